Context: an optimization exercise on an open-source flow, tuned for small area. The choices shown serve that exercise and are no tape-out recipe.
Function was checked by simulation only, so behaviour that the tests miss may differ from the original.
The runs stand in the order in which they began. Some may have run side by side, so a run need not build on the results above it, and the first need not be the original design.
Not every run is shown, and edits may drop behaviour that the tests do not exercise.
No activity file was given, so power comes from the tool's default toggle rates.

==> flow/design.v <==
`default_nettype none
module mat_vec_loader #(
  parameter int DATA_WIDTH = 8,
  parameter int ADDR_WIDTH = 32
) (
  input  logic                      clk,
  input  logic                      rst,
  input  logic                      start,
  input  logic [ADDR_WIDTH-1:0]     base_addr,
  output logic                      busy,
  output logic                      done,
  output logic [24*DATA_WIDTH-1:0]  result,           
  output logic [ADDR_WIDTH-1:0]     mem_address,
  output logic                      mem_read,
  input  logic                      mem_waitrequest,
  input  logic [8*DATA_WIDTH-1:0]   mem_readdata,
  input  logic                      mem_readdatavalid,
  output logic                      mvm_clr,
  output logic                      mvm_a_wren,
  output logic [8*DATA_WIDTH-1:0]   mvm_a_fifo_in,    
  output logic                      mvm_b_wren,
  output logic [DATA_WIDTH-1:0]     mvm_b_fifo_in,
  input  logic                      mvm_done,
  input  logic [24*DATA_WIDTH-1:0]  mvm_out           
);
  localparam int WORD_W = 8 * DATA_WIDTH;
  localparam int RES_W  = 3 * DATA_WIDTH;
  typedef enum logic [2:0] {
    S_IDLE      = 3'd0,
    S_REQ       = 3'd1,
    S_WAIT      = 3'd2,
    S_PUSH      = 3'd3,
    S_WAIT_DONE = 3'd4,
    S_CAPTURE   = 3'd5
  } state_t;
  state_t                  state_q, state_d;
  logic [3:0]              k_q, k_d;            
  logic [2:0]              j_q, j_d;            
  logic [ADDR_WIDTH-1:0]   base_q, base_d;
  logic                    done_prev_q, done_prev_d;
  logic [WORD_W-1:0]       rows_q [7:0];
  logic [WORD_W-1:0]       rows_d [7:0];
  logic [WORD_W-1:0]       bvec_q, bvec_d;
  logic [RES_W-1:0]        result_q [7:0];
  logic [RES_W-1:0]        result_d [7:0];
  logic                    busy_q, busy_d;
  logic                    done_q, done_d;
  logic                    mem_read_q, mem_read_d;
  logic [ADDR_WIDTH-1:0]   mem_address_q, mem_address_d;
  logic                    mvm_clr_q, mvm_clr_d;
  logic                    a_wren_q, a_wren_d;
  logic                    b_wren_q, b_wren_d;
  logic [DATA_WIDTH-1:0]   a_fifo_q [7:0];
  logic [DATA_WIDTH-1:0]   a_fifo_d [7:0];
  logic [DATA_WIDTH-1:0]   b_fifo_q, b_fifo_d;
  logic [2:0]              col;
  logic [WORD_W-1:0]       bsrc;
  logic                    push_load;
  logic [ADDR_WIDTH-1:0]   next_addr;
  assign next_addr = base_q + {{(ADDR_WIDTH-4){1'b0}}, k_q + 4'd1};
  always_comb begin
    state_d       = state_q;
    k_d           = k_q;
    j_d           = j_q;
    base_d        = base_q;
    done_prev_d   = done_prev_q;
    bvec_d        = bvec_q;
    for (int i = 0; i < 8; i++) begin
      rows_d[i]   = rows_q[i];
      result_d[i] = result_q[i];
    end
    busy_d        = busy_q;
    done_d        = 1'b0;
    mem_read_d    = 1'b0;
    mem_address_d = '0;
    mvm_clr_d     = 1'b0;
    a_wren_d      = 1'b0;
    b_wren_d      = 1'b0;
    b_fifo_d      = '0;
    for (int i = 0; i < 8; i++) begin
      a_fifo_d[i] = '0;
    end
    col       = 3'd0;
    bsrc      = bvec_q;
    push_load = 1'b0;
    case (state_q)
      S_IDLE: begin
        if (start) begin
          base_d        = base_addr;
          k_d           = 4'd0;
          done_prev_d   = mvm_done;
          busy_d        = 1'b1;
          mvm_clr_d     = 1'b1;
          mem_read_d    = 1'b1;
          mem_address_d = base_addr;
          state_d       = S_REQ;
        end
      end
      S_REQ: begin
        if (mem_waitrequest) begin
          mem_read_d    = 1'b1;
          mem_address_d = mem_address_q;
        end else begin
          state_d = S_WAIT;
        end
      end
      S_WAIT: begin
        if (mem_readdatavalid) begin
          if (k_q == 4'd8) begin
            bvec_d    = mem_readdata;
            bsrc      = mem_readdata;
            j_d       = 3'd0;
            col       = 3'd0;
            push_load = 1'b1;
            state_d   = S_PUSH;
          end else begin
            rows_d[k_q[2:0]] = mem_readdata;
            k_d              = k_q + 4'd1;
            mem_read_d       = 1'b1;
            mem_address_d    = next_addr;
            state_d          = S_REQ;
          end
        end
      end
      S_PUSH: begin
        if (j_q == 3'd7) begin
          state_d = S_WAIT_DONE;
        end else begin
          j_d       = j_q + 3'd1;
          col       = j_q + 3'd1;
          push_load = 1'b1;
        end
      end
      S_WAIT_DONE: begin
        done_prev_d = mvm_done;
        if (mvm_done && !done_prev_q) begin
          for (int i = 0; i < 8; i++) begin
            result_d[i] = mvm_out[i*RES_W +: RES_W];
          end
          done_d   = 1'b1;
          busy_d   = 1'b0;
          state_d  = S_CAPTURE;
        end
      end
      S_CAPTURE: begin
        state_d = S_IDLE;
      end
      default: begin
        state_d = S_IDLE;
      end
    endcase
    if (push_load) begin
      a_wren_d = 1'b1;
      b_wren_d = 1'b1;
      b_fifo_d = bsrc[int'(col)*DATA_WIDTH +: DATA_WIDTH];
      for (int i = 0; i < 8; i++) begin
        a_fifo_d[i] = rows_d[i][int'(col)*DATA_WIDTH +: DATA_WIDTH];
      end
    end
  end
  always_ff @(posedge clk) begin
    if (rst) begin
      state_q       <= S_IDLE;
      k_q           <= '0;
      j_q           <= '0;
      base_q        <= '0;
      done_prev_q   <= 1'b0;
      bvec_q        <= '0;
      busy_q        <= 1'b0;
      done_q        <= 1'b0;
      mem_read_q    <= 1'b0;
      mem_address_q <= '0;
      mvm_clr_q     <= 1'b0;
      a_wren_q      <= 1'b0;
      b_wren_q      <= 1'b0;
      b_fifo_q      <= '0;
      for (int i = 0; i < 8; i++) begin
        rows_q[i]   <= '0;
        result_q[i] <= '0;
        a_fifo_q[i] <= '0;
      end
    end else begin
      state_q       <= state_d;
      k_q           <= k_d;
      j_q           <= j_d;
      base_q        <= base_d;
      done_prev_q   <= done_prev_d;
      bvec_q        <= bvec_d;
      busy_q        <= busy_d;
      done_q        <= done_d;
      mem_read_q    <= mem_read_d;
      mem_address_q <= mem_address_d;
      mvm_clr_q     <= mvm_clr_d;
      a_wren_q      <= a_wren_d;
      b_wren_q      <= b_wren_d;
      b_fifo_q      <= b_fifo_d;
      for (int i = 0; i < 8; i++) begin
        rows_q[i]   <= rows_d[i];
        result_q[i] <= result_d[i];
        a_fifo_q[i] <= a_fifo_d[i];
      end
    end
  end
  assign busy          = busy_q;
  assign done          = done_q;
  assign mem_address   = mem_address_q;
  assign mem_read      = mem_read_q;
  assign mvm_clr       = mvm_clr_q;
  assign mvm_a_wren    = a_wren_q;
  assign mvm_b_wren    = b_wren_q;
  assign mvm_b_fifo_in = b_fifo_q;
  for (genvar g = 0; g < 8; g++) begin : g_flat
    assign result[g*RES_W +: RES_W]             = result_q[g];
    assign mvm_a_fifo_in[g*DATA_WIDTH +: DATA_WIDTH] = a_fifo_q[g];
  end
endmodule
`default_nettype wire
==> flow/run.sh <==
#!/bin/bash
# synth_recipe.tcl (not shown) runs the flow's synth.tcl, then flattens the netlist and writes it again
# the make line also repeats each setting of config.mk as NAME=value (left out here)
make -C /OpenROAD-flow-scripts/flow DESIGN_CONFIG=/design/flow/config.mk WORK_HOME=/design/flow/orfs CLKGATE_MAP_FILE= SYNTH_SCRIPT=/design/flow/synth_recipe.tcl finish
==> flow/config.mk <==
export PLATFORM = sky130hd
export DESIGN_NAME = mat_vec_loader
export DESIGN_NICKNAME = mat_vec_loader
export VERILOG_FILES = /design/flow/design.v
export SDC_FILE = /design/flow/constraint.sdc
export NUM_CORES = 4
export LEC_CHECK = 0
export CAP_MARGIN = 20
export CORE_MARGIN = 2
export CORE_UTILIZATION = 40
export SLEW_MARGIN = 20
==> flow/constraint.sdc <==
create_clock -name core_clock -period 5.0 [get_ports {clk}]
set_input_delay 1.0000 -clock core_clock [delete_from_list [all_inputs] [get_ports {clk}]]
set_output_delay 1.0000 -clock core_clock [all_outputs]
set_load 0.01 [all_outputs]
==> qor.yml, run 1 <==
outcome: "complete, no violations"
dieHeight_um: 314
synth_warnings: 7
core_um2: 95000
async_flop_share_pct: 0
cts_root_buffer: "clkbuf_16"
regArea_um2: 18400
seqPwrFrac_pct: 44.8
syn2layout_area_growth_pct: 27.3
chipWidth_um: 314
finalSetupTns_ns: 0
critPathCaptureType: "flip-flop"
syn-cell-area_um2: 38400
tightest_slew_ns: 1.22
path_cells: "ha_1 -> ha_1 -> or3b_1 -> or3_2 -> a211oi_1 -> a2111oi_0 -> and3_1"
min_path_cells: 2
wl_per_cell_um: 27.2
gr-total-overflow: 0
final_common_cell: "nand2_1"
ctsResizeCount: 0
path_clk_slew_ns: 0.06
yosysUniqueCellTypes: 94
power_density_nw_per_um2: 342
crit_path_top_delay_cell: "or3_2"
grt_pass1_vias: 34800
drive_gt1_share_pct: 7.15
cts_tree: "done"
die_area_um2: 98400
initial_utilization_pct: 40.4
first_pass_iters: 6
gp_congestion: 1.00
synthCells: 4877
fin_cells: 6617
ant_nets: 0
dominantRegCellSynth: "dfxtp_1"
cts_sinks: 920
drt_drc_violations_left: 0
cp.arrival_ns: 4.61
layout.nets: 5564
cpMostUsedCell: "ha_1"
grt_pass1_wl_um: 253000
rows: 113
slew_violations: 0
fmax_ghz: 0.251
hold_class: "flip-flop to flip-flop"
multi_input_area_um2: 18100
clock_latency_ns: 0.69
crit_required_ns: 5.63
fin_crit_sh_pct: 79.6
dp_cells: 6418
startpoint_type: "flip-flop"
syn_nets: 5185
swShare_pct: 25.4
max_cap_viol_count: 0
grt_usage_pct: 35.2
crit_fanout: 23
antenna_found_initial: 24
rsz0062_at_grt: "no"
cts_hold_buffers: 0
ir_worst_vdd_v: 0.000267
p_leak_nw: 17.0
final_cell_mix: "1,466 x nand2_1, 920 x dfxtp_1, 808 x a21oi_1, 593 x clkdlybuf4s50_1, 202 x nor2_1"
grt_max_degree: 157
cts_made_buffers: 101
clkPwrFrac_pct: 46.7
netSwitchingPower_mw: 4.24
internal_power_mw: 12.5
h-tree-depth: 3
routed_wl_um: 180000
seq_area_frac_synth_pct: 48.0
fin_crit_ns: 3.98
io_pins: 596
fin_skew_ns: 0.0233
via_per_inst: 5.74
p_comb_share_pct: 8.5
synth_edf_count: 0
ys_ff_latch: 920
cts.path.max_buffers: 3
setup_viol: 0
dp_hpwl_um: 124000
drt_iter0_markers: 4841
vias: 38000
hold_viol: 0
rr_worst_depth: 7
fillers: 9283
cts_setup_buffers: 0
slowest_delay_ns: 0.87
critPathKind: "flip-flop to flip-flop"
relSlewSlack_pct: 18.1
portBuffers: 595
avgSynthCellArea_um2: 7.86
critical path: cells and delay by family, from the launching register on:
family / cells / cell delay (ns)
fa+ha+maj: 2 / 0.62
flops: 1 / 0.63
compound gates: 2 / 0.72
simple gates: 3 / 1.93
sequential cells by signal, indices dropped and copies added (netlist names), 3 cells and up:
register       count
state_q            3
mem_address_q     32
rows_q           512
a_fifo_q          64
bvec_q            64
b_fifo_q           8
k_q                4
base_q            32
result_q         192
j_q                3
metrics by stage:
stage	total power [mW]	hold slack (ns)	worst slack (ns)	area [um^2]	utilization, %
4_1_cts	16.7	0.451	1.21	48800	51.4
5_1_grt	17.1	0.463	1.00	48800	51.4
3_5_place_dp	9.03	0.442	0.837	45400	47.7
6_report	16.7	0.448	1.02	48800	51.4
3_3_place_gp	9.02	0.437	0.746	45300	47.7
2_1_floorplan	8.26	0.429	2.42	38400	-
cells by family (layout without fill, tap and decap cells):
group / count (synthesis) / after routing / share of synthesized area, %
AO/OA/AOI/OAI: 1252 / 1252 / 19.5
XOR/XNOR: 25 / 25 / 0.571
adder cells (fa/ha/maj): 14 / 14 / 0.476
buffers and inverters: 482 / 944 / 5.34
flip-flops: 920 / 920 / 48.0
multiplexers: 123 / 123 / 3.46
other: 0 / 13 / 0
AND/OR/NAND/NOR: 2061 / 2061 / 22.7
power by group through the flow:
stage          clock network, mW  registers (mW)  logic, mW
2_1_floorplan                  0            7.63      0.624
3_3_place_gp                   0            7.65       1.38
3_5_place_dp                   0            7.65       1.38
4_1_cts                     7.86            7.49       1.39
5_1_grt                     8.16            7.50       1.46
6_report                    7.79            7.49       1.42
path summary, 6_finish.rpt:
check / end / from / slack, ns
max: a_fifo_q[1][3] / j_q[0] / 1.02
min: rows_q[1][26] / rows_q[1][26] / 0.45
max reg2reg: a_fifo_q[1][3] / j_q[0] / 1.02
min reg2reg: rows_q[1][26] / rows_q[1][26] / 0.45
layer usage:
layer | GRT usage [%] | up-vias | routed length [um]
met1 | 44.9 | 18100 | 70800
met4 | 20.9 | 18 | 12200
met3 | 11.3 | 427 | 20000
li1 | - | 17500 | -
met5 | 0 | - | 115
met2 | 51.7 | 1934 | 77200
synthesized netlist by cell type (all sizes together) (9+ instances only):
cell type / count / area (um^2)
clkbuf: 328 / 1230
and4: 18 / 158
nand4: 43 / 269
inv: 9 / 33.8
nand3: 120 / 618
o22ai: 23 / 144
o2bb2ai: 11 / 96.3
dfxtp: 920 / 18400
nor3: 33 / 165
xnor2: 10 / 87.6
a221oi: 17 / 155
o2111a: 11 / 124
and2: 16 / 100
mux2: 16 / 180
a311oi: 14 / 123
ha: 13 / 163
a31oi: 38 / 238
xor2: 15 / 131
nor2: 206 / 792
and3: 106 / 663
nand2: 1470 / 5530
a211oi: 99 / 743
a22oi: 34 / 255
a21oi: 809 / 4050
o21ai: 62 / 310
mux2i: 101 / 1010
buf: 144 / 779
a2111oi: 18 / 170
layout make-up:
cell class | count | share of cell area (%)
antenna | 13 | 0.0666
clock buffer | 148 | 6.03
clock inverter | 38 | 1.02
inverter | 10 | 0.0769
multi-input combinational | 3475 | 37.0
sequential | 920 | 37.7
tap | 1265 | 3.24
timing repair buffer | 748 | 14.9
==> run 2: changes to the inputs <==
==> flow/design.v (replaced) <==
`default_nettype none
module mat_vec_loader #(
  parameter int DATA_WIDTH = 8,
  parameter int ADDR_WIDTH = 32
) (
  input  logic                      clk,
  input  logic                      rst,
  input  logic                      start,
  input  logic [ADDR_WIDTH-1:0]     base_addr,
  output logic                      busy,
  output logic                      done,
  output logic [24*DATA_WIDTH-1:0]  result,           
  output logic [ADDR_WIDTH-1:0]     mem_address,
  output logic                      mem_read,
  input  logic                      mem_waitrequest,
  input  logic [8*DATA_WIDTH-1:0]   mem_readdata,
  input  logic                      mem_readdatavalid,
  output logic                      mvm_clr,
  output logic                      mvm_a_wren,
  output logic [8*DATA_WIDTH-1:0]   mvm_a_fifo_in,    
  output logic                      mvm_b_wren,
  output logic [DATA_WIDTH-1:0]     mvm_b_fifo_in,
  input  logic                      mvm_done,
  input  logic [24*DATA_WIDTH-1:0]  mvm_out           
);
  localparam int WORD_W = 8 * DATA_WIDTH;
  localparam int RES_W  = 3 * DATA_WIDTH;
  logic                  req_q, wait_q, push_q, wd_q, cap_q;
  logic                  clr_q;
  logic                  done_prev_q;
  logic [3:0]            cnt_q;               
  logic [ADDR_WIDTH-1:0] base_q;
  logic [WORD_W-1:0]     rows_q [7:0];
  logic [WORD_W-1:0]     bvec_q;
  logic [RES_W-1:0]      result_q [7:0];
  logic idle, accept, got, last, edge_seen, push_end;
  assign idle      = ~(req_q | wait_q | push_q | wd_q | cap_q);
  assign accept    = idle & start;
  assign got       = wait_q & mem_readdatavalid;
  assign last      = cnt_q[3];
  assign edge_seen = wd_q & mvm_done & ~done_prev_q;
  assign push_end  = push_q & (cnt_q[2:0] == 3'd7);
  always_ff @(posedge clk) begin
    if (rst) begin
      req_q  <= 1'b0;
      wait_q <= 1'b0;
      push_q <= 1'b0;
      wd_q   <= 1'b0;
      cap_q  <= 1'b0;
      clr_q  <= 1'b0;
    end else begin
      req_q  <= accept | (got & ~last) | (req_q & mem_waitrequest);
      wait_q <= (req_q & ~mem_waitrequest) | (wait_q & ~mem_readdatavalid);
      push_q <= (got & last) | (push_q & ~push_end);
      wd_q   <= push_end | (wd_q & ~edge_seen);
      cap_q  <= edge_seen;
      clr_q  <= accept;
    end
  end
  always_ff @(posedge clk) begin
    if (accept) begin
      base_q <= base_addr;
    end
    if (accept | wd_q) begin
      done_prev_q <= mvm_done;
    end
    if (accept | (got & last)) begin
      cnt_q <= 4'd0;
    end else if (got | push_q) begin
      cnt_q <= cnt_q + 4'd1;
    end
    for (int r = 0; r < 8; r++) begin
      if (got & ~last & (cnt_q[2:0] == 3'(r))) begin
        rows_q[r] <= mem_readdata;
      end
    end
    if (got & last) begin
      bvec_q <= mem_readdata;
    end
  end
  always_ff @(posedge clk) begin
    for (int i = 0; i < 8; i++) begin
      if (rst) begin
        result_q[i] <= '0;
      end else if (edge_seen) begin
        result_q[i] <= mvm_out[i*RES_W +: RES_W];
      end
    end
  end
  logic [ADDR_WIDTH-1:0] addr;
  logic [ADDR_WIDTH:0]   carry;
  always_comb begin
    carry[0] = 1'b0;
    for (int b = 0; b < ADDR_WIDTH; b++) begin
      if (b < 4) begin
        addr[b]    = base_q[b] ^ cnt_q[b] ^ carry[b];
        carry[b+1] = (base_q[b] & cnt_q[b]) | (carry[b] & (base_q[b] ^ cnt_q[b]));
      end else begin
        addr[b]    = base_q[b] ^ carry[b];
        carry[b+1] = base_q[b] & carry[b];
      end
    end
  end
  logic [7:0] sel;
  always_comb begin
    for (int n = 0; n < 8; n++) begin
      sel[n] = push_q & (cnt_q[2:0] == 3'(n));
    end
  end
  always_comb begin
    mvm_b_fifo_in = '0;
    mvm_a_fifo_in = '0;
    for (int n = 0; n < 8; n++) begin
      mvm_b_fifo_in = mvm_b_fifo_in | (bvec_q[n*DATA_WIDTH +: DATA_WIDTH] & {DATA_WIDTH{sel[n]}});
      for (int i = 0; i < 8; i++) begin
        mvm_a_fifo_in[i*DATA_WIDTH +: DATA_WIDTH] = mvm_a_fifo_in[i*DATA_WIDTH +: DATA_WIDTH] |
          (rows_q[i][n*DATA_WIDTH +: DATA_WIDTH] & {DATA_WIDTH{sel[n]}});
      end
    end
  end
  assign busy        = req_q | wait_q | push_q | wd_q;
  assign done        = cap_q;
  assign mem_read    = req_q;
  assign mem_address = addr & {ADDR_WIDTH{req_q}};
  assign mvm_clr     = clr_q;
  assign mvm_a_wren  = push_q;
  assign mvm_b_wren  = push_q;
  for (genvar g = 0; g < 8; g++) begin : g_flat
    assign result[g*RES_W +: RES_W] = result_q[g];
  end
endmodule
`default_nettype wire
==> run 2 against run 1 <==
The layout now fails its checks (negative setup slack). Design area decreased by 18%. Non-clock buffer count fell by 104. Clock skew shrank 0.0027 ns. Power fell by 17%. Largest power group is now registers.
==> qor.yml, run 2 <==
outcome: "failed layout checks"
so.violations: "negative setup slack"
synth_area_leader_cell: "edfxtp_1"
synth_commonest_cells: "609 x edfxtp_1, 414 x nand2_1, 217 x a21oi_1"
cts_root_buffer: "clkbuf_16"
syn_nets: 2450  # -53%
fmax_ghz: 0.132  # -48%
grt_pass1_vias: 20100  # -42%
cts_tree: "done"
cts_setup_buffers: 0  # unchanged
ir_worst_vdd_v: 0.000258  # -3.4%
fin_crit_ns: 7.58  # +3.60 ns
met3WireLength_um: 7090  # -65%
relSlewSlack_pct: 32.7  # +15 points
timing.rr.start: "cnt_q[0]"
async_flop_share_pct: 0  # unchanged
syn2layout_area_growth_pct: 34.0
syn-cell-area_um2: 29900  # -22%
slowest_delay_ns: 0.36  # -0.51 ns
hold_class: "flip-flop to flip-flop"
yosysMostFrequentCell: "edfxtp_1"
routed.top_layer: "met5"
final_cell_mix: "609 x edfxtp_1, 573 x clkdlybuf4s50_1, 414 x nand2_1, 217 x a21oi_1, 198 x dfxtp_1"
io_pins: 596  # unchanged
antenna_found_initial: 11  # -54%
grt_max_degree: 132  # -16%
cts_sinks: 811  # -12%
fin_util_pct: 54.0  # +2.6 points
core_um2: 74200  # -22%
portBuffers: 595  # unchanged
rsz0062_at_grt: "yes"
final_common_cell: "edfxtp_1"
critPathCaptureType: "output port"
slew_violations: 0  # unchanged
synth_edf_count: 609  # +609
initial_utilization_pct: 40.3  # -0.061 points
wl_per_cell_um: 26.2  # -4.0%
setup_viol: 18  # +18
yosysUniqueCellTypes: 41  # -56%
top_register: "rows_q"
fin_ws_ns: -2.58  # -3.60 ns
via_per_inst: 5.45  # -5.1%
synthCells: 2119  # -57%
first_pass_iters: 6  # unchanged
drt_iter0_markers: 1821  # -62%
dieHeight_um: 277  # -12%
synth_area_leaders: "edfxtp_1 61%, dfxtp_1 14%, nand2_1 5.2%"
yosys.area.top_type_share_pct: 61.2  # +13 points
cts_hold_buffers: 0  # unchanged
rr_endpoint: "rows_q[4][29]"
rows: 100  # -12%
critPathKind: "flip-flop to output port"
ys_ff_latch: 811  # -12%
max_cap_viol_count: 0  # unchanged
seq_area_frac_synth_pct: 74.7  # +27 points
r2r_slack_ns: 1.98  # +0.96 ns
path_clk_slew_ns: 0.06  # about the same
synthSimpleGateAreaFrac_pct: 6.53  # -16 points
power_density_nw_per_um2: 346  # +1.2%
tightest_slew_ns: 1.01  # -0.214 ns
reg_top3: "rows_q: 512 flops, result_q: 192 flops, bvec_q: 64 flops"
crit_fanout: 1  # -96%
grt_usage_pct: 24.7  # -11 points
grt_pass1_wl_um: 140000  # -45%
largest_reg_flops: 512  # unchanged
gr-total-overflow: 0  # unchanged
cts.path.max_buffers: 3  # unchanged
synth_compound_area_share_pct: 14.2  # -5.2 points
dominantRegCellSynth: "edfxtp_1"
drt_drc_violations_left: 0  # unchanged
avgSynthCellArea_um2: 14.1  # +79%
crit_required_ns: 4.00  # -1.63 ns
dp_hpwl_um: 66700  # -46%
fin_skew_ns: 0.0206  # -0.00266 ns
gp_congestion: 0.896  # -11%
fin_crit_sh_pct: 152  # +72 points
synth_comb_area_leader: "compound AO/OA/AOI/OAI gates"
h-tree-depth: 3  # unchanged
diodes: 0  # -13
cp.arrival_ns: 6.58  # +1.97 ns
crit_start: "base_q[0]"
cts_made_buffers: 87  # -14%
chipWidth_um: 277  # -12%
layout.nets: 3023  # -46%
vias: 20300  # -47%
rr_worst_depth: 7  # unchanged
startpoint_type: "flip-flop"
cpMostUsedCell: "ha_4"
routed_wl_um: 97500  # -46%
p_leak_nw: 13.0  # -23%
endpoint: "mem_address[31]"
hold_viol: 0  # unchanged
die_area_um2: 77000  # -22%
pre_cts_slack_ns: -2.48  # -3.31 ns
synth_warnings: 3  # -4
drive_gt1_share_pct: 9.93  # +2.8 points
synthAdderAreaFrac_pct: 1.62  # +1.1 points
finalPower_mw: 13.9  # -17%
synth_mux_area_share_pct: 0.640  # -2.8 points
wl_met2_um: 49900  # -35%
ant_nets: 0  # unchanged
wl_met1_um: 36800  # -48%
clock_latency_ns: 0.63  # -0.06 ns
synth-xor-area-share_pct: 0.0293  # -0.54 points
crit_path_top_delay_cell: "edfxtp_1"
==> run 2: changes by cell type in the layout (fill, tap and decap cells not counted), moves of 103 or more <==
cell | previous run | this run
nand3_1 | 116 | 1
nand2_1 | 1466 | 414
dfxtp_1 | 920 | 198
and3_1 | 103 | 0
nor2_1 | 202 | 4
a21oi_1 | 808 | 217
buf_4 | 140 | 31
edfxtp_1 | 0 | 609
==> run 2: final cells by class <==
type	instances	area [um^2]
Inverter	8	30.0
Multi-Input combinational cell	1140	7340
Sequential cell	811	22300
Clock buffer	116	2350
Timing Repair Buffer	644	6540
Clock inverter	39	260
Tap cell	969	1210
Fill cell	6133	34100
==> run 2: repair_timing <==
action,in CTS,in global routing
endpoints found under the setup margin,22,20
cloned,0,0
resized for setup,91,2
pin swaps,5,0
==> run 2: worst max-delay path: cells and delay by family (launching register included) <==
| kind | cells | cell delay, ns |
|---|---|---|
| buf+inv | 3 | 0.20 |
| flops | 1 | 0.36 |
| xor+xnor | 1 | 0.15 |
| fa+ha+maj | 31 | 5.04 |
| simple gates | 1 | 0.16 |
==> run 2: cells by family after synthesis <==
logic type | count (synthesis)
xor+xnor | 1
compound gates | 609
simple gates | 476
mux | 17
fa+ha+maj | 37
buf+inv | 168
flops | 811
==> run 2: where the power goes <==
part           total (mW)  internal (mW)  switching (mW)
clock network        5.97           3.39            2.57
logic               0.610          0.317           0.293
registers            7.29           7.27          0.0260
total                13.9           11.0            2.89
==> run 2: through the flow <==
step                area [um^2]  TNS [ns]  std cells  hold slack (ns)
floorplan                 30300    -12.53       2119            0.481
global placement          37500    -21.88       3572            0.442
detailed placement        37500    -22.30       3572            0.447
CTS                       40100    -25.14       3727            0.455
global route              40100    -26.88       3727            0.474
finish                    40100    -24.04       3727            0.454
==> run 2: metal layers <==
layer	track usage (%)	up-vias
met2	43.4	847
met1	29.3	10100
met3	6.06	156
met5	0	-
li1	-	9185
met4	8.81	16
==> run 2: worst min-delay path by stage <==
stage                          startpoint               to  depth (start not counted)
after detailed placement  result_q[0][20]  result_q[0][20]                          2
final                     result_q[5][13]  result_q[5][13]                          2
after global placement     result_q[2][0]   result_q[2][0]                          2
after global routing      result_q[0][13]  result_q[0][13]                          2
after CTS                 result_q[0][20]  result_q[0][20]                          2
after floorplan            result_q[0][0]   result_q[0][0]                          2
==> run 3: changes to the inputs <==
--- a/flow/design.v
+++ b/flow/design.v
@@ -90,13 +90,20 @@
   logic [ADDR_WIDTH-1:0] addr;
-  logic [ADDR_WIDTH:0]   carry;
+  logic [4:0]            lo;
+  logic [ADDR_WIDTH-4:0] grp;                 
+  logic [ADDR_WIDTH-1:4] cy;
+  assign lo = {1'b0, base_q[3:0]} + {1'b0, cnt_q};
   always_comb begin
-    carry[0] = 1'b0;
-    for (int b = 0; b < ADDR_WIDTH; b++) begin
-      if (b < 4) begin
-        addr[b]    = base_q[b] ^ cnt_q[b] ^ carry[b];
-        carry[b+1] = (base_q[b] & cnt_q[b]) | (carry[b] & (base_q[b] ^ cnt_q[b]));
-      end else begin
-        addr[b]    = base_q[b] ^ carry[b];
-        carry[b+1] = base_q[b] & carry[b];
+    grp[0] = lo[4];
+    for (int g = 1; g <= (ADDR_WIDTH-4)/4; g++) begin
+      grp[g] = grp[g-1] & (&base_q[4*g +: 4]);
+    end
+    for (int b = 4; b < ADDR_WIDTH; b++) begin
+      cy[b] = grp[(b-4)/4];
+      for (int p = 4*((b-4)/4) + 4; p < b; p++) begin
+        cy[b] = cy[b] & base_q[p];
       end
+    end
+    addr[3:0] = lo[3:0];
+    for (int b = 4; b < ADDR_WIDTH; b++) begin
+      addr[b] = base_q[b] ^ cy[b];
     end
==> flow/flow/run.sh (new file) <==
#!/bin/bash
# Standard ORFS layout (standard synthesis unchanged) with two changes:
#  - port buffers are the smallest buffer, sky130_fd_sc_hd__buf_1 (every port still buffered);
#  - clock tree built from clkbuf_8 with larger sink clusters and no dummy loads.
set -euo pipefail
export BUFFER_PORTS_ARGS="-buffer_cell sky130_fd_sc_hd__buf_1"
export CTS_ARGS="-sink_clustering_enable -repair_clock_nets -dont_use_dummy_load -buf_list sky130_fd_sc_hd__clkbuf_8 -sink_clustering_size 16 -sink_clustering_max_diameter 60"
bash standard.sh > standard_flow.log 2>&1
==> flow/standard.sh (new file) <==
#!/bin/bash
# synth_recipe.tcl (not shown) runs the flow's synth.tcl, then flattens the netlist and writes it again
# the make line also repeats each setting of config.mk as NAME=value (left out here)
make -C /OpenROAD-flow-scripts/flow DESIGN_CONFIG=/design/flow/config.mk WORK_HOME=/design/flow/orfs CLKGATE_MAP_FILE= SYNTH_SCRIPT=/design/flow/synth_recipe.tcl "${@:-finish}"
--- a/flow/config.mk
+++ b/flow/config.mk
@@ -9,3 +9,3 @@
 export CORE_MARGIN = 2
-export CORE_UTILIZATION = 40
+export CORE_UTILIZATION = 70
 export SLEW_MARGIN = 20
removed: flow/run.sh
==> run 3 against run 2 <==
Now clean on timing, DRC and antenna. Largest cell class unchanged. Critical endpoint is now mem_address[23]. Largest power group unchanged. Critical path type unchanged. Non-clock buffer count is 4 lower. Worst hold slack better by 0.0031 ns. Core utilization increased by 26 points.
==> qor.yml, run 3 <==
outcome: "complete, no violations"
wl_per_cell_um: 31.2  # +19%
startpoint_type: "flip-flop"
cts_made_buffers: 58  # -33%
cts_setup_buffers: 0  # unchanged
cts_hold_buffers: 0  # unchanged
ant_nets: 0  # unchanged
drt_drc_violations_left: 0  # unchanged
largest_reg_flops: 512  # unchanged
async_flop_share_pct: 0  # unchanged
max_cap_viol_count: 0  # unchanged
cts_sinks: 811  # unchanged
cts.path.max_buffers: 3  # unchanged
crit_path_top_delay_cell: "dfxtp_2"
slew_violations: 0  # unchanged
initial_utilization_pct: 71.3  # +31 points
slowest_delay_ns: 0.74  # +0.38 ns
finalSetupTns_ns: 0  # +24.04 ns
p_leak_nw: 10.3  # -21%
ys_ff_latch: 811  # unchanged
fmax_ghz: 0.207  # +57%
yosys.area.top_type_share_pct: 62.6  # +1.4 points
hold_class: "flip-flop to flip-flop"
dp_cells: 3056  # -14%
rows: 74  # -26%
hold_viol: 0  # unchanged
vias: 21700  # +6.7%
crit_family: "adder cells"
critPathCaptureType: "output port"
yosysMostFrequentCell: "edfxtp_1"
fin_skew_ns: 0.0678  # +0.0472 ns
syn-cell-area_um2: 29200  # -2.2%
fin_crit_ns: 4.82  # -2.76 ns
critPathKind: "flip-flop to output port"
via_per_inst: 6.91  # +27%
core_um2: 41000  # -45%
clock_latency_ns: 0.72  # +0.09 ns
grt_pass1_wl_um: 137000  # -1.9%
syn2layout_area_growth_pct: 12.4
dieHeight_um: 208  # -25%
rsz0062_at_grt: "no"
syn_nets: 2359  # -3.7%
top_register: "rows_q"
fin_cells: 3133  # -16%
gp_congestion: 1.06  # +19%
path_cells: "ha_1 -> nor2b_1 -> o22ai_1 -> nor4_1 -> ha_1 -> ha_1 -> ha_1 -> xor2_1 -> and2_1 -> buf_1"
die_area_um2: 43400  # -44%
synthCells: 2033  # -4.1%
grt_usage_pct: 44.2  # +20 points
drive_gt1_share_pct: 4.96  # -5.0 points
synth_warnings: 3  # unchanged
ir_worst_vdd_v: 0.000312  # +21%
synth_edf_count: 609  # unchanged
fin_crit_sh_pct: 96.4  # -55 points
relSlewSlack_pct: 25.3  # -7.4 points
worst-path-buf-inv: 1  # -2
final_cell_mix: "609 x edfxtp_1, 594 x buf_1, 396 x nand2_1, 201 x a21oi_1, 199 x dfxtp_1"
routed_wl_um: 97600  # +0.12%
seq_area_frac_synth_pct: 76.4  # +1.7 points
fillers: 2280  # -63%
io_pins: 596  # unchanged
layout.nets: 2911  # -3.7%
h-tree-depth: 2  # -1
portBuffers: 595  # unchanged
synth_area_leader_cell: "edfxtp_1"
synth_commonest_cells: "609 x edfxtp_1, 396 x nand2_1, 202 x dfxtp_1"
yosysUniqueCellTypes: 42  # +2.4%
cp.arrival_ns: 3.82  # -2.76 ns
gr-total-overflow: 0  # unchanged
grt_pass1_vias: 19800  # -1.3%
crit_required_ns: 4.00  # about the same
setup_viol: 0  # -18
tightest_slew_ns: 1.12  # +0.108 ns
grt_max_degree: 95  # -28%
cts_tree: "done"
avgSynthCellArea_um2: 14.4  # +1.9%
cpMostUsedCell: "ha_1"
power_density_nw_per_um2: 322  # -7.1%
first_pass_iters: 9  # +3
final_common_cell: "edfxtp_1"
chipWidth_um: 208  # -25%
ctsResizeCount: 0  # -100%
crit_fanout: 33  # +32
dp_hpwl_um: 68400  # +2.5%
cts_root_buffer: "clkbuf_8"
antenna_found_initial: 19  # +8
drt_iter0_markers: 4474  # +150%
dominantRegCellSynth: "edfxtp_1"
synth_area_leaders: "edfxtp_1 63%, dfxtp_1 14%, nand2_1 5.1%"
reg_top3: "rows_q: 512 flops, result_q: 192 flops, bvec_q: 64 flops"
path_clk_slew_ns: 0.09  # +0.03 ns
## run 3: cell types whose count changed after synthesis, moves of 17 or more
cell      delta
a221oi_1    +52
a221o_1     -48
a22oi_1     -43
a32o_1      -19
nand2_1     -18
a21o_1      -30
a21boi_0    -36
mux2_2      -17
a22o_1      -53
a222oi_1    +60
and4_1      +52
nand3_1     +68
o22ai_1     -30
## run 3: worst min-delay path: stages (launching register included)
cell and delay [ns]:
dfxtp_1 0.31, nand2_1 0.05, a21oi_1 0.05
## run 3: power by group
group	total [mW]	switching, mW	internal, mW
Combinational	0.300	0.215	0.0851
Sequential	7.28	0.0251	7.25
Clock	2.99	1.95	1.03
Total	10.6	2.19	8.37
## run 3: layer usage
metal  vias to the layer above  track usage (%)  part of all wire, %
met2                      2112             64.6                   44
met3                       278             14.3                   16
met1                     10400             62.3                   35
met4                         8             18.2                  4.8
met5                         -                0                0.047
li1                       8825                -                    -
## run 3: worst paths after layout
| path | slack, ns | start | endpoint | depth (start not counted) |
|---|---|---|---|---|
| max | 0.18 | cnt_q[2] | mem_address[23] | 10 |
| min | 0.46 | result_q[3][12] | result_q[3][12] | 2 |
| max reg2reg | 2.17 | cnt_q[1] | rows_q[4][46] | 5 |
| min reg2reg | 0.46 | result_q[3][12] | result_q[3][12] | 2 |
## run 3: cell families (layout without fill, tap and decap cells)
group,Yosys count,in the layout,share of synthesized area [%]
multiplexers,1,1,0.0342
flip-flops,811,811,76.4
adder cells (fa/ha/maj),32,32,1.40
AO/OA/AOI/OAI,424,424,10.1
other,0,18,0
AND/OR/NAND/NOR,603,603,9.73
buffers and inverters,155,705,2.12
XOR/XNOR,7,7,0.210
## run 3: final cells by class
type	count	area (um^2)	area share, %
diodes	18	45.0	0.137
clock buffers	58	798	2.43
inverters	7	26.3	0.0800
multi-input cells	1067	6310	19.2
flip-flops and latches	811	22300	68.0
well taps	532	666	2.03
repair buffers	640	2660	8.11
## run 3: metrics by stage
step	util (%)	area [um^2]	power (mW)	worst slack [ns]	hold slack (ns)
2_1_floorplan	-	29200	7.51	0.736	0.481
3_3_place_gp	78.0	32000	7.71	1.01	0.441
3_5_place_dp	78.0	32000	7.72	0.975	0.446
4_1_cts	79.9	32800	10.5	0.255	0.446
5_1_grt	80.0	32800	10.8	0.0363	0.466
6_report	80.1	32800	10.6	0.178	0.457
==> run 4: changes to the inputs <==
--- a/flow/design.v
+++ b/flow/design.v
@@ -27,6 +27,7 @@
   localparam int RES_W  = 3 * DATA_WIDTH;
-  logic                  req_q, wait_q, push_q, wd_q, cap_q;
+  logic                  req_q, wait_q, wd_q, cap_q;
+  logic [7:0]            sel_q;
   logic                  clr_q;
   logic                  done_prev_q;
-  logic [3:0]            cnt_q;               
+  logic [3:0]            k_q;                 
   logic [ADDR_WIDTH-1:0] base_q;
@@ -35,9 +36,9 @@
   logic [RES_W-1:0]      result_q [7:0];
-  logic idle, accept, got, last, edge_seen, push_end;
-  assign idle      = ~(req_q | wait_q | push_q | wd_q | cap_q);
+  logic push, idle, accept, got, last, edge_seen;
+  assign push      = |sel_q;
+  assign idle      = ~(req_q | wait_q | push | wd_q | cap_q);
   assign accept    = idle & start;
   assign got       = wait_q & mem_readdatavalid;
-  assign last      = cnt_q[3];
+  assign last      = k_q[3];
   assign edge_seen = wd_q & mvm_done & ~done_prev_q;
-  assign push_end  = push_q & (cnt_q[2:0] == 3'd7);
   always_ff @(posedge clk) begin
@@ -46,3 +47,3 @@
       wait_q <= 1'b0;
-      push_q <= 1'b0;
+      sel_q  <= '0;
       wd_q   <= 1'b0;
@@ -53,4 +54,4 @@
       wait_q <= (req_q & ~mem_waitrequest) | (wait_q & ~mem_readdatavalid);
-      push_q <= (got & last) | (push_q & ~push_end);
-      wd_q   <= push_end | (wd_q & ~edge_seen);
+      sel_q  <= {sel_q[6:0], got & last};
+      wd_q   <= sel_q[7] | (wd_q & ~edge_seen);
       cap_q  <= edge_seen;
@@ -59,6 +60,7 @@
   end
+  logic base_ld, base_hold;
+  assign base_ld   = accept & ~rst;
+  assign base_hold = ~accept & ~rst;
   always_ff @(posedge clk) begin
-    if (accept) begin
-      base_q <= base_addr;
-    end
+    base_q <= (base_addr & {ADDR_WIDTH{base_ld}}) | (base_q & {ADDR_WIDTH{base_hold}});
     if (accept | wd_q) begin
@@ -66,23 +68,30 @@
     end
-    if (accept | (got & last)) begin
-      cnt_q <= 4'd0;
-    end else if (got | push_q) begin
-      cnt_q <= cnt_q + 4'd1;
-    end
-    for (int r = 0; r < 8; r++) begin
-      if (got & ~last & (cnt_q[2:0] == 3'(r))) begin
-        rows_q[r] <= mem_readdata;
-      end
-    end
-    if (got & last) begin
-      bvec_q <= mem_readdata;
+    if (accept) begin
+      k_q <= 4'd0;
+    end else if (got) begin
+      k_q <= k_q + 4'd1;
     end
   end
+  logic [8:0] wr_ld, wr_hold;
+  always_comb begin
+    for (int r = 0; r < 8; r++) begin
+      wr_ld[r] = got & ~last & (k_q[2:0] == 3'(r)) & ~rst;
+      wr_hold[r] = ~(got & ~last & (k_q[2:0] == 3'(r))) & ~rst;
+    end
+    wr_ld[8]   = got & last & ~rst;
+    wr_hold[8] = ~(got & last) & ~rst;
+  end
+  always_ff @(posedge clk) begin
+    for (int r = 0; r < 8; r++) begin
+      rows_q[r] <= (mem_readdata & {WORD_W{wr_ld[r]}}) | (rows_q[r] & {WORD_W{wr_hold[r]}});
+    end
+    bvec_q <= (mem_readdata & {WORD_W{wr_ld[8]}}) | (bvec_q & {WORD_W{wr_hold[8]}});
+  end
+  logic res_ld, res_hold;
+  assign res_ld   = edge_seen & ~rst;
+  assign res_hold = ~edge_seen & ~rst;
   always_ff @(posedge clk) begin
     for (int i = 0; i < 8; i++) begin
-      if (rst) begin
-        result_q[i] <= '0;
-      end else if (edge_seen) begin
-        result_q[i] <= mvm_out[i*RES_W +: RES_W];
-      end
+      result_q[i] <= (mvm_out[i*RES_W +: RES_W] & {RES_W{res_ld}}) |
+                     (result_q[i] & {RES_W{res_hold}});
     end
@@ -93,3 +102,3 @@
   logic [ADDR_WIDTH-1:4] cy;
-  assign lo = {1'b0, base_q[3:0]} + {1'b0, cnt_q};
+  assign lo = {1'b0, base_q[3:0]} + {1'b0, k_q};
   always_comb begin
@@ -111,7 +120,3 @@
   logic [7:0] sel;
-  always_comb begin
-    for (int n = 0; n < 8; n++) begin
-      sel[n] = push_q & (cnt_q[2:0] == 3'(n));
-    end
-  end
+  assign sel = sel_q;
   always_comb begin
@@ -127,3 +132,3 @@
   end
-  assign busy        = req_q | wait_q | push_q | wd_q;
+  assign busy        = req_q | wait_q | push | wd_q;
   assign done        = cap_q;
@@ -132,4 +137,4 @@
   assign mvm_clr     = clr_q;
-  assign mvm_a_wren  = push_q;
-  assign mvm_b_wren  = push_q;
+  assign mvm_a_wren  = push;
+  assign mvm_b_wren  = push;
   for (genvar g = 0; g < 8; g++) begin : g_flat
==> run 4 against run 3 <==
Clock power increased by 2%. Clock-buffer cell count decreased by 1. Register-to-register slack improved by 0.10 ns. Die area is 2.7% lower. Worst setup slack gained 0.15 ns. Core utilization down 1.0 points. Critical path type unchanged. Critical endpoint is now mem_address[31]. Largest power group unchanged.
==> qor.yml, run 4 <==
drive_gt1_share_pct: 4.76  # -0.20 points
cts_made_buffers: 57  # -1.7%
rr_worst_depth: 3  # -2
cts_tree: "done"
ys_ff_latch: 818  # +0.86%
cts.path.max_buffers: 3  # unchanged
dp_cells: 3304  # +8.1%
dp_hpwl_um: 74200  # +8.6%
relSlewSlack_pct: 21.1  # -4.2 points
crit_required_ns: 4.00  # about the same
rr_endpoint: "done_prev_q"
setup_viol: 0  # unchanged
yosysMostFrequentCell: "dfxtp_1"
fin_cells: 3380  # +7.9%
ant_nets: 0  # unchanged
chipWidth_um: 205  # -1.4%
synth_comb_area_leader: "compound AO/OA/AOI/OAI gates"
r2r_slack_ns: 2.27  # +0.10 ns
tightest_slew_ns: 1.18  # +0.0663 ns
max_cap_viol_count: 0  # unchanged
clock_latency_ns: 0.75  # +0.03 ns
fin_worst_hold_slack_ns: 0.449  # -0.00759 ns
final_common_cell: "dfxtp_1"
wl_per_cell_um: 32.8  # +5.4%
syn2layout_area_growth_pct: 11.0
antenna_found_initial: 22  # +3
drt_iter0_markers: 4033  # -9.9%
routed_wl_um: 111000  # +14%
via_per_inst: 7.39  # +7.0%
crit_fanout: 7  # -79%
critPathCaptureType: "output port"
rsz0062_at_grt: "no"
synth_compound_area_share_pct: 32.9  # +23 points
synth_mux_area_share_pct: 0.0352  # +0.00098 points
p_leak_nw: 11.8  # +14%
synth-xor-area-share_pct: 0.247  # +0.037 points
fmax_ghz: 0.214  # +3.3%
synth_area_leaders: "dfxtp_1 58%, a22o_1 25%, a22oi_1 7.6%"
largest_reg_flops: 512  # unchanged
outcome: "complete, no violations"
syn_nets: 2772  # +18%
first_pass_iters: 8  # -1
finalSetupTns_ns: 0  # unchanged
initial_utilization_pct: 71.2  # -0.072 points
drt_drc_violations_left: 0  # unchanged
die_area_um2: 42200  # -2.7%
hold_class: "input pin to flip-flop"
grt_pass1_vias: 22700  # +15%
cts_setup_buffers: 0  # unchanged
vias: 25000  # +15%
portBuffers: 595  # unchanged
grt_usage_pct: 50.5  # +6.3 points
synth_edf_count: 1  # -99.8%
synthCells: 2446  # +20%
pre_cts_slack_ns: 1.08  # +0.107 ns
cts_root_buffer: "clkbuf_8"
seq_area_frac_synth_pct: 57.7  # -19 points
fin_crit_sh_pct: 93.4  # -3.1 points
synthSimpleGateAreaFrac_pct: 3.59  # -6.1 points
grt_max_degree: 194  # +100%
core_um2: 39900  # -2.7%
dominantRegCellSynth: "dfxtp_1"
finalPower_mw: 10.1  # -4.3%
hold_viol: 0  # unchanged
min_path_cells: 2  # unchanged
ctsResizeCount: 0  # unchanged
gp_congestion: 1.10  # +3.7%
synth_warnings: 3  # unchanged
dieHeight_um: 205  # -1.4%
ir_worst_vdd_v: 0.000310  # -0.69%
cts_hold_buffers: 0  # unchanged
final_cell_mix: "809 x dfxtp_1, 800 x a22o_1, 594 x buf_1, 288 x a22oi_1, 76 x nand4_1"
startpoint_type: "flip-flop"
yosys.area.top_type_share_pct: 57.6  # -5.0 points
synth_area_leader_cell: "dfxtp_1"
slew_violations: 0  # unchanged
top_register: "rows_q"
yosysUniqueCellTypes: 44  # +4.8%
hold_end: "result_q[6][13]"
fin_crit_ns: 4.67  # -0.153 ns
async_flop_share_pct: 0  # unchanged
synth_commonest_cells: "817 x dfxtp_1, 800 x a22o_1, 288 x a22oi_1"
syn-cell-area_um2: 28400  # -2.8%
reg_top3: "rows_q: 512 flops, result_q: 192 flops, bvec_q: 64 flops"
critPathKind: "flip-flop to output port"
cts_sinks: 818  # +0.86%
timing.rr.start: "sel_q[6]"
worstHoldStart: "mvm_out[157]"
path_clk_slew_ns: 0.10  # about the same
layout.nets: 3164  # +8.7%
io_pins: 596  # unchanged
rows: 73  # -1.4%
cp.arrival_ns: 3.67  # -0.15 ns
fin_skew_ns: 0.0705  # +0.00272 ns
power_density_nw_per_um2: 320  # -0.40%
grt_pass1_wl_um: 155000  # +13%
fin_ws_ns: 0.331  # +0.153 ns
gr-total-overflow: 0  # unchanged
h-tree-depth: 2  # unchanged
synthAdderAreaFrac_pct: 1.44  # +0.040 points
avgSynthCellArea_um2: 11.6  # -19%
-- run 4: cell types whose count changed after synthesis, sizes merged, moves of 93 or more --
cell | previous run | this run
nand2 | 396 | 5
clkbuf | 115 | 208
a22oi | 77 | 288
dfxtp | 202 | 817
edfxtp | 609 | 1
a22o | 0 | 800
a21oi | 201 | 16
-- run 4: worst max path at each step --
| stage | from | to | slack, ns | cells past startpoint |
|---|---|---|---|---|
| after floorplan | k_q[0] | mem_address[31] | 1.58 | 11 |
| after global placement | k_q[0] | mem_address[31] | 1.11 | 13 |
| after detailed placement | k_q[0] | mem_address[31] | 1.08 | 13 |
| after CTS | k_q[0] | mem_address[31] | 0.35 | 13 |
| after global routing | k_q[0] | mem_address[31] | 0.08 | 13 |
| final | k_q[0] | mem_address[31] | 0.33 | 13 |
-- run 4: through the flow --
stage               utilization (%)  cell area [um^2]
floorplan                         -             28400
CTS                            78.9             31500
global route                   79.0             31500
finish                         79.1             31600
detailed placement             77.0             30700
global placement               76.8             30700
-- run 4: cell families after synthesis --
logic type                 count (synthesis)
muxes                                      1
xor gates and xnor gates                   8
DFF                                      818
buffers and inverters                    311
and+or+nand+nor                          159
adders and majority gates                 32
AOI/OAI and AO/OA                       1117
-- run 4: area by class of cell --
type / count / area, um^2
Timing Repair Buffer: 636 / 2640
Inverter: 8 / 30.0
Tap cell: 525 / 657
Fill cell: 2653 / 8360
Clock buffer: 57 / 785
Antenna cell: 19 / 47.5
Multi-Input combinational cell: 1317 / 11000
Sequential cell: 818 / 16400
-- run 4: report_power, final --
part / leakage [nW] / switching (mW) / internal (mW)
combinational: 4.75 / 0.366 / 0.120
clock: 0.410 / 2.03 / 1.02
sequential: 6.60 / 0.0343 / 6.55
-- run 4: layer usage --
layer,global-route usage [%],part of all wire [%],vias up
met5,2.02,0.13,-
li1,-,-,10300
met3,21.1,14,456
met4,44.9,10,8
met2,69.2,41,2078
met1,60.1,34,12100
-- run 4: critical path, cell delays in order (launching register included) --
cell	delay [ns]
dfxtp_1	0.43
ha_1	0.20
inv_1	0.05
fa_1	0.38
nor2b_1	0.18
o21ai_1	0.08
buf_4	0.16
a2111oi_0	0.54
ha_1	0.26
ha_1	0.14
ha_1	0.15
xor2_1	0.12
and2_1	0.13
buf_1	0.15
==> run 5: changes to the inputs <==
==> flow/flow/run.sh (replaced) <==
#!/bin/bash
# Standard ORFS layout (standard synthesis unchanged) with two changes:
#  - port buffers are the smallest buffer, sky130_fd_sc_hd__buf_1 (every port still buffered);
#  - clock tree built from clkbuf_4 with larger sink clusters and no dummy loads.
set -euo pipefail
export BUFFER_PORTS_ARGS="-buffer_cell sky130_fd_sc_hd__buf_1"
export CTS_ARGS="-sink_clustering_enable -repair_clock_nets -dont_use_dummy_load -buf_list sky130_fd_sc_hd__clkbuf_4 -sink_clustering_size 10 -sink_clustering_max_diameter 50"
bash standard.sh > standard_flow.log 2>&1
==> run 5 against run 4 <==
Worst setup slack worse by 0.064 ns. Core utilization shrank 0.22 points. Routed wire length up 0.67%. Sequential share of layout area grew 0.14 points. Clock-buffer cell count is 35 higher. Clock skew increased by 0.011 ns.
==> qor.yml, run 5 <==
grt_usage_pct: 51.3  # +0.79 points
crit_fanout: 7  # unchanged
layout.nets: 3199  # +1.1%
synth_warnings: 3  # unchanged
tightest_slew_ns: 1.20  # +0.0142 ns
cp.arrival_ns: 3.73  # +0.06 ns
path_clk_slew_ns: 0.12  # +0.02 ns
gp_congestion: 1.10  # unchanged
initial_utilization_pct: 71.2  # unchanged
hold_end: "result_q[7][0]"
setup_viol: 0  # unchanged
fin_crit_ns: 4.73  # +0.0639 ns
synth_compound_area_share_pct: 32.9  # unchanged
wl_per_cell_um: 32.7  # -0.42%
reg_top3: "rows_q: 512 flops, result_q: 192 flops, bvec_q: 64 flops"
cts_sinks: 818  # unchanged
yosysMostFrequentCell: "dfxtp_1"
syn_nets: 2772  # unchanged
fin_crit_sh_pct: 94.7  # +1.3 points
largest_reg_flops: 512  # unchanged
synth_area_leaders: "dfxtp_1 58%, a22o_1 25%, a22oi_1 7.6%"
met3WireLength_um: 17400  # +8.4%
min_path_cells: 2  # unchanged
synth_comb_area_leader: "compound AO/OA/AOI/OAI gates"
fin_worst_hold_slack_ns: 0.328  # -0.122 ns
gr-total-overflow: 0  # unchanged
routed.top_layer: "met5"
grt_pass1_wl_um: 157000  # +1.3%
async_flop_share_pct: 0  # unchanged
finalPower_mw: 9.97  # -1.4%
syn2layout_area_growth_pct: 10.7
syn-cell-area_um2: 28400  # unchanged
yosysUniqueCellTypes: 44  # unchanged
rsz0062_at_grt: "no"
yosys.area.top_type_share_pct: 57.6  # unchanged
vias: 25200  # +0.83%
r2r_slack_ns: 2.22  # -0.05 ns
critPathCaptureType: "output port"
rows: 73  # unchanged
cts.path.max_buffers: 3  # unchanged
place_area_um2: 30700  # unchanged
slew_violations: 0  # unchanged
cts_made_buffers: 92  # +61%
routed_wl_um: 112000  # +0.67%
timing.rr.start: "sel_q[6]"
fin_ws_ns: 0.267  # -0.0639 ns
hold_viol: 0  # unchanged
ant_nets: 0  # unchanged
cts_tree: "done"
die_area_um2: 42200  # unchanged
wl_met2_um: 45000  # -1.1%
grt_pass1_vias: 23200  # +2.2%
relSlewSlack_pct: 20.1  # -0.95 points
drt_drc_violations_left: 0  # unchanged
max_cap_viol_count: 0  # unchanged
synth_commonest_cells: "817 x dfxtp_1, 800 x a22o_1, 288 x a22oi_1"
cts_root_buffer: "clkbuf_4"
top_register: "rows_q"
synth_mux_area_share_pct: 0.0352  # unchanged
power_density_nw_per_um2: 317  # -1.2%
dominantRegCellSynth: "dfxtp_1"
dieHeight_um: 205  # unchanged
fmax_ghz: 0.211  # -1.4%
grt_max_degree: 194  # unchanged
avgSynthCellArea_um2: 11.6  # unchanged
rr_worst_depth: 3  # unchanged
io_pins: 596  # unchanged
synth-xor-area-share_pct: 0.247  # unchanged
antenna_found_initial: 27  # +23%
synth_edf_count: 1  # unchanged
ys_ff_latch: 818  # unchanged
hold_class: "input pin to flip-flop"
seq_area_frac_synth_pct: 57.7  # unchanged
h-tree-depth: 3  # +1
crit_start: "k_q[0]"
clock_latency_ns: 0.88  # +0.13 ns
final_common_cell: "dfxtp_1"
ir_worst_vdd_v: 0.000234  # -25%
fin_skew_ns: 0.0813  # +0.0108 ns
first_pass_iters: 6  # -2
dp_hpwl_um: 74200  # unchanged
pre_cts_slack_ns: 1.08  # unchanged
fin_area_um2: 31500  # -0.28%
rr_endpoint: "done_prev_q"
via_per_inst: 7.38  # -0.26%
p_leak_nw: 11.8  # +0.11%
startpoint_type: "flip-flop"
synthSimpleGateAreaFrac_pct: 3.59  # unchanged
synthCells: 2446  # unchanged
drt_iter0_markers: 3834  # -4.9%
final_cell_mix: "809 x dfxtp_1, 800 x a22o_1, 594 x buf_1, 288 x a22oi_1, 92 x clkbuf_4"
synth_area_leader_cell: "dfxtp_1"
finalSetupTns_ns: 0  # unchanged
wl_met1_um: 37500  # -1.1%
synthAdderAreaFrac_pct: 1.44  # unchanged
critPathKind: "flip-flop to output port"
outcome: "complete, no violations"
drive_gt1_share_pct: 5.92  # +1.2 points
worstHoldStart: "mvm_out[168]"
crit_required_ns: 4.00  # about the same
portBuffers: 595  # unchanged
core_um2: 39900  # unchanged
chipWidth_um: 205  # unchanged
[run 5: worst max path at each step]
| stage | end | slack (ns) | depth (start not counted) |
|---|---|---|---|
| final | mem_address[31] | 0.27 | 13 |
| after global routing | mem_address[31] | 0.004 | 13 |
| after CTS | mem_address[31] | 0.18 | 13 |
| after detailed placement | mem_address[31] | 1.08 | 13 |
| after global placement | mem_address[31] | 1.11 | 13 |
| after floorplan | mem_address[31] | 1.58 | 11 |
[run 5: what timing repair did]
| action | in CTS | in global routing |
|---|---|---|
| hold buffers | 0 | 0 |
| setup buffers | 0 | 0 |
| gates resized for setup | 0 | 1 |
| endpoints found under the setup margin | 0 | 1 |
[run 5: critical path: stages, from the launching register on]
cell       delay, ns
dfxtp_1         0.43
ha_1            0.20
inv_1           0.05
fa_1            0.38
nor2b_1         0.18
o21ai_1         0.08
buf_4           0.17
a2111oi_1       0.48
ha_1            0.24
ha_1            0.14
ha_1            0.15
xor2_1          0.12
and2_1          0.13
buf_1           0.15
[run 5: layout make-up]
type                       count  area, um^2
multi-input combinational   1317       11000
inverter                       8        30.0
sequential                   818       16400
fill                        2681        8440
tap                          525         657
antenna                       21        52.6
clock buffer                  92         691
timing repair buffer         636        2640
[run 5: cells by family (layout without fill, tap and decap cells)]
kind of cell,count (synthesis),count (layout)
AOI/OAI and AO/OA,1117,1117
other,0,21
adders and majority gates,32,32
and+or+nand+nor,159,159
DFF,818,818
muxes,1,1
xor gates and xnor gates,8,8
buffers and inverters,311,736
[run 5: through the flow]
stage	cells	util (%)
6_report	3417	78.8
5_1_grt	3411	78.8
4_1_cts	3396	78.7
3_5_place_dp	3304	77.0
3_3_place_gp	3302	76.8
2_1_floorplan	2446	-
[run 5: power breakdown]
group	switching, mW	internal (mW)	leakage (nW)
Clock	2.05	0.845	0.423
Combinational	0.366	0.120	4.75
Sequential	0.0341	6.55	6.60
Total	2.45	7.51	11.8
[run 5: layer usage]
metal | up-vias | GRT usage [%]
li1 | 10400 | -
met1 | 12100 | 60.6
met2 | 2190 | 69.1
met3 | 470 | 22.9
met4 | 14 | 46.7
met5 | - | 2.74
==> run 6: changes to the inputs <==
==> flow/flow/run.sh (replaced) <==
#!/bin/bash
# Standard ORFS layout (standard synthesis unchanged) with two changes:
#  - port buffers are the smallest buffer, sky130_fd_sc_hd__buf_1 (every port still buffered);
#  - clock tree built from clkbuf_8 with larger sink clusters and no dummy loads.
set -euo pipefail
export BUFFER_PORTS_ARGS="-buffer_cell sky130_fd_sc_hd__buf_1"
export CTS_ARGS="-sink_clustering_enable -repair_clock_nets -dont_use_dummy_load -buf_list sky130_fd_sc_hd__clkbuf_8 -sink_clustering_size 16 -sink_clustering_max_diameter 60"
bash standard.sh > standard_flow.log 2>&1
--- a/flow/config.mk
+++ b/flow/config.mk
@@ -9,3 +9,3 @@
 export CORE_MARGIN = 2
-export CORE_UTILIZATION = 70
+export CORE_UTILIZATION = 80
 export SLEW_MARGIN = 20
==> run 6 against run 5 <==
Via count increased by 3.6%. Routed wire length grew 4.2%. Largest cell class unchanged. Core utilization grew 10 points. Clock power is 6% higher. Worst hold slack improved by 0.13 ns.
==> qor.yml, run 6 <==
startpoint_type: "flip-flop"
cts.path.max_buffers: 3  # unchanged
cts_root_buffer: "clkbuf_8"
worst-path-buf-inv: 2  # -1
vias: 26100  # +3.6%
cp.arrival_ns: 3.64  # -0.09 ns
wl_per_cell_um: 35.2  # +7.6%
pre_cts_slack_ns: 1.12  # +0.0339 ns
synth_area_leader_cell: "dfxtp_1"
grt_max_degree: 194  # unchanged
initial_utilization_pct: 80.5  # +9.3 points
max_cap_viol_count: 0  # unchanged
path_cells: "ha_1 -> inv_1 -> fa_1 -> nor2b_1 -> o21ai_1 -> a2111oi_1 -> ha_1 -> ha_1 -> ha_1 -> xor2_1 -> and2_1 -> buf_1"
syn-cell-area_um2: 28400  # unchanged
setup_viol: 0  # unchanged
rr_endpoint: "done_prev_q"
first_pass_iters: 12  # +6
rr_worst_depth: 3  # unchanged
hold_class: "input pin to flip-flop"
grt_pass1_vias: 23600  # +1.9%
hold_end: "result_q[6][2]"
cts_made_buffers: 57  # -38%
rsz0062_at_grt: "no"
min_path_cells: 2  # unchanged
ir_worst_vdd_v: 0.000320  # +37%
crit_fanout: 7  # unchanged
portBuffers: 595  # unchanged
fin_worst_hold_slack_ns: 0.458  # +0.130 ns
p_leak_nw: 11.7  # -0.41%
fin_ws_ns: 0.355  # +0.0884 ns
grt_usage_pct: 61.3  # +10 points
yosys.area.top_type_share_pct: 57.6  # unchanged
dominantRegCellSynth: "dfxtp_1"
avgSynthCellArea_um2: 11.6  # unchanged
gr-total-overflow: 0  # unchanged
outcome: "complete, no violations"
routed_wl_um: 116000  # +4.2%
drive_gt1_share_pct: 4.63  # -1.3 points
largest_reg_flops: 512  # unchanged
path_clk_slew_ns: 0.11  # about the same
fmax_ghz: 0.215  # +1.9%
layout.nets: 3158  # -1.3%
top_register: "rows_q"
ant_nets: 0  # unchanged
seq_area_frac_synth_pct: 57.7  # unchanged
drt_drc_violations_left: 0  # unchanged
core_um2: 35300  # -12%
gp_congestion: 1.06  # -3.5%
syn_nets: 2772  # unchanged
final_common_cell: "dfxtp_1"
fin_skew_ns: 0.0472  # -0.0341 ns
synth_edf_count: 1  # unchanged
fin_crit_sh_pct: 92.9  # -1.8 points
worstHoldStart: "mvm_out[146]"
hold_viol: 0  # unchanged
cts_sinks: 818  # unchanged
rows: 69  # -5.5%
critPathKind: "flip-flop to output port"
cts_tree: "done"
async_flop_share_pct: 0  # unchanged
yosysUniqueCellTypes: 44  # unchanged
antenna_found_initial: 19  # -30%
slowest_delay_ns: 0.49  # about the same
drt_iter0_markers: 4703  # +23%
relSlewSlack_pct: 20.5  # +0.37 points
clock_latency_ns: 0.74  # -0.14 ns
syn2layout_area_growth_pct: 10.5
io_pins: 596  # unchanged
chipWidth_um: 192  # -6.3%
slew_violations: 0  # unchanged
synth_warnings: 3  # unchanged
timing.rr.start: "sel_q[2]"
cpMostUsedCell: "ha_1"
finalSetupTns_ns: 0  # unchanged
synthCells: 2446  # unchanged
crit_required_ns: 4.00  # about the same
synth_commonest_cells: "817 x dfxtp_1, 800 x a22o_1, 288 x a22oi_1"
reg_top3: "rows_q: 512 flops, result_q: 192 flops, bvec_q: 64 flops"
via_per_inst: 7.89  # +7.0%
fin_crit_ns: 4.64  # -0.0884 ns
synth_area_leaders: "dfxtp_1 58%, a22o_1 25%, a22oi_1 7.6%"
grt_pass1_wl_um: 163000  # +4.1%
crit_path_top_delay_cell: "a2111oi_1"
crit_family: "adder cells"
ys_ff_latch: 818  # unchanged
fin_util_pct: 88.9  # +10 points
critPathCaptureType: "output port"
dp_hpwl_um: 74700  # +0.58%
dieHeight_um: 192  # -6.3%
yosysMostFrequentCell: "dfxtp_1"
power_density_nw_per_um2: 322  # +1.7%
h-tree-depth: 2  # -1
r2r_slack_ns: 2.25  # +0.03 ns
die_area_um2: 37000  # -12%
final_cell_mix: "809 x dfxtp_1, 800 x a22o_1, 592 x buf_1, 288 x a22oi_1, 76 x nand4_1"
tightest_slew_ns: 1.19  # -0.00549 ns
==> run 6: cell counts after synthesis <==
Identical to the previous run, type by type.
==> run 6: worst max path at each step <==
stage | slack [ns] | cells after the start | to | start
2_1_floorplan | 1.58 | 11 | mem_address[31] | k_q[0]
3_3_place_gp | 1.28 | 12 | mem_address[31] | k_q[0]
3_5_place_dp | 1.12 | 12 | mem_address[31] | k_q[0]
4_1_cts | 0.37 | 12 | mem_address[31] | k_q[0]
5_1_grt | 0.08 | 12 | mem_address[31] | k_q[0]
6_report | 0.36 | 12 | mem_address[31] | k_q[0]
==> run 6: cell type report <==
type / count / area, um^2
Antenna cell: 17 / 42.5
Inverter: 8 / 30.0
Clock buffer: 57 / 785
Multi-Input combinational cell: 1317 / 11000
Fill cell: 1655 / 3910
Timing Repair Buffer: 630 / 2560
Tap cell: 461 / 577
Sequential cell: 818 / 16400
==> run 6: kinds of logic after synthesis <==
group | after synthesis | share of synthesized area (%)
AOI/OAI and AO/OA | 1117 | 32.9
DFF | 818 | 57.7
buffers and inverters | 311 | 4.16
and+or+nand+nor | 159 | 3.59
adders and majority gates | 32 | 1.44
xor gates and xnor gates | 8 | 0.247
muxes | 1 | 0.0352
==> run 6: report_power, final <==
| part | internal (mW) | switching [mW] |
|---|---|---|
| registers | 6.55 | 0.0372 |
| clock network | 1.02 | 2.04 |
| logic | 0.116 | 0.362 |
==> run 6: through the flow <==
step | cell area, um^2 | instances | power, mW
floorplan | 28400 | 2446 | 6.94
global placement | 30600 | 3234 | 7.14
detailed placement | 30600 | 3234 | 7.16
CTS | 31300 | 3291 | 9.98
global route | 31400 | 3300 | 10.3
finish | 31400 | 3308 | 10.1
==> run 6: metal layers <==
layer	up-vias	global-route usage [%]	wire, um
li1	10300	-	-
met1	12300	65.8	34200
met2	2628	81.5	45900
met3	855	34.8	20100
met4	14	62.4	16000
met5	-	4.95	220
==> run 6: what timing repair did <==
item	4_1_cts	5_1_grt
resized for setup	0	1
setup endpoints to repair	0	1
setup buffers	0	0
hold buffers	0	0
hold endpoints to repair	0	0
==> run 6: worst reg2reg max path: stages, from the launching register on <==
cell	delay, ns
dfxtp_2	0.68
or4_4	0.69
nor4_1	0.85
or2_2	0.25
==> run 7: changes to the inputs <==
==> flow/flow/run.sh (replaced) <==
#!/bin/bash
# Standard ORFS layout (standard synthesis unchanged) with two changes:
#  - port buffers are the smallest buffer, sky130_fd_sc_hd__buf_1 (every port still buffered);
#  - clock tree built from clkbuf_4 with larger sink clusters and no dummy loads.
set -euo pipefail
export BUFFER_PORTS_ARGS="-buffer_cell sky130_fd_sc_hd__buf_1"
export CTS_ARGS="-sink_clustering_enable -repair_clock_nets -dont_use_dummy_load -buf_list sky130_fd_sc_hd__clkbuf_4 -sink_clustering_size 10 -sink_clustering_max_diameter 50"
bash standard.sh > standard_flow.log 2>&1
==> run 7 against run 6 <==
Via count is 0.80% higher. Largest power group unchanged. Critical path type unchanged. Synthesized cell count stayed put. Critical endpoint unchanged. Clock skew is 0.0069 ns higher. First-iteration DRC count is 1.9% higher. Register-to-register slack better by 0.07 ns. Design area is 0.14% lower. Routed wire length is 1.5% lower.
==> qor.yml, run 7 <==
wl_per_cell_um: 34.2  # -2.8%
p_leak_nw: 11.7  # +0.13%
synth_area_leader_cell: "dfxtp_1"
path_clk_slew_ns: 0.11  # about the same
crit_path_top_delay_cell: "dfxtp_1"
rr_worst_depth: 3  # unchanged
r2r_slack_ns: 2.32  # +0.07 ns
busiest_layer: "met2"
syn-cell-area_um2: 28400  # unchanged
yosysUniqueCellTypes: 44  # unchanged
fmax_ghz: 0.211  # -2.1%
layout.nets: 3193  # +1.1%
grt.met3_usage_pct: 34.9  # +0.073 points
dp_hpwl_um: 74700  # unchanged
relSlewSlack_pct: 21.4  # +0.96 points
synth_commonest_cells: "817 x dfxtp_1, 800 x a22o_1, 288 x a22oi_1"
slowest_delay_ns: 0.45  # -0.04 ns
synth_area_leaders: "dfxtp_1 58%, a22o_1 25%, a22oi_1 7.6%"
critPathKind: "flip-flop to output port"
crit_start: "k_q[0]"
syn2layout_area_growth_pct: 10.3
core_um2: 35300  # unchanged
cts_tree: "done"
rsz0062_at_grt: "no"
synthCells: 2446  # unchanged
top_register: "rows_q"
io_pins: 596  # unchanged
rr_endpoint: "done_prev_q"
cts_hold_buffers: 0  # unchanged
fin_crit_sh_pct: 94.9  # +2.0 points
avgSynthCellArea_um2: 11.6  # unchanged
path_cells: "ha_1 -> inv_1 -> fa_1 -> nor2b_1 -> o21ai_1 -> a2111oi_2 -> ha_1 -> ha_1 -> ha_1 -> xor2_1 -> and2_1 -> buf_1"
critPathCaptureType: "output port"
grt_pass1_vias: 24200  # +2.5%
crit_required_ns: 4.00  # about the same
power_density_nw_per_um2: 317  # -1.7%
cts_made_buffers: 91  # +60%
cpMostUsedCell: "ha_1"
cts.path.max_buffers: 3  # unchanged
ys_ff_latch: 818  # unchanged
drive_gt1_share_pct: 5.76  # +1.1 points
synth_edf_count: 1  # unchanged
drt_iter0_markers: 4792  # +1.9%
portBuffers: 595  # unchanged
vias: 26300  # +0.80%
pre_cts_slack_ns: 1.12  # unchanged
hold_viol: 0  # unchanged
cts_root_buffer: "clkbuf_4"
place_area_um2: 30600  # unchanged
tightest_slew_ns: 1.18  # -0.0145 ns
ir_worst_vdd_v: 0.000275  # -14%
rows: 69  # unchanged
chipWidth_um: 192  # unchanged
synth_warnings: 3  # unchanged
slew_violations: 0  # unchanged
finalSetupTns_ns: 0  # unchanged
met2_usage_pct: 83.2  # +1.7 points
final_cell_mix: "809 x dfxtp_1, 800 x a22o_1, 594 x buf_1, 288 x a22oi_1, 91 x clkbuf_4"
antenna_found_initial: 25  # +6
dp_cells: 3234  # unchanged
grt_usage_pct: 61.2  # -0.097 points
fin_crit_ns: 4.74  # +0.0996 ns
startpoint_type: "flip-flop"
reg_top3: "rows_q: 512 flops, result_q: 192 flops, bvec_q: 64 flops"
dieHeight_um: 192  # unchanged
grt_max_degree: 194  # unchanged
fin_area_um2: 31400  # -0.14%
initial_utilization_pct: 80.5  # unchanged
final_common_cell: "dfxtp_1"
crit_fanout: 7  # unchanged
async_flop_share_pct: 0  # unchanged
routed_wl_um: 115000  # -1.5%
clock_latency_ns: 0.88  # +0.14 ns
die_area_um2: 37000  # unchanged
cp.arrival_ns: 3.74  # +0.10 ns
fin_cells: 3354  # +1.4%
grt_pass1_wl_um: 165000  # +1.3%
hold_class: "input pin to flip-flop"
gr-total-overflow: 0  # unchanged
largest_reg_flops: 512  # unchanged
yosys.area.top_type_share_pct: 57.6  # unchanged
syn_nets: 2772  # unchanged
fin_ws_ns: 0.256  # -0.0996 ns
via_per_inst: 7.84  # -0.58%
fin_skew_ns: 0.0541  # +0.00693 ns
dominantRegCellSynth: "dfxtp_1"
ant_nets: 0  # unchanged
max_cap_viol_count: 0  # unchanged
drt_drc_violations_left: 0  # unchanged
seq_area_frac_synth_pct: 57.7  # unchanged
gp_congestion: 1.06  # unchanged
first_pass_iters: 10  # -2
timing.rr.start: "sel_q[2]"
cts_sinks: 818  # unchanged
gr-usage-met1_pct: 65.9  # +0.11 points
endpoint: "mem_address[31]"
h-tree-depth: 3  # +1
setup_viol: 0  # unchanged
outcome: "complete, no violations"
yosysMostFrequentCell: "dfxtp_1"
==> run 7: cell counts after synthesis <==
No cell type changed its count.
==> run 7: cell families (layout without fill, tap and decap cells) <==
family | count (synthesis) | after routing | synth area share [%]
AOI/OAI and AO/OA | 1117 | 1117 | 32.9
xor gates and xnor gates | 8 | 8 | 0.247
adders and majority gates | 32 | 32 | 1.44
buffers and inverters | 311 | 730 | 4.16
DFF | 818 | 818 | 57.7
muxes | 1 | 1 | 0.0352
other | 0 | 28 | 0
and+or+nand+nor | 159 | 159 | 3.59
==> run 7: final cells by class <==
type | instances | area (um^2)
diodes | 28 | 70.1
clock buffers | 91 | 683
fillers | 1668 | 3950
inverters | 8 | 30.0
multi-input cells | 1317 | 11000
flip-flops and latches | 818 | 16400
well taps | 461 | 577
repair buffers | 631 | 2590
==> run 7: metal layers <==
metal  routed length (um)  vias up
li1                     -    10400
met1                34200    12300
met4                15200       16
met2                46000     2720
met3                19200      855
met5                  136        -
==> run 7: where the power goes <==
group	total, mW	switching, mW	internal, mW
Combinational	0.479	0.362	0.118
Sequential	6.58	0.0361	6.55
Clock	2.86	2.03	0.837
==> run 7: through the flow <==
step	power [mW]	hold slack [ns]	utilization, %
after global placement	7.14	0.456	86.6
after detailed placement	7.16	0.455	86.6
after floorplan	6.94	0.443	-
after CTS	9.82	0.313	88.5
final	9.93	0.312	88.8
after global routing	10.1	0.318	88.7
==> run 7: critical path, delay by kind of cell, from the launching register on <==
kind / cells / cell delay (ns)
fa+ha+maj: 5 / 1.15
compound gates: 2 / 0.65
flops: 1 / 0.45
simple gates: 2 / 0.29
buf+inv: 2 / 0.21
xor+xnor: 1 / 0.13
==> run 7: repair_timing <==
action,CTS,global route
setup buffers,0,0
setup endpoints to repair,0,1
gates resized for setup,0,2
==> run 7: worst min-delay path by stage <==
stage / from / endpoint / slack [ns] / depth (start not counted)
floorplan: rows_q[0][15] / rows_q[0][15] / 0.44 / 1
global placement: rows_q[5][52] / rows_q[5][52] / 0.46 / 1
detailed placement: rows_q[6][21] / rows_q[6][21] / 0.46 / 1
CTS: mvm_out[191] / result_q[7][23] / 0.31 / 2
global route: mvm_out[191] / result_q[7][23] / 0.32 / 2
finish: mvm_out[177] / result_q[7][9] / 0.31 / 2

==> re-timing with driven ports <==
No port has a modelled driver above. Below, the same layouts with a new extraction and two added sets of constraints. Step 1, drivers: a clkbuf_16 drives clk and a buf_2 each remaining input, both assumed. Step 2 also shifts input and output timing later by t, the mid clock arrival at the registers, as if the neighbouring blocks saw the same clock. a / b / c = no drivers / after step 1 / after step 2; a / b = the first two.
run	shift t [ns]	slack for setup (ns)	worst setup path at the end	worst data-port slew with drivers (ns)	cell pins on the clock port's net
run 1	0.746	1.019 / 1.019 / 0.577	input to register	0.13	1
run 2	0.685	-2.584 / -2.649 / -1.963	register to output	0.15	1
run 3	0.726	0.178 / 0.125 / 0.851	register to output	0.14	1
run 4	0.772	0.331 / 0.274 / 1.045	register to output	0.26	1
run 5	0.893	0.267 / 0.210 / 1.104	register to output	0.25	1
run 6	0.772	0.355 / 0.300 / 1.073	register to output	0.27	1
run 7	0.921	0.256 / 0.196 / 1.117	register to output	0.22	1
For run 1, which loses most, drivers alone change the setup slack by 0.000 ns; drivers and shift together by -0.442 ns.
